From an optimization exercise on the open Yosys and OpenROAD flow, aimed at small area, a short achievable clock period and few clock cycles per item; shortcuts taken in it are not production practice. Function was checked by simulation only, so behaviour that the tests miss may differ from the original. The runs stand in the order in which they began. Some may have run side by side, so a run need not build on the results above it, and the first need not be the original design. Not every run is shown, and edits may drop behaviour that the tests do not exercise. Power and IR drop assume default switching activity.

$ cat design.v
package xadac_pkg;
  localparam int unsigned VecDataWidth  = 64;
  localparam int unsigned VecSumWidth   = 32;
  localparam int unsigned VecElemWidth  = 8;
  localparam int unsigned IdWidth       = 4;
  localparam int unsigned RsDataWidth   = 32;
  localparam int unsigned NumRs         = 2;
  localparam int unsigned NumVs         = 3;
  localparam int unsigned VregAddrWidth = 5;
  localparam int unsigned InstrVdLsb  = 7;
  localparam int unsigned InstrVs1Lsb = 15;
  localparam int unsigned InstrVs2Lsb = 20;
  typedef logic [IdWidth-1:0]       id_t;
  typedef logic [VecDataWidth-1:0]  vec_t;
  typedef logic [VregAddrWidth-1:0] vreg_addr_t;
  typedef enum logic [1:0] {
    ST_IDLE = 2'd0,
    ST_DEC  = 2'd1,
    ST_EXE  = 2'd2,
    ST_RET  = 2'd3
  } state_e;
  typedef struct packed {
    id_t         id;
    logic [31:0] instr;
  } dec_req_t;
  typedef struct packed {
    id_t  id;
    logic accept;
  } dec_rsp_t;
  typedef struct packed {
    id_t                                    id;
    logic [31:0]                            instr;
    logic [NumRs-1:0][RsDataWidth-1:0]      rs_data;
    logic [NumVs-1:0][VecDataWidth-1:0]     vs_data;
  } exe_req_t;
  typedef struct packed {
    id_t        id;
    vreg_addr_t vd_addr;
    vec_t       vd_data;
    logic       vd_write;
  } exe_rsp_t;
  function automatic logic [VregAddrWidth-1:0] instr_vd(input logic [31:0] ins);
    instr_vd = ins[InstrVdLsb +: VregAddrWidth];
  endfunction
  function automatic logic [VregAddrWidth-1:0] instr_vs1(input logic [31:0] ins);
    instr_vs1 = ins[InstrVs1Lsb +: VregAddrWidth];
  endfunction
  function automatic logic [VregAddrWidth-1:0] instr_vs2(input logic [31:0] ins);
    instr_vs2 = ins[InstrVs2Lsb +: VregAddrWidth];
  endfunction
endpackage
import xadac_pkg::*;
module xadac_vrf
#(
  parameter int unsigned NumVregs = 32
) (
  input  logic                                clk,
  input  logic                                i_wr_en,
  input  logic [VregAddrWidth-1:0]            i_wr_addr,
  input  logic [VecDataWidth-1:0]             i_wr_data,
  input  logic [VregAddrWidth-1:0]            i_rd_addr,
  output logic [VecDataWidth-1:0]             o_rd_data,
  input  logic [NumVs-1:0][VregAddrWidth-1:0] i_src_addr,
  output logic [NumVs-1:0][VecDataWidth-1:0]  o_src_data
);
  logic [VecDataWidth-1:0] r_mem [NumVregs];
  always_ff @(posedge clk) begin
    if (i_wr_en) begin
      r_mem[i_wr_addr] <= i_wr_data;
    end
  end
  assign o_rd_data = r_mem[i_rd_addr];
  always_comb begin
    o_src_data = '0;
    for (int unsigned i = 0; i < NumVs; i++) begin
      o_src_data[i] = r_mem[i_src_addr[i]];
    end
  end
endmodule
import xadac_pkg::*;
module xadac_issue
#(
  parameter int unsigned NumVregs = 32,
  parameter int unsigned IdInit   = 0
) (
  input  logic                     clk,
  input  logic                     rst,
  input  logic                     instr_valid,
  output logic                     instr_ready,
  input  logic [31:0]              instr,
  output logic                     done_valid,
  output logic                     done_accept,
  output logic                     done_err,
  input  logic                     vrf_wr_en,
  input  logic [VregAddrWidth-1:0] vrf_wr_addr,
  input  logic [VecDataWidth-1:0]  vrf_wr_data,
  input  logic [VregAddrWidth-1:0] vrf_rd_addr,
  output logic [VecDataWidth-1:0]  vrf_rd_data,
  output logic                     mst_dec_req_valid,
  input  logic                     mst_dec_req_ready,
  output logic [IdWidth-1:0]       mst_dec_req_id,
  output logic [31:0]              mst_dec_req_instr,
  input  logic                     mst_dec_rsp_valid,
  output logic                     mst_dec_rsp_ready,
  input  logic [IdWidth-1:0]       mst_dec_rsp_id,
  input  logic                     mst_dec_rsp_accept,
  output logic                     mst_exe_req_valid,
  input  logic                     mst_exe_req_ready,
  output logic [IdWidth-1:0]       mst_exe_req_id,
  output logic [31:0]              mst_exe_req_instr,
  output logic [NumRs*RsDataWidth-1:0]  mst_exe_req_rs_data,
  output logic [NumVs*VecDataWidth-1:0] mst_exe_req_vs_data,
  input  logic                     mst_exe_rsp_valid,
  output logic                     mst_exe_rsp_ready,
  input  logic [IdWidth-1:0]       mst_exe_rsp_id,
  input  logic [VregAddrWidth-1:0] mst_exe_rsp_vd_addr,
  input  logic [VecDataWidth-1:0]  mst_exe_rsp_vd_data,
  input  logic                     mst_exe_rsp_vd_write
);
  logic [1:0]                                  r_state;
  logic [IdWidth-1:0]                          r_id;
  logic [IdWidth-1:0]                          r_cur_id;
  logic [31:0]                        r_instr;
  logic                               r_err;
  logic                               r_accept;
  logic [NumVs-1:0][VecDataWidth-1:0] r_vs;
  logic                               w_take;
  logic                               w_dec_done;
  logic                               w_exe_done;
  logic                               w_exe_wr;
  logic                               w_host_wr;
  logic                               w_vrf_we;
  logic [VregAddrWidth-1:0]           w_vrf_waddr;
  logic [VecDataWidth-1:0]            w_vrf_wdata;
  logic [NumVs-1:0][VregAddrWidth-1:0] w_src_addr;
  logic [NumVs-1:0][VecDataWidth-1:0]  w_src_data;
  assign instr_ready = (r_state == ST_IDLE) && !rst;
  assign w_take      = instr_ready && instr_valid;
  assign w_dec_done  = (r_state == ST_DEC) && mst_dec_rsp_valid;
  assign w_exe_done  = (r_state == ST_EXE) && mst_exe_rsp_valid;
  assign w_exe_wr    = w_exe_done && mst_exe_rsp_vd_write && !rst;
  assign w_host_wr   = vrf_wr_en && (r_state == ST_IDLE) && !rst;
  assign w_vrf_we    = w_exe_wr || w_host_wr;
  assign w_vrf_waddr = w_exe_wr ? mst_exe_rsp_vd_addr : vrf_wr_addr;
  assign w_vrf_wdata = w_exe_wr ? mst_exe_rsp_vd_data : vrf_wr_data;
  assign w_src_addr[0] = r_instr[InstrVs1Lsb +: VregAddrWidth];
  assign w_src_addr[1] = r_instr[InstrVs2Lsb +: VregAddrWidth];
  assign w_src_addr[2] = r_instr[InstrVdLsb +: VregAddrWidth];
  xadac_vrf #(
    .NumVregs(NumVregs)
  ) u_vrf (
    .clk        (clk),
    .i_wr_en    (w_vrf_we),
    .i_wr_addr  (w_vrf_waddr),
    .i_wr_data  (w_vrf_wdata),
    .i_rd_addr  (vrf_rd_addr),
    .o_rd_data  (vrf_rd_data),
    .i_src_addr (w_src_addr),
    .o_src_data (w_src_data)
  );
  always_ff @(posedge clk) begin
    if (rst) begin
      r_state  <= ST_IDLE;
      r_id     <= IdWidth'(IdInit);
      r_err    <= 1'b0;
      r_accept <= 1'b0;
    end else begin
      case (r_state)
        ST_IDLE: begin
          if (w_take) begin
            r_err   <= 1'b0;
            r_state <= ST_DEC;
          end
        end
        ST_DEC: begin
          if (w_dec_done) begin
            if (mst_dec_rsp_id != r_cur_id) begin
              r_err <= 1'b1;
            end
            r_accept <= mst_dec_rsp_accept;
            r_state  <= mst_dec_rsp_accept ? ST_EXE : ST_RET;
          end
        end
        ST_EXE: begin
          if (w_exe_done) begin
            if (mst_exe_rsp_id != r_cur_id) begin
              r_err <= 1'b1;
            end
            r_accept <= 1'b1;
            r_state  <= ST_RET;
          end
        end
        ST_RET: begin
          r_err   <= 1'b0;
          r_id    <= r_id + IdWidth'(1);
          r_state <= ST_IDLE;
        end
        default: r_state <= ST_IDLE;
      endcase
    end
  end
  always_ff @(posedge clk) begin
    if (w_take) begin
      r_instr  <= instr;
      r_cur_id <= r_id;
    end
    if (w_dec_done && mst_dec_rsp_accept) begin
      r_vs <= w_src_data;
    end
  end
  assign mst_dec_req_valid = (r_state == ST_DEC);
  assign mst_dec_rsp_ready = (r_state == ST_DEC);
  assign mst_exe_req_valid = (r_state == ST_EXE);
  assign mst_exe_rsp_ready = (r_state == ST_EXE);
  assign mst_dec_req_id      = r_cur_id;
  assign mst_dec_req_instr   = r_instr;
  assign mst_exe_req_id      = r_cur_id;
  assign mst_exe_req_instr   = r_instr;
  assign mst_exe_req_rs_data = '0;
  assign mst_exe_req_vs_data = r_vs;
  assign done_valid  = (r_state == ST_RET);
  assign done_accept = done_valid && r_accept;
  assign done_err    = done_valid && r_err;
endmodule
$ cat run.sh
#!/bin/bash
# synth_recipe.tcl (not shown) runs the flow's synth.tcl, then flattens the netlist and writes it again
# the make line also repeats each setting of config.mk as NAME=value (left out here)
make -C /OpenROAD-flow-scripts/flow DESIGN_CONFIG=/design/flow/config.mk WORK_HOME=/design/flow/orfs CLKGATE_MAP_FILE= SYNTH_SCRIPT=/design/flow/synth_recipe.tcl finish
$ cat config.mk
export PLATFORM = sky130hd
export DESIGN_NAME = xadac_issue
export DESIGN_NICKNAME = xadac_issue
export VERILOG_FILES = /design/flow/design.v
export SDC_FILE = /design/flow/constraint.sdc
export NUM_CORES = 4
export LEC_CHECK = 0
export CAP_MARGIN = 20
export CORE_MARGIN = 2
export CORE_UTILIZATION = 40
export SLEW_MARGIN = 20
$ cat constraint.sdc
create_clock -name core_clock -period 6.0 [get_ports {clk}]
set_input_delay 1.2000 -clock core_clock [delete_from_list [all_inputs] [get_ports {clk}]]
set_output_delay 1.2000 -clock core_clock [all_outputs]
set_load 0.01 [all_outputs]
==> run_results.csv, run 1 <==
group,metric,value,unit
sta,slew_headroom,0.217,
critical_path,worstPathMaxFanout,42,
sta,hold_violations,0,
floorplanning,core_area,337000,um^2
critical_path,worstReg2RegEnd,"u_vrf.r_mem[20][43]$_DFFE_PP_",
routing,dr.first_iter.drc_count,12800,
logic_synthesis,synth_flop_cell,"edfxtp_1",
clock_network,clkSlewWorstSetupHoldPaths,0.06,ns
clock_network,cts.sinks,2284,
routing,drt-met1-wl,182000,um
critical_path,required,4.80,ns
clock_network,cts_tree,"built",
power_and_ir_drop,power_density,285,nW/um^2
routing,met2_length,236000,um
routing,via_per_inst,7.12,
power_and_ir_drop,comb_power_share,0.210,
power_and_ir_drop,pwr-share-seq,0.410,
sta,fmax,186,MHz
power_and_ir_drop,p_leak,48.9,nW
clock_network,cts_setup_buffers,0,
logic_synthesis,synth_top_area_frac,0.506,
logic_synthesis,ys_warn_count,2,
routing,post-route-drc-count,0,
placed_design,port-buffer-count,526,
global_routing,grt_pass1_wl,694000,um
logic_synthesis,syn_inst,6717,
logic_synthesis,yosys.area.top_type,"edfxtp_1",
global_routing,grt_max_degree,115,
clock_network,cts_buffers,278,
routing,dr_total_vias,84700,
critical_path,r2r_start,"r_state[0]$_SDFFE_PP0P_",
floorplanning,initial_core_util,0.402,
cells_and_area,area_delta_synth_final,15.6,%
sta,grt_setup_unrepaired,"false",
routing,drtPass1Iterations,6,
critical_path,critical_path.endpoint,"vrf_rd_data[50]",
cells_and_area,nFillCells,27900,
sta,whs,0.473,ns
critical_path,crit_type,"input pin to output port",
power_and_ir_drop,ir_drop,0.228,mV
routing,wl_met3,59400,um
placed_design,place_hpwl,302000,um
sta,setup_viol,0,
floorplanning,die-area,343000,um^2
cells_and_area,mostFrequentLayoutCells,"edfxtp_1, mux4_2, clkdlybuf4s50_1, mux2_2, mux2i_1",
cells_and_area,finalNonFillerCells,11900,
sta,min_period,5.37,ns
global_routing,antenna_found_initial,17,
cells_and_area,final_common_cell,"edfxtp_1",
placed_design,place.gp.congestion,0.868,
logic_synthesis,seq_area_frac_synth,0.507,
global_routing,grt_pass1_vias,84600,
flow_run,cap_violations,0,
logic_synthesis,synth.area.top_cells,"edfxtp_1, mux4_2, mux2_2",
floorplanning,io_pins,593,
critical_path,cp-start-kind,"input pin",
floorplanning,num_rows,213,
clock_network,root_buffer,"clkbuf_16",
sta,min_period_over_period,0.895,
power_and_ir_drop,power.switching,0.0123,W
power_and_ir_drop,p_int,0.0322,W
min_path,hp-class,"flop to flop",
routing,antenna_left,0,
clock_network,holdBufCountCts,0,
critical_path,r2r_setup_slack,2.05,ns
cells_and_area,drive_gt1_frac,0.471,
clock_network,cts_resized,0,
logic_synthesis,syn_area_per_cell,20.1,um^2
sta,skew,0.0402,ns
run_status,status,"finished clean",
clock_network,insertion_delay,0.92,ns
floorplanning,die_x,585,um
power_and_ir_drop,switching_share,0.277,
logic_synthesis,synth_edf_count,2276,
placed_design,dp.cells,11400,
routing,routedWlPerCell,42.4,um
logic_synthesis,ys_types,50,
global_routing,grt_usage,0.292,
sta,slew_viol_final,0,
logic_synthesis,ys_seq_elements,2284,
logic_synthesis,async_flop_share,0,
min_path,hold_depth,0,
power_and_ir_drop,clkPwrFrac,0.380,
sta,tightest_slew,1.16,ns
clock_network,htreeDepth,5,
critical_path,cp.arrival,4.17,ns
critical_path,crit_path_end_kind,"output port",
routing,maxUsedRoutingLayer,"met5",
sta,tns,0,ns
global_routing,overflow,0,
critical_path,critPathLaunch,"vrf_rd_addr[2]",
cells_and_area,finalNetCount,7368,
routing,drt-total-wl,505000,um
critical_path,reg2reg_depth,8,
logic_synthesis,syn_area,135000,um^2
clock_network,cts_buffer_depth,4,
floorplanning,die_h,585,um
==> registers in the layout (all words and copies together), names as in the netlist <==
signal / cells
u_vrf.r_mem: 2048
r_vs: 192
r_instr: 32
r_cur_id: 4
r_id: 4
r_state: 2
r_accept: 1
r_err: 1
==> Yosys cell counts (all sizes together), types with 2 or more instances <==
master,number
edfxtp,2276
o31ai,3
ha,5
buf,539
nor3b,3
a22oi,5
or2,5
o21ai,47
o22ai,139
nor2b,21
mux2,424
dfxtp,8
nand2b,11
a211oi,24
a21oi,25
clkbuf,234
a221o,33
nor4,2
o2111ai,9
a221oi,89
a21boi,8
and2,9
inv,7
o22a,4
nand3b,2
a21o,27
mux4,2231
and3b,2
xnor2,3
xor2,8
nand2,98
o211ai,4
nor2,46
mux2i,354
nand3,2
==> routing by layer <==
metal / global-route usage / up-vias
met5: 0 / -
met4: 0.137 / 20
met3: 0.0743 / 1203
met2: 0.456 / 6641
met1: 0.383 / 45500
li1: - / 31300
==> power by group through the flow <==
stage	clock network [W]	registers, W	logic (W)
final	0.0169	0.0182	0.00937
after global routing	0.0178	0.0183	0.00974
after CTS	0.0172	0.0182	0.00938
after detailed placement	0	0.0186	0.00935
after global placement	0	0.0186	0.00935
after floorplan	0	0.0186	0.00589
==> area by class of cell <==
type | instances | area, um^2 | share of cell area
inverters | 7 | 31.3 | 0.000200
diodes | 5 | 12.5 | 0.0000801
flip-flops and latches | 2284 | 68500 | 0.438
clock buffers | 334 | 7460 | 0.0478
well taps | 4515 | 5650 | 0.0361
repair buffers | 883 | 9850 | 0.0630
clock inverters | 154 | 1470 | 0.00940
multi-input cells | 3716 | 63300 | 0.405
==> critical path, stage by stage <==
cell and delay [ns]:
buf_8 0.45, buf_4 0.33, mux4_2 0.21, mux2i_1 0.09
a221oi_1 1.03, clkdlybuf4s50_1 0.72
==> cells by family (layout without fill, tap and decap cells) <==
kind of cell             Yosys count  count (layout)  synth area share
AO/OA/AOI/OAI                    420             420            0.0223
XOR/XNOR                          11              11          0.000713
adder cells (fa/ha/maj)            5               5          0.000463
buffers and inverters            780            1378            0.0294
flip-flops                      2284            2284             0.507
multiplexers                    3009            3009             0.433
other                              1              69         0.0000277
AND/OR/NAND/NOR                  207             207           0.00700
==> worst min path at each step <==
stage | to | from
6_report | r_cur_id[3]$_DFFE_PP_ | r_id[3]$_SDFFE_PP0P_
5_1_grt | r_cur_id[3]$_DFFE_PP_ | r_id[3]$_SDFFE_PP0P_
4_1_cts | r_cur_id[3]$_DFFE_PP_ | r_id[3]$_SDFFE_PP0P_
3_5_place_dp | r_cur_id[3]$_DFFE_PP_ | r_id[3]$_SDFFE_PP0P_
3_3_place_gp | r_cur_id[3]$_DFFE_PP_ | r_id[3]$_SDFFE_PP0P_
2_1_floorplan | r_cur_id[3]$_DFFE_PP_ | r_id[3]$_SDFFE_PP0P_
==> stage by stage <==
| stage | total power [W] | setup slack, ns | instance area, um^2 | util |
|---|---|---|---|---|
| after floorplan | 0.0244 | 0.528 | 135000 | - |
| after global placement | 0.0279 | 0.663 | 147000 | 0.438 |
| after detailed placement | 0.0279 | 0.670 | 147000 | 0.438 |
| after CTS | 0.0448 | 0.664 | 156000 | 0.464 |
| after global routing | 0.0458 | 0.544 | 156000 | 0.464 |
| final | 0.0446 | 0.631 | 156000 | 0.464 |
Testbench counts, summed over its fixed seeds: cycles 20,871, instrs 4,000.
==> run 2: changes to the inputs <==
==> design.v (replaced) <==
package xadac_pkg;
  localparam int unsigned VecDataWidth  = 64;
  localparam int unsigned VecSumWidth   = 32;
  localparam int unsigned VecElemWidth  = 8;
  localparam int unsigned IdWidth       = 4;
  localparam int unsigned RsDataWidth   = 32;
  localparam int unsigned NumRs         = 2;
  localparam int unsigned NumVs         = 3;
  localparam int unsigned VregAddrWidth = 5;
  localparam int unsigned InstrVdLsb  = 7;
  localparam int unsigned InstrVs1Lsb = 15;
  localparam int unsigned InstrVs2Lsb = 20;
  typedef logic [IdWidth-1:0]       id_t;
  typedef logic [VecDataWidth-1:0]  vec_t;
  typedef logic [VregAddrWidth-1:0] vreg_addr_t;
  typedef enum logic [1:0] {
    ST_IDLE = 2'd0,
    ST_DEC  = 2'd1,
    ST_EXE  = 2'd2,
    ST_RET  = 2'd3
  } state_e;
  typedef struct packed {
    id_t         id;
    logic [31:0] instr;
  } dec_req_t;
  typedef struct packed {
    id_t  id;
    logic accept;
  } dec_rsp_t;
  typedef struct packed {
    id_t                                    id;
    logic [31:0]                            instr;
    logic [NumRs-1:0][RsDataWidth-1:0]      rs_data;
    logic [NumVs-1:0][VecDataWidth-1:0]     vs_data;
  } exe_req_t;
  typedef struct packed {
    id_t        id;
    vreg_addr_t vd_addr;
    vec_t       vd_data;
    logic       vd_write;
  } exe_rsp_t;
  function automatic logic [VregAddrWidth-1:0] instr_vd(input logic [31:0] ins);
    instr_vd = ins[InstrVdLsb +: VregAddrWidth];
  endfunction
  function automatic logic [VregAddrWidth-1:0] instr_vs1(input logic [31:0] ins);
    instr_vs1 = ins[InstrVs1Lsb +: VregAddrWidth];
  endfunction
  function automatic logic [VregAddrWidth-1:0] instr_vs2(input logic [31:0] ins);
    instr_vs2 = ins[InstrVs2Lsb +: VregAddrWidth];
  endfunction
endpackage
import xadac_pkg::*;
module xadac_vrf
#(
  parameter int unsigned NumVregs = 32
) (
  input  logic                     clk,
  input  logic                     i_wr_en,
  input  logic [VregAddrWidth-1:0] i_wr_addr,
  input  logic [VecDataWidth-1:0]  i_wr_data,
  input  logic [VregAddrWidth-1:0] i_rd_addr,
  output logic [VecDataWidth-1:0]  o_rd_data,
  input  logic [VregAddrWidth-1:0] i_src_addr,
  output logic [VecDataWidth-1:0]  o_src_data
);
  logic [VecDataWidth-1:0] r_mem [NumVregs];
  always_ff @(posedge clk) begin
    if (i_wr_en) begin
      r_mem[i_wr_addr] <= i_wr_data;
    end
  end
  assign o_rd_data  = r_mem[i_rd_addr];
  assign o_src_data = r_mem[i_src_addr];
endmodule
import xadac_pkg::*;
module xadac_issue
#(
  parameter int unsigned NumVregs = 32,
  parameter int unsigned IdInit   = 0
) (
  input  logic                     clk,
  input  logic                     rst,
  input  logic                     instr_valid,
  output logic                     instr_ready,
  input  logic [31:0]              instr,
  output logic                     done_valid,
  output logic                     done_accept,
  output logic                     done_err,
  input  logic                     vrf_wr_en,
  input  logic [VregAddrWidth-1:0] vrf_wr_addr,
  input  logic [VecDataWidth-1:0]  vrf_wr_data,
  input  logic [VregAddrWidth-1:0] vrf_rd_addr,
  output logic [VecDataWidth-1:0]  vrf_rd_data,
  output logic                     mst_dec_req_valid,
  input  logic                     mst_dec_req_ready,
  output logic [IdWidth-1:0]       mst_dec_req_id,
  output logic [31:0]              mst_dec_req_instr,
  input  logic                     mst_dec_rsp_valid,
  output logic                     mst_dec_rsp_ready,
  input  logic [IdWidth-1:0]       mst_dec_rsp_id,
  input  logic                     mst_dec_rsp_accept,
  output logic                     mst_exe_req_valid,
  input  logic                     mst_exe_req_ready,
  output logic [IdWidth-1:0]       mst_exe_req_id,
  output logic [31:0]              mst_exe_req_instr,
  output logic [NumRs*RsDataWidth-1:0]  mst_exe_req_rs_data,
  output logic [NumVs*VecDataWidth-1:0] mst_exe_req_vs_data,
  input  logic                     mst_exe_rsp_valid,
  output logic                     mst_exe_rsp_ready,
  input  logic [IdWidth-1:0]       mst_exe_rsp_id,
  input  logic [VregAddrWidth-1:0] mst_exe_rsp_vd_addr,
  input  logic [VecDataWidth-1:0]  mst_exe_rsp_vd_data,
  input  logic                     mst_exe_rsp_vd_write
);
  logic                     r_dec;
  logic                     r_exe;
  logic [IdWidth-1:0]       r_id;
  logic [31:0]              r_instr;
  logic                     r_err;
  logic [VecDataWidth-1:0]  r_vs1;
  logic [VecDataWidth-1:0]  r_vs2;
  logic                     w_idle;
  logic                     w_take;
  logic                     w_dec_done;
  logic                     w_exe_done;
  logic                     w_exe_wr;
  logic                     w_host_wr;
  logic                     w_vrf_we;
  logic [VregAddrWidth-1:0] w_vrf_waddr;
  logic [VecDataWidth-1:0]  w_vrf_wdata;
  logic [VregAddrWidth-1:0] w_src_addr;
  logic [VecDataWidth-1:0]  w_src_data;
  logic                     w_dec_err;
  logic                     w_exe_err;
  assign w_idle      = !r_dec && !r_exe;
  assign instr_ready = w_idle && !rst;
  assign w_take      = instr_ready && instr_valid;
  assign w_dec_done  = r_dec && mst_dec_rsp_valid;
  assign w_exe_done  = r_exe && mst_exe_rsp_valid;
  assign w_exe_wr    = w_exe_done && mst_exe_rsp_vd_write && !rst;
  assign w_host_wr   = vrf_wr_en && instr_ready;
  assign w_vrf_we    = w_exe_wr || w_host_wr;
  assign w_vrf_waddr = r_exe ? mst_exe_rsp_vd_addr : vrf_wr_addr;
  assign w_vrf_wdata = r_exe ? mst_exe_rsp_vd_data : vrf_wr_data;
  assign w_src_addr = w_idle ? instr[InstrVs1Lsb +: VregAddrWidth] :
                      r_dec  ? r_instr[InstrVs2Lsb +: VregAddrWidth] :
                               r_instr[InstrVdLsb +: VregAddrWidth];
  xadac_vrf #(
    .NumVregs(NumVregs)
  ) u_vrf (
    .clk        (clk),
    .i_wr_en    (w_vrf_we),
    .i_wr_addr  (w_vrf_waddr),
    .i_wr_data  (w_vrf_wdata),
    .i_rd_addr  (vrf_rd_addr),
    .o_rd_data  (vrf_rd_data),
    .i_src_addr (w_src_addr),
    .o_src_data (w_src_data)
  );
  assign w_dec_err = (mst_dec_rsp_id != r_id);
  assign w_exe_err = r_err || (mst_exe_rsp_id != r_id);
  always_ff @(posedge clk) begin
    if (rst) begin
      r_dec <= 1'b0;
      r_exe <= 1'b0;
      r_id  <= IdWidth'(IdInit);
    end else begin
      if (w_take) begin
        r_dec <= 1'b1;
      end
      if (w_dec_done) begin
        r_dec <= 1'b0;
        r_exe <= mst_dec_rsp_accept;
        if (!mst_dec_rsp_accept) begin
          r_id <= r_id + IdWidth'(1);
        end
      end
      if (w_exe_done) begin
        r_exe <= 1'b0;
        r_id  <= r_id + IdWidth'(1);
      end
    end
  end
  always_ff @(posedge clk) begin
    if (w_take) begin
      r_instr <= instr;
    end
    if (w_dec_done) begin
      r_err <= w_dec_err;
    end
    if (w_idle) begin
      r_vs1 <= (vrf_wr_en && vrf_wr_addr == instr[InstrVs1Lsb +: VregAddrWidth]) ?
               vrf_wr_data : w_src_data;
    end
    if (r_dec) begin
      r_vs2 <= w_src_data;
    end
  end
  assign mst_dec_req_valid = r_dec;
  assign mst_dec_rsp_ready = r_dec;
  assign mst_exe_req_valid = r_exe;
  assign mst_exe_rsp_ready = r_exe;
  assign mst_dec_req_id      = r_id;
  assign mst_dec_req_instr   = r_instr;
  assign mst_exe_req_id      = r_id;
  assign mst_exe_req_instr   = r_instr;
  assign mst_exe_req_rs_data = '0;
  assign mst_exe_req_vs_data = {w_src_data, r_vs2, r_vs1};
  assign done_valid  = w_dec_done && !mst_dec_rsp_accept || w_exe_done;
  assign done_accept = r_exe;
  assign done_err    = r_exe ? w_exe_err : w_dec_err;
endmodule
==> flow/run.sh (new file) <==
#!/bin/bash
# Own layout flow: the standard synthesis unchanged, then the standard
# ORFS steps with these changes:
#   - ports buffered with buf_2 instead of the default delay buffer
#   - resizing not restricted to matching footprints, so the repair can
#     size the port buffers and other cells on critical paths
#   - CTS with larger sink clusters and no dummy loads
# Each step's full output goes to a log file of its own here.
set -euo pipefail
bash standard.sh synth > synth.log 2>&1
bash standard.sh \
  MATCH_CELL_FOOTPRINT=0 \
  "BUFFER_PORTS_ARGS=-buffer_cell sky130_fd_sc_hd__buf_2" \
  "CTS_ARGS=-sink_clustering_enable -repair_clock_nets -dont_use_dummy_load" \
  finish > layout.log 2>&1
==> standard.sh (new file) <==
#!/bin/bash
# synth_recipe.tcl (not shown) runs the flow's synth.tcl, then flattens the netlist and writes it again
# the make line also repeats each setting of config.mk as NAME=value (left out here)
make -C /OpenROAD-flow-scripts/flow DESIGN_CONFIG=/design/flow/config.mk WORK_HOME=/design/flow/orfs CLKGATE_MAP_FILE= SYNTH_SCRIPT=/design/flow/synth_recipe.tcl "${@:-finish}"
--- a/config.mk
+++ b/config.mk
@@ -8,4 +8,5 @@
 export CAP_MARGIN = 20
 export CORE_MARGIN = 2
 export CORE_UTILIZATION = 40
+export SETUP_SLACK_MARGIN = 1
 export SLEW_MARGIN = 20
removed: run.sh
==> run_results.csv, run 2 <==
group,metric,value,unit
placed_design,port-buffer-count,526,
floorplanning,die-area,264000,um^2
cells_and_area,largest_reg_flops,2048,
floorplanning,io_pins,593,
run_status,status,"finished clean",
logic_synthesis,ys_types,69,
cells_and_area,area_delta_synth_final,18.8,%
global_routing,overflow,0,
global_routing,grt_usage,0.271,
routing,via_per_inst,6.52,
critical_path,worstPathMaxFanout,7,
logic_synthesis,ys_warn_count,2,
cells_and_area,final_common_cell,"edfxtp_1",
sta,min_period_over_period,0.846,
floorplanning,die_h,514,um
cells_and_area,drive_gt1_frac,0.395,
power_and_ir_drop,ir_drop,0.291,mV
cells_and_area,mostFrequentLayoutCells,"edfxtp_1, mux4_2, nand2_1, buf_2, buf_4",
placed_design,place_hpwl,207000,um
critical_path,cp.arrival,3.87,ns
clock_network,cts_buffer_depth,4,
sta,hold_violations,0,
sta,skew,0.101,ns
logic_synthesis,synth_flop_cell,"edfxtp_1",
global_routing,grt_max_degree,76,
logic_synthesis,syn_area_per_cell,17.5,um^2
clock_network,root_buffer,"clkbuf_16",
critical_path,crit_type,"flop to output port",
logic_synthesis,seq_area_frac_synth,0.639,
global_routing,grt_pass1_vias,64800,
sta,slew_headroom,0.248,
cells_and_area,largestRegisters,"u_vrf.r_mem (2048), r_vs1 (64), r_vs2 (64)",
sta,whs,0.510,ns
min_path,hp-class,"input pin to flop",
placed_design,place.gp.congestion,0.842,
sta,setup_viol,0,
clock_network,cts_buffers,243,
power_and_ir_drop,p_leak,41.3,nW
clock_network,cts.sinks,2215,
routing,post-route-drc-count,0,
logic_synthesis,synth.area.top_cells,"edfxtp_1, mux4_2, nand2_1",
logic_synthesis,syn_area,104000,um^2
cells_and_area,largest-register,"u_vrf.r_mem",
global_routing,antenna_found_initial,24,
routing,drtPass1Iterations,7,
floorplanning,initial_core_util,0.401,
logic_synthesis,yosys.area.top_type,"edfxtp_1",
logic_synthesis,yosys.cell_count.top_type,"edfxtp_1",
critical_path,required,4.80,ns
routing,drt-total-wl,371000,um
routing,antenna_left,0,
critical_path,cp-start-kind,"flop",
clock_network,insertion_delay,0.90,ns
sta,min_period,5.07,ns
floorplanning,num_rows,187,
logic_synthesis,synth_edf_count,2209,
sta,tns,0,ns
clock_network,cts_tree,"built",
logic_synthesis,synthTopCellsByCount,"edfxtp_1, mux4_2, nand2_1",
floorplanning,core_area,259000,um^2
floorplanning,die_x,514,um
logic_synthesis,ys_seq_elements,2215,
clock_network,htreeDepth,4,
cells_and_area,finalNetCount,6983,
logic_synthesis,syn_inst,5940,
power_and_ir_drop,power_density,299,nW/um^2
flow_run,cap_violations,0,
placed_design,dp_worst_setup_slack,0.421,ns
routing,dr_total_vias,66500,
sta,slew_viol_final,0,
global_routing,grt_pass1_wl,503000,um
routing,dr.first_iter.drc_count,10500,
logic_synthesis,synth_top_area_frac,0.638,
routing,routedWlPerCell,36.3,um
sta,grt_setup_unrepaired,"true",
logic_synthesis,async_flop_share,0,
sta,fmax,197,MHz
sta,tightest_slew,1.13,ns
sta,fin_ws,0.926,ns
clock_network,clkSlewWorstSetupHoldPaths,0.06,ns
critical_path,crit_path_end_kind,"output port",
run 2: final timing paths:
check	start	to	slack [ns]	cells past startpoint
worst min register to register	r_id[1]$_SDFFE_PP0P_	r_id[1]$_SDFFE_PP0P_	0.63	2
worst max-delay path	r_instr[20]$_DFFE_PP_	mst_exe_req_vs_data[167]	0.93	12
worst min-delay path	instr[3]	r_instr[3]$_DFFE_PP_	0.51	1
worst max register to register	r_exe$_SDFFE_PP0P_	u_vrf.r_mem[1][33]$_DFFE_PP_	1.83	8
run 2: metrics by stage:
stage | power, W | area, um^2 | util | cells
2_1_floorplan | 0.0211 | 104000 | - | 6003
3_3_place_gp | 0.0233 | 112000 | 0.434 | 9692
3_5_place_dp | 0.0234 | 112000 | 0.434 | 9692
4_1_cts | 0.0366 | 122000 | 0.470 | 10100
5_1_grt | 0.0379 | 123000 | 0.477 | 10200
6_report | 0.0369 | 123000 | 0.477 | 10200
run 2: cell families after synthesis:
logic type      count (synthesis)  share of synthesized area
other cells                     1                  0.0000361
fa+ha+maj                       1                   0.000120
mux                          1289                      0.240
flops                        2215                      0.639
compound gates                451                     0.0319
simple gates                 1418                     0.0608
buf+inv                       549                     0.0268
xor+xnor                       16                    0.00135
run 2: layout make-up:
cell class	instances	area (um^2)
fillers	21600	136000
well taps	3402	4260
flip-flops and latches	2215	66500
diodes	8	20.0
clock buffers	243	6080
inverters	14	55.1
multi-input cells	3241	36500
repair buffers	1074	10100
run 2: worst max-delay path, stage by stage, from the launching register on:
cell and delay, ns:
edfxtp_1 0.39, buf_12 0.14, nand2b_4 0.13, a21boi_4 0.23
buf_8 0.15, buf_16 0.14, buf_16 0.20, clkbuf_16 0.20
mux4_2 0.52, a22oi_2 0.19, nand3_1 0.12, a221o_2 0.42
buf_6 0.16
run 2: layer usage:
metal | global-route usage | vias up | share of wire
met5 | 0 | - | 0.00012
met4 | 0.105 | 6 | 0.043
met3 | 0.0483 | 765 | 0.11
met2 | 0.436 | 4708 | 0.47
met1 | 0.367 | 35100 | 0.38
li1 | - | 26000 | -
run 2: power breakdown:
group	internal [W]	switching [W]	total (W)
clock	0.00702	0.00572	0.0127
combinational	0.00279	0.00378	0.00656
sequential	0.0175	0.0000876	0.0176
total	0.0273	0.00958	0.0369
run 2: repair_timing:
item                       CTS  global route
setup endpoints to repair   64            75
gates resized for setup    275           166
pin swaps                   46            80
hold buffers                 0             0
cloned                      36             8
setup buffers              113            97
Testbench counts for the RTL of run 2, summed over its fixed seeds: cycles 16,871, instrs 4,000.
==> run 3: changes to the inputs <==
--- a/design.v
+++ b/design.v
@@ -50,6 +50,62 @@
   endfunction
 endpackage
 import xadac_pkg::*;
+module xadac_mux4 (
+  input  logic [3:0] d,
+  input  logic [1:0] s,
+  output logic       y
+);
+  assign y = d[s];
+endmodule
+module xadac_aoi222 (
+  input  logic a0, b0, a1, b1, a2, b2,
+  output logic y
+);
+  assign y = !((a0 && b0) || (a1 && b1) || (a2 && b2));
+endmodule
+module xadac_aoi22 (
+  input  logic a0, b0, a1, b1,
+  output logic y
+);
+  assign y = !((a0 && b0) || (a1 && b1));
+endmodule
+module xadac_vrf_rd (
+  input  logic [4:0]                 i_addr,
+  input  logic [32*VecDataWidth-1:0] i_mem,
+  output logic [VecDataWidth-1:0]    o_data
+);
+  logic [7:0] w_sel;
+  always_comb begin
+    for (int unsigned k = 0; k < 8; k++) begin
+      w_sel[k] = (i_addr[4:2] == 3'(k));
+    end
+  end
+  for (genvar b = 0; b < VecDataWidth; b++) begin : g_bit
+    logic [7:0] w_m;
+    logic [2:0] w_grp_n;
+    for (genvar k = 0; k < 8; k++) begin : g_m
+      xadac_mux4 u_mux (
+        .d ({i_mem[(4*k+3)*VecDataWidth + b], i_mem[(4*k+2)*VecDataWidth + b],
+             i_mem[(4*k+1)*VecDataWidth + b], i_mem[(4*k)*VecDataWidth + b]}),
+        .s (i_addr[1:0]),
+        .y (w_m[k])
+      );
+    end
+    xadac_aoi222 u_g0 (
+      .a0(w_sel[0]), .b0(w_m[0]), .a1(w_sel[1]), .b1(w_m[1]), .a2(w_sel[2]), .b2(w_m[2]),
+      .y (w_grp_n[0])
+    );
+    xadac_aoi222 u_g1 (
+      .a0(w_sel[3]), .b0(w_m[3]), .a1(w_sel[4]), .b1(w_m[4]), .a2(w_sel[5]), .b2(w_m[5]),
+      .y (w_grp_n[1])
+    );
+    xadac_aoi22 u_g2 (
+      .a0(w_sel[6]), .b0(w_m[6]), .a1(w_sel[7]), .b1(w_m[7]),
+      .y (w_grp_n[2])
+    );
+    assign o_data[b] = !(&w_grp_n);
+  end
+endmodule
 module xadac_vrf
 #(
   parameter int unsigned NumVregs = 32
@@ -63,14 +119,26 @@
   input  logic [VregAddrWidth-1:0] i_src_addr,
   output logic [VecDataWidth-1:0]  o_src_data
 );
-  logic [VecDataWidth-1:0] r_mem [NumVregs];
+  logic [VecDataWidth-1:0]          r_mem [NumVregs];
+  logic [32*VecDataWidth-1:0]       w_mem;
   always_ff @(posedge clk) begin
     if (i_wr_en) begin
       r_mem[i_wr_addr] <= i_wr_data;
     end
   end
-  assign o_rd_data  = r_mem[i_rd_addr];
-  assign o_src_data = r_mem[i_src_addr];
+  for (genvar r = 0; r < 32; r++) begin : g_mem
+    assign w_mem[r*VecDataWidth +: VecDataWidth] = r_mem[r];
+  end
+  xadac_vrf_rd u_rd (
+    .i_addr (i_rd_addr),
+    .i_mem  (w_mem),
+    .o_data (o_rd_data)
+  );
+  xadac_vrf_rd u_src (
+    .i_addr (i_src_addr),
+    .i_mem  (w_mem),
+    .o_data (o_src_data)
+  );
 endmodule
 import xadac_pkg::*;
 module xadac_issue
--- a/flow/run.sh
+++ b/flow/run.sh
@@ -10,6 +10,6 @@
 bash standard.sh synth > synth.log 2>&1
 bash standard.sh \
   MATCH_CELL_FOOTPRINT=0 \
-  "BUFFER_PORTS_ARGS=-buffer_cell sky130_fd_sc_hd__buf_2" \
-  "CTS_ARGS=-sink_clustering_enable -repair_clock_nets -dont_use_dummy_load" \
+  "BUFFER_PORTS_ARGS=-buffer_cell sky130_fd_sc_hd__buf_1" \
+  "CTS_ARGS=-sink_clustering_enable -repair_clock_nets -dont_use_dummy_load -sink_clustering_size 30 -sink_clustering_max_diameter 100" \
   finish > layout.log 2>&1
--- a/config.mk
+++ b/config.mk
@@ -7,6 +7,6 @@
 export LEC_CHECK = 0
 export CAP_MARGIN = 20
 export CORE_MARGIN = 2
-export CORE_UTILIZATION = 40
-export SETUP_SLACK_MARGIN = 1
+export CORE_UTILIZATION = 45
+export SETUP_SLACK_MARGIN = 1.5
 export SLEW_MARGIN = 20
==> run_results.csv, run 3 <==
group,metric,value,unit
sta,slew_viol_final,0,
critical_path,crit_path_end_kind,"output port",
global_routing,grt_use_met2,0.483,
global_routing,overflow,0,
sta,setup_viol,0,
sta,whs,0.600,ns
cells_and_area,area_delta_synth_final,16.8,%
logic_synthesis,synth.area.top_cells,"edfxtp_1, mux4_2, nand2_1",
critical_path,crit_type,"input pin to output port",
routing,dr_total_vias,74700,
sta,min_period_over_period,0.784,
cells_and_area,finalInstanceArea,119000,um^2
global_routing,antenna_found_initial,12,
power_and_ir_drop,ir_drop,0.267,mV
critical_path,r2r_start,"r_exe$_SDFFE_PP0P_",
placed_design,dp.cells,10600,
cells_and_area,largestRegisters,"u_vrf.r_mem (2048), r_vs1 (64), r_vs2 (64)",
sta,fmax,213,MHz
clock_network,root_buffer,"clkbuf_16",
global_routing,grt_usage,0.309,
routing,routedWlPerCell,35.2,um
placed_design,port-buffer-count,526,
logic_synthesis,synth_edf_count,2209,
global_routing,grt_max_degree,130,
logic_synthesis,async_flop_share,0,
clock_network,htreeDepth,3,
floorplanning,die_x,479,um
routing,drt-total-wl,388000,um
critical_path,reg2reg_depth,9,
critical_path,cp.arrival,3.50,ns
routing,post-route-drc-count,0,
logic_synthesis,synthTopCellsByCount,"edfxtp_1, nand2_1, a21oi_1",
min_path,hold_depth,1,
logic_synthesis,yosys.area.top_type,"edfxtp_1",
cells_and_area,finalNonFillerCells,11000,
cells_and_area,nFillCells,18300,
logic_synthesis,ys_seq_elements,2215,
critical_path,r2r_setup_slack,1.83,ns
sta,min_period,4.70,ns
clock_network,clkSlewWorstSetupHoldPaths,0.09,ns
cells_and_area,largest-register,"u_vrf.r_mem",
logic_synthesis,syn_inst,7395,
cells_and_area,ff_latch_area,66500,um^2
floorplanning,die_h,479,um
logic_synthesis,ys_warn_count,3,
clock_network,cts_buffer_depth,3,
floorplanning,io_pins,593,
power_and_ir_drop,comb_power_share,0.221,
min_path,hp-class,"input pin to flop",
power_and_ir_drop,power.switching,0.00926,W
critical_path,cp-start-kind,"input pin",
critical_path,worstReg2RegEnd,"u_vrf.r_mem[7][37]$_DFFE_PP_",
logic_synthesis,syn_area_per_cell,13.8,um^2
global_routing,gr-max-usage-layer,"met2",
power_and_ir_drop,pwr-share-seq,0.545,
power_and_ir_drop,clkPwrFrac,0.234,
placed_design,place.gp.congestion,0.820,
logic_synthesis,ys_types,40,
clock_network,cts.sinks,2215,
cells_and_area,multi_input_area,34200,um^2
min_path,holdPathEnd,"r_instr[21]$_DFFE_PP_",
placed_design,postPlaceCellArea,108000,um^2
logic_synthesis,syn_area,102000,um^2
floorplanning,die-area,230000,um^2
critical_path,worstPathMaxFanout,9,
cells_and_area,mostFrequentLayoutCells,"edfxtp_1, nand2_1, mux4_2, buf_1, a21oi_1",
sta,tns,0,ns
routing,antenna_left,0,
cells_and_area,largest_reg_flops,2048,
power_and_ir_drop,p_leak,38.8,nW
critical_path,required,4.80,ns
floorplanning,core_area,225000,um^2
min_path,hold_start,"instr[21]",
cells_and_area,finalNetCount,8212,
logic_synthesis,synth_flop_cell,"edfxtp_1",
sta,tightest_slew,1.16,ns
flow_run,cap_violations,0,
clock_network,cts_tree,"built",
global_routing,grt_pass1_wl,507000,um
sta,hold_violations,0,
global_routing,grt.met3_usage,0.0608,
power_and_ir_drop,power_density,272,nW/um^2
routing,drtPass1Iterations,8,
routing,via_per_inst,6.78,
power_and_ir_drop,switching_share,0.287,
sta,grt_setup_unrepaired,"true",
cells_and_area,drive_gt1_frac,0.221,
global_routing,grtUsageMet1,0.420,
clock_network,cts_buffers,94,
routing,dr.first_iter.drc_count,13300,
clock_network,insertion_delay,0.82,ns
sta,skew,0.119,ns
logic_synthesis,seq_area_frac_synth,0.653,
placed_design,place_hpwl,186000,um
floorplanning,initial_core_util,0.453,
global_routing,grt_pass1_vias,68300,
floorplanning,num_rows,174,
power_and_ir_drop,p_total,0.0323,W
logic_synthesis,yosys.cell_count.top_type,"edfxtp_1",
sta,slew_headroom,0.228,
run_status,status,"finished clean",
cells_and_area,final_common_cell,"edfxtp_1",
logic_synthesis,synth_top_area_frac,0.652,
power_and_ir_drop,p_int,0.0230,W
==> run 3: changes by cell type after synthesis, moves of 168 or more <==
| cell | delta |
|---|---|
| nand2_1 | +1242 |
| a21oi_1 | +461 |
| mux4_2 | -429 |
| a32oi_1 | +227 |
| a31oi_1 | +178 |
| a22oi_1 | +168 |
==> run 3: through the flow <==
stage | worst slack [ns] | util
floorplan | 1.53 | -
global placement | 0.824 | 0.482
detailed placement | 0.763 | 0.482
CTS | 1.35 | 0.511
global route | 1.27 | 0.529
finish | 1.30 | 0.529
==> run 3: worst max-delay path by stage <==
| stage | from | to | slack [ns] | depth (start not counted) |
|---|---|---|---|---|
| 3_3_place_gp | instr[18] | mst_exe_req_vs_data[159] | 0.82 | 10 |
| 6_report | instr[16] | mst_exe_req_vs_data[131] | 1.30 | 11 |
| 4_1_cts | instr[16] | mst_exe_req_vs_data[170] | 1.35 | 12 |
| 5_1_grt | instr[16] | mst_exe_req_vs_data[158] | 1.27 | 13 |
| 3_5_place_dp | instr[18] | mst_exe_req_vs_data[157] | 0.76 | 10 |
| 2_1_floorplan | r_dec$_SDFFE_PP0P_ | u_vrf.r_mem[0][0]$_DFFE_PP_ | 1.53 | 7 |
==> run 3: area by class of cell <==
class	instances	area share
Sequential cell	2215	0.560
Multi-Input combinational cell	4561	0.288
Timing Repair Buffer	1140	0.100
Tap cell	2992	0.0315
Clock buffer	94	0.0198
Inverter	6	0.000190
Antenna cell	5	0.000105
==> run 3: layer usage <==
metal	part of all wire	up-vias	routed length (um)
met5	0.000093	-	36
met4	0.054	6	21000
met3	0.13	990	52200
met2	0.45	6418	176000
met1	0.36	37600	139000
li1	-	29700	-
==> run 3: cells by family after synthesis <==
kind of cell | count (synthesis) | synth area share
compound gates | 1299 | 0.0832
xor+xnor | 16 | 0.00138
fa+ha+maj | 1 | 0.000123
buf+inv | 687 | 0.0332
flops | 2215 | 0.653
mux | 648 | 0.128
other cells | 1 | 0.0000369
simple gates | 2528 | 0.100
==> run 3: critical path, stage by stage <==
cell and delay, ns:
buf_8 0.10, mux2_4 0.34, o21a_4 0.25, buf_12 0.17
clkbuf_16 0.23, clkbuf_16 0.19, nand2_2 0.07, nand3_2 0.08
a32oi_2 0.32, nand4_1 0.28, buf_2 0.23
==> run 3: power groups by stage <==
stage | Sequential [W] | Clock [W] | Combinational (W)
2_1_floorplan | 0.0181 | 0 | 0.00304
3_3_place_gp | 0.0179 | 0 | 0.00506
3_5_place_dp | 0.0180 | 0 | 0.00511
4_1_cts | 0.0176 | 0.00759 | 0.00613
5_1_grt | 0.0176 | 0.00805 | 0.00740
6_report | 0.0176 | 0.00754 | 0.00713
==> run 3: what timing repair did <==
item,in CTS,in global routing
gates resized for setup,296,398
setup buffers,141,45
hold buffers,0,0
cloned,81,86
endpoints found under the hold margin,0,0
pin swaps,138,222
endpoints found under the setup margin,128,83
Testbench counts for the RTL of run 3, summed over its fixed seeds: cycles 16,871, instrs 4,000.
==> run 4: changes to the inputs <==
--- a/config.mk
+++ b/config.mk
@@ -8,5 +8,7 @@
 export CAP_MARGIN = 20
 export CORE_MARGIN = 2
 export CORE_UTILIZATION = 45
-export SETUP_SLACK_MARGIN = 1.5
+export SETUP_SLACK_MARGIN = 1.0
 export SLEW_MARGIN = 20
+export SYNTH_HIERARCHICAL = 1
+export SYNTH_MINIMUM_KEEP_SIZE = 0
==> run_results.csv, run 4 <==
group,metric,value,unit
cells_and_area,area_delta_synth_final,12.9,%
flow_run,cap_violations,0,
placed_design,postPlaceCellArea,106000,um^2
power_and_ir_drop,p_leak,33.3,nW
logic_synthesis,synth.area.top_cells,"edfxtp_1, mux4_2, a222oi_1",
routing,via_per_inst,7.01,
global_routing,antenna_found_initial,12,
clock_network,htreeDepth,3,
sta,min_period_over_period,0.850,
routing,post-route-drc-count,0,
critical_path,crit_type,"input pin to output port",
global_routing,grt_pass1_vias,54300,
clock_network,insertion_delay,0.82,ns
clock_network,cts.sinks,2215,
routing,routedWlPerCell,40.1,um
floorplanning,die_h,470,um
cells_and_area,final_common_cell,"edfxtp_1",
logic_synthesis,seq_area_frac_synth,0.680,
sta,fmax,196,MHz
critical_path,worstPathMaxFanout,8,
floorplanning,die-area,221000,um^2
sta,grt_setup_unrepaired,"true",
global_routing,grt_usage,0.276,
floorplanning,die_x,470,um
cells_and_area,largest_reg_flops,2048,
placed_design,place_hpwl,173000,um
critical_path,required,4.80,ns
sta,slew_headroom,0.204,
global_routing,overflow,0,
clock_network,clkSlewWorstSetupHoldPaths,0.11,ns
global_routing,grt_max_degree,80,
logic_synthesis,syn_area_per_cell,23.7,um^2
clock_network,cts_buffers,95,
run_status,status,"finished clean",
cells_and_area,fin_util,0.510,
logic_synthesis,ys_warn_count,9,
cells_and_area,finalInstanceArea,110000,um^2
logic_synthesis,ys_types,39,
sta,fin_ws,0.902,ns
global_routing,gr-max-usage-layer,"met2",
power_and_ir_drop,ir_drop,0.266,mV
logic_synthesis,syn_area,97800,um^2
sta,tns,0,ns
power_and_ir_drop,power_density,274,nW/um^2
sta,min_period,5.10,ns
routing,dr_total_vias,55400,
routing,dr.first_iter.drc_count,9094,
logic_synthesis,yosys.area.top_type,"edfxtp_1",
cells_and_area,largest-register,"u_vrf.r_mem",
critical_path,cp.arrival,3.90,ns
min_path,hp-class,"input pin to flop",
routing,drtPass1Iterations,9,
clock_network,cts_tree,"built",
placed_design,dp_worst_setup_slack,0.504,ns
clock_network,holdBufCountCts,0,
floorplanning,io_pins,593,
critical_path,crit_path_end_kind,"output port",
global_routing,grt_use_met2,0.455,
sta,tightest_slew,1.19,ns
cells_and_area,drive_gt1_frac,0.361,
logic_synthesis,synthTopCellsByCount,"edfxtp_1, mux4_2, a222oi_1",
routing,antenna_left,0,
logic_synthesis,async_flop_share,0,
cells_and_area,mostFrequentLayoutCells,"edfxtp_1, mux4_2, buf_1, a222oi_1, buf_4",
cells_and_area,finalNetCount,5239,
global_routing,grt.met3_usage,0.0381,
floorplanning,num_rows,171,
placed_design,place.gp.congestion,0.801,
sta,slew_viol_final,0,
power_and_ir_drop,p_total,0.0303,W
critical_path,cp-start-kind,"input pin",
logic_synthesis,yosys.cell_count.top_type,"edfxtp_1",
sta,hold_violations,0,
logic_synthesis,synth_edf_count,2209,
cells_and_area,largestRegisters,"u_vrf.r_mem (2048), r_vs1 (64), r_vs2 (64)",
sta,skew,0.0869,ns
sta,setup_viol,0,
floorplanning,core_area,217000,um^2
logic_synthesis,ys_seq_elements,2215,
clock_network,root_buffer,"clkbuf_16",
floorplanning,initial_core_util,0.452,
global_routing,grt_pass1_wl,427000,um
logic_synthesis,syn_inst,4134,
global_routing,grtUsageMet1,0.386,
logic_synthesis,synth_flop_cell,"edfxtp_1",
routing,drt-total-wl,317000,um
placed_design,port-buffer-count,526,
logic_synthesis,synth_top_area_frac,0.678,
clock_network,cts_buffer_depth,3,
run 4: cell count changes after synthesis, moves of 130 or more:
cell      previous run  this run
nand3_1            261       131
mux4_2             512      1024
clkbuf_1           280        12
a222oi_1             0       256
a21oi_1            513         4
buf_2              197         2
a31oi_1            256         0
a32oi_1            257         1
a22oi_1            256         0
nand2_1           2070        10
run 4: cell families (layout without fill, tap and decap cells):
| group | count (synthesis) | after routing | synth area share |
|---|---|---|---|
| buf+inv | 125 | 971 | 0.00993 |
| simple gates | 219 | 219 | 0.0118 |
| compound gates | 395 | 395 | 0.0432 |
| xor+xnor | 16 | 16 | 0.00143 |
| fa+ha+maj | 1 | 1 | 0.000128 |
| other cells | 1 | 68 | 0.0000383 |
| mux | 1162 | 1162 | 0.254 |
| flops | 2215 | 2215 | 0.680 |
run 4: critical path, stage by stage:
cell      delay [ns]
buf_4           0.12
mux2i_4         0.07
o21ai_4         0.18
buf_12          0.14
buf_16          0.16
buf_16          0.18
buf_4           0.24
mux4_2          0.52
a222oi_1        0.57
nand3_2         0.27
buf_1           0.19
run 4: metal layers:
layer / part of all wire / vias to the layer above
met5: 0.00018 / -
met4: 0.035 / 2
met3: 0.093 / 486
met2: 0.49 / 3571
met1: 0.38 / 30300
li1: - / 21100
run 4: repair_timing:
item	in CTS	in global routing
gates resized for setup	46	43
pin swaps	27	41
setup endpoints to repair	77	55
setup buffers	25	60
gates cloned	14	18
run 4: per-stage QoR:
step | hold WS [ns] | instances
floorplan | 0.574 | 4197
global route | 0.564 | 7898
CTS | 0.548 | 7819
global placement | 0.620 | 7682
finish | 0.607 | 7901
detailed placement | 0.627 | 7685
run 4: Yosys stat by module, one instance, submodules excluded, a selection:
module	flip-flops and latches	cells inside	area, um^2	copies in the design
xadac_issue	167	484	8030	1
xadac_vrf_rd	0	72	385	2
xadac_aoi22	0	1	12.5	128
xadac_aoi222	0	1	10.0	256
xadac_mux4	0	1	22.5	1024
run 4: worst paths after layout:
kind              slack (ns)                  from                            end  cells past startpoint
setup / recovery        0.90             instr[15]       mst_exe_req_vs_data[149]                     11
hold / removal          0.61              instr[1]           r_instr[1]$_DFFE_PP_                      1
setup reg to reg        1.79    r_exe$_SDFFE_PP0P_  u_vrf.r_mem[24][44]$_DFFE_PP_                      7
hold reg to reg         0.64  r_id[1]$_SDFFE_PP0P_           r_id[1]$_SDFFE_PP0P_                      2
run 4: where the power goes:
group | internal (W) | total [W] | switching, W
sequential | 0.0175 | 0.0176 | 0.0000989
clock | 0.00284 | 0.00751 | 0.00467
combinational | 0.00217 | 0.00517 | 0.00299
run 4: cell type report:
class | instances | area, um^2
Timing Repair Buffer | 876 | 6900
Fill cell | 17000 | 106000
Tap cell | 2854 | 3570
Antenna cell | 4 | 10.0
Sequential cell | 2215 | 66500
Clock buffer | 95 | 2380
Multi-Input combinational cell | 1857 | 31100
==> run 5: changes to the inputs <==
--- a/design.v
+++ b/design.v
@@ -50,13 +50,6 @@
   endfunction
 endpackage
 import xadac_pkg::*;
-module xadac_mux4 (
-  input  logic [3:0] d,
-  input  logic [1:0] s,
-  output logic       y
-);
-  assign y = d[s];
-endmodule
 module xadac_aoi222 (
   input  logic a0, b0, a1, b1, a2, b2,
   output logic y
@@ -69,76 +62,53 @@
 );
   assign y = !((a0 && b0) || (a1 && b1));
 endmodule
-module xadac_vrf_rd (
-  input  logic [4:0]                 i_addr,
-  input  logic [32*VecDataWidth-1:0] i_mem,
-  output logic [VecDataWidth-1:0]    o_data
-);
-  logic [7:0] w_sel;
-  always_comb begin
-    for (int unsigned k = 0; k < 8; k++) begin
-      w_sel[k] = (i_addr[4:2] == 3'(k));
-    end
-  end
-  for (genvar b = 0; b < VecDataWidth; b++) begin : g_bit
-    logic [7:0] w_m;
-    logic [2:0] w_grp_n;
-    for (genvar k = 0; k < 8; k++) begin : g_m
-      xadac_mux4 u_mux (
-        .d ({i_mem[(4*k+3)*VecDataWidth + b], i_mem[(4*k+2)*VecDataWidth + b],
-             i_mem[(4*k+1)*VecDataWidth + b], i_mem[(4*k)*VecDataWidth + b]}),
-        .s (i_addr[1:0]),
-        .y (w_m[k])
-      );
-    end
-    xadac_aoi222 u_g0 (
-      .a0(w_sel[0]), .b0(w_m[0]), .a1(w_sel[1]), .b1(w_m[1]), .a2(w_sel[2]), .b2(w_m[2]),
-      .y (w_grp_n[0])
-    );
-    xadac_aoi222 u_g1 (
-      .a0(w_sel[3]), .b0(w_m[3]), .a1(w_sel[4]), .b1(w_m[4]), .a2(w_sel[5]), .b2(w_m[5]),
-      .y (w_grp_n[1])
-    );
-    xadac_aoi22 u_g2 (
-      .a0(w_sel[6]), .b0(w_m[6]), .a1(w_sel[7]), .b1(w_m[7]),
-      .y (w_grp_n[2])
-    );
-    assign o_data[b] = !(&w_grp_n);
-  end
-endmodule
-module xadac_vrf
+module xadac_vrf_dec
 #(
   parameter int unsigned NumVregs = 32
 ) (
-  input  logic                     clk,
-  input  logic                     i_wr_en,
-  input  logic [VregAddrWidth-1:0] i_wr_addr,
-  input  logic [VecDataWidth-1:0]  i_wr_data,
-  input  logic [VregAddrWidth-1:0] i_rd_addr,
-  output logic [VecDataWidth-1:0]  o_rd_data,
-  input  logic [VregAddrWidth-1:0] i_src_addr,
-  output logic [VecDataWidth-1:0]  o_src_data
-);
-  logic [VecDataWidth-1:0]          r_mem [NumVregs];
-  logic [32*VecDataWidth-1:0]       w_mem;
-  always_ff @(posedge clk) begin
-    if (i_wr_en) begin
-      r_mem[i_wr_addr] <= i_wr_data;
-    end
-  end
-  for (genvar r = 0; r < 32; r++) begin : g_mem
-    assign w_mem[r*VecDataWidth +: VecDataWidth] = r_mem[r];
-  end
-  xadac_vrf_rd u_rd (
-    .i_addr (i_rd_addr),
-    .i_mem  (w_mem),
-    .o_data (o_rd_data)
-  );
-  xadac_vrf_rd u_src (
-    .i_addr (i_src_addr),
-    .i_mem  (w_mem),
-    .o_data (o_src_data)
-  );
+  input  logic [VregAddrWidth-1:0] i_addr,
+  output logic [NumVregs-1:0]      o_sel
+);
+  always_comb begin
+    for (int unsigned r = 0; r < NumVregs; r++) begin
+      o_sel[r] = (i_addr == VregAddrWidth'(r));
+    end
+  end
+endmodule
+module xadac_vrf_rd
+#(
+  parameter int unsigned NumVregs = 32,
+  parameter int unsigned Width    = VecDataWidth
+) (
+  input  logic [NumVregs-1:0]       i_sel,
+  input  logic [NumVregs*Width-1:0] i_mem,
+  output logic [Width-1:0]          o_data
+);
+  localparam int unsigned NumGrp = (NumVregs + 2) / 3;
+  logic [NumVregs-1:0] w_sel;
+  assign w_sel = i_sel;
+  for (genvar b = 0; b < Width; b++) begin : g_bit
+    logic [NumGrp-1:0] w_grp_n;
+    for (genvar g = 0; g < NumGrp; g++) begin : g_grp
+      if (3*g + 2 < NumVregs) begin : g_3
+        xadac_aoi222 u_aoi (
+          .a0(w_sel[3*g]),   .b0(i_mem[(3*g)*Width + b]),
+          .a1(w_sel[3*g+1]), .b1(i_mem[(3*g+1)*Width + b]),
+          .a2(w_sel[3*g+2]), .b2(i_mem[(3*g+2)*Width + b]),
+          .y (w_grp_n[g])
+        );
+      end else if (3*g + 1 < NumVregs) begin : g_2
+        xadac_aoi22 u_aoi (
+          .a0(w_sel[3*g]),   .b0(i_mem[(3*g)*Width + b]),
+          .a1(w_sel[3*g+1]), .b1(i_mem[(3*g+1)*Width + b]),
+          .y (w_grp_n[g])
+        );
+      end else begin : g_1
+        assign w_grp_n[g] = !(w_sel[3*g] && i_mem[(3*g)*Width + b]);
+      end
+    end
+    assign o_data[b] = &w_grp_n;
+  end
 endmodule
 import xadac_pkg::*;
 module xadac_issue
@@ -196,7 +166,6 @@
   logic                     w_vrf_we;
   logic [VregAddrWidth-1:0] w_vrf_waddr;
   logic [VecDataWidth-1:0]  w_vrf_wdata;
-  logic [VregAddrWidth-1:0] w_src_addr;
   logic [VecDataWidth-1:0]  w_src_data;
   logic                     w_dec_err;
   logic                     w_exe_err;
@@ -210,21 +179,72 @@
   assign w_vrf_we    = w_exe_wr || w_host_wr;
   assign w_vrf_waddr = r_exe ? mst_exe_rsp_vd_addr : vrf_wr_addr;
   assign w_vrf_wdata = r_exe ? mst_exe_rsp_vd_data : vrf_wr_data;
-  assign w_src_addr = w_idle ? instr[InstrVs1Lsb +: VregAddrWidth] :
-                      r_dec  ? r_instr[InstrVs2Lsb +: VregAddrWidth] :
-                               r_instr[InstrVdLsb +: VregAddrWidth];
-  xadac_vrf #(
-    .NumVregs(NumVregs)
-  ) u_vrf (
-    .clk        (clk),
-    .i_wr_en    (w_vrf_we),
-    .i_wr_addr  (w_vrf_waddr),
-    .i_wr_data  (w_vrf_wdata),
-    .i_rd_addr  (vrf_rd_addr),
-    .o_rd_data  (vrf_rd_data),
-    .i_src_addr (w_src_addr),
-    .o_src_data (w_src_data)
+  logic [NumVregs*VecDataWidth-1:0] r_mem;
+  always_ff @(posedge clk) begin
+    for (int unsigned r = 0; r < NumVregs; r++) begin
+      if (w_vrf_we && w_vrf_waddr == VregAddrWidth'(r)) begin
+        r_mem[r*VecDataWidth +: VecDataWidth] <= ~w_vrf_wdata;
+      end
+    end
+  end
+  logic [NumVregs-1:0] w_vs2_sel;
+  logic [NumVregs-1:0] w_vd_sel;
+  logic [NumVregs-1:0] r_src_sel;
+  xadac_vrf_dec #(.NumVregs(NumVregs)) u_vs2_dec (
+    .i_addr (instr[InstrVs2Lsb +: VregAddrWidth]),
+    .o_sel  (w_vs2_sel)
   );
+  xadac_vrf_dec #(.NumVregs(NumVregs)) u_vd_dec (
+    .i_addr (r_instr[InstrVdLsb +: VregAddrWidth]),
+    .o_sel  (w_vd_sel)
+  );
+  always_ff @(posedge clk) begin
+    if (rst) begin
+      r_src_sel <= '0;
+    end else if (w_take) begin
+      r_src_sel <= w_vs2_sel;
+    end else if (w_dec_done) begin
+      r_src_sel <= mst_dec_rsp_accept ? w_vd_sel : '0;
+    end else if (w_exe_done) begin
+      r_src_sel <= '0;
+    end
+  end
+  localparam int unsigned NumSlc = 4;
+  localparam int unsigned SlcW   = VecDataWidth / NumSlc;
+  for (genvar s = 0; s < NumSlc; s++) begin : g_slc
+    logic [NumVregs*SlcW-1:0] w_mem_slc;
+    logic [NumVregs-1:0]      w_rd_sel;
+    logic [NumVregs-1:0]      w_vs1_sel;
+    logic [NumVregs-1:0]      w_src_sel;
+    for (genvar r = 0; r < NumVregs; r++) begin : g_reg
+      assign w_mem_slc[r*SlcW +: SlcW] = r_mem[r*VecDataWidth + s*SlcW +: SlcW];
+    end
+    xadac_vrf_dec #(.NumVregs(NumVregs)) u_rd_dec (
+      .i_addr (vrf_rd_addr),
+      .o_sel  (w_rd_sel)
+    );
+    xadac_vrf_dec #(.NumVregs(NumVregs)) u_vs1_dec (
+      .i_addr (instr[InstrVs1Lsb +: VregAddrWidth]),
+      .o_sel  (w_vs1_sel)
+    );
+    assign w_src_sel = ({NumVregs{w_idle}} & w_vs1_sel) | r_src_sel;
+    xadac_vrf_rd #(
+      .NumVregs(NumVregs),
+      .Width   (SlcW)
+    ) u_rd (
+      .i_sel  (w_rd_sel),
+      .i_mem  (w_mem_slc),
+      .o_data (vrf_rd_data[s*SlcW +: SlcW])
+    );
+    xadac_vrf_rd #(
+      .NumVregs(NumVregs),
+      .Width   (SlcW)
+    ) u_src (
+      .i_sel  (w_src_sel),
+      .i_mem  (w_mem_slc),
+      .o_data (w_src_data[s*SlcW +: SlcW])
+    );
+  end
   assign w_dec_err = (mst_dec_rsp_id != r_id);
   assign w_exe_err = r_err || (mst_exe_rsp_id != r_id);
   always_ff @(posedge clk) begin
--- a/config.mk
+++ b/config.mk
@@ -7,8 +7,9 @@
 export LEC_CHECK = 0
 export CAP_MARGIN = 20
 export CORE_MARGIN = 2
-export CORE_UTILIZATION = 45
-export SETUP_SLACK_MARGIN = 1.0
+export CORE_UTILIZATION = 40
+export PLACE_DENSITY = 0.5
+export SETUP_SLACK_MARGIN = 1.5
 export SLEW_MARGIN = 20
 export SYNTH_HIERARCHICAL = 1
 export SYNTH_MINIMUM_KEEP_SIZE = 0
==> run_results.csv, run 5 <==
group,metric,value,unit
logic_synthesis,synth_flop_cell,"edfxtp_1",
logic_synthesis,yosys.cell_count.top_type,"edfxtp_1",
global_routing,overflow,0,
sta,hold_violations,0,
routing,met2_length,179000,um
cells_and_area,finalNetCount,6770,
critical_path,cp-start-kind,"input pin",
clock_network,cts_buffer_depth,3,
routing,dr.first_iter.drc_count,15600,
placed_design,port-buffer-count,526,
routing,drt-met1-wl,140000,um
cells_and_area,mostFrequentLayoutCells,"edfxtp_1, a222oi_1, buf_4, buf_1, nor2_1",
routing,wl_met3,47300,um
critical_path,r2r_start,"r_exe$_SDFFE_PP0P_",
cells_and_area,largest_reg_flops,2048,
sta,skew,0.102,ns
logic_synthesis,ys_types,42,
logic_synthesis,ys_warn_count,8,
min_path,hold_depth,1,
clock_network,holdBufCountCts,0,
global_routing,grt_max_degree,79,
logic_synthesis,syn_inst,5223,
routing,antenna_left,0,
global_routing,grt_pass1_vias,64600,
logic_synthesis,syn_area,91700,um^2
routing,routedWlPerCell,40.0,um
cells_and_area,area_delta_synth_final,21.1,%
run_status,status,"finished clean",
placed_design,place_hpwl,221000,um
routing,dr_total_vias,68900,
power_and_ir_drop,power_density,261,nW/um^2
floorplanning,core_area,228000,um^2
power_and_ir_drop,p_leak,35.1,nW
floorplanning,num_rows,175,
sta,min_period,4.80,ns
clock_network,cts.sinks,2247,
sta,fmax,208,MHz
critical_path,crit_type,"input pin to output port",
sta,min_period_over_period,0.801,
global_routing,grt_usage,0.310,
clock_network,cts_buffers,101,
sta,setup_viol,0,
clock_network,root_buffer,"clkbuf_16",
sta,slew_viol_final,0,
critical_path,r2r_setup_slack,2.15,ns
clock_network,cts_tree,"built",
critical_path,reg2reg_depth,5,
critical_path,worstReg2RegEnd,"r_mem[227]$_DFFE_PP_",
logic_synthesis,syn_area_per_cell,17.6,um^2
cells_and_area,drive_gt1_frac,0.265,
routing,drt-total-wl,384000,um
sta,grt_setup_unrepaired,"true",
power_and_ir_drop,ir_drop,0.203,mV
global_routing,antenna_found_initial,10,
critical_path,worstPathMaxFanout,10,
routing,maxUsedRoutingLayer,"met5",
cells_and_area,fin_util,0.488,
placed_design,place.gp.congestion,0.871,
critical_path,crit_path_end_kind,"output port",
min_path,holdPathEnd,"r_instr[12]$_DFFE_PP_",
clock_network,insertion_delay,0.81,ns
floorplanning,io_pins,593,
logic_synthesis,synthTopCellsByCount,"edfxtp_1, a222oi_1, nor2_1",
floorplanning,die-area,233000,um^2
min_path,hp-class,"input pin to flop",
flow_run,cap_violations,0,
min_path,hold_start,"instr[12]",
routing,post-route-drc-count,0,
logic_synthesis,synth_edf_count,2209,
logic_synthesis,synth.area.top_cells,"edfxtp_1, a222oi_1, nand4_1",
floorplanning,initial_core_util,0.403,
sta,tightest_slew,1.08,ns
cells_and_area,final_common_cell,"edfxtp_1",
sta,slew_headroom,0.283,
logic_synthesis,async_flop_share,0,
logic_synthesis,seq_area_frac_synth,0.732,
clock_network,clkSlewWorstSetupHoldPaths,0.11,ns
logic_synthesis,synth_top_area_frac,0.723,
floorplanning,die_h,483,um
critical_path,required,4.80,ns
routing,drtPass1Iterations,13,
routing,via_per_inst,7.18,
global_routing,grt_pass1_wl,506000,um
cells_and_area,largestRegisters,"r_mem (2048), r_vs1 (64), r_vs2 (64)",
logic_synthesis,ys_seq_elements,2247,
clock_network,htreeDepth,3,
cells_and_area,largest-register,"r_mem",
placed_design,dp_worst_setup_slack,0.528,ns
floorplanning,die_x,483,um
critical_path,cp.arrival,3.60,ns
logic_synthesis,yosys.area.top_type,"edfxtp_1",
sta,fin_ws,1.20,ns
sta,tns,0,ns
==> run 5: cell types whose count changed after synthesis, sizes merged, moves of 68 or more <==
cell    change
nor2      +354
mux4     -1024
nand4     +255
nor3      +124
a21o      +128
a222oi   +1056
mux2       -68
==> run 5: per-module statistics from Yosys (local to each module, per instance), excerpt <==
| module | cells | copies in the design |
|---|---|---|
| xadac_aoi222 | 1 | 1280 |
| xadac_issue | 2833 | 1 |
| xadac_aoi22 | 1 | 128 |
==> run 5: logic make-up after synthesis <==
| family | Yosys count | synth area share |
|---|---|---|
| muxes | 130 | 0.0151 |
| xor gates and xnor gates | 16 | 0.00153 |
| DFF | 2247 | 0.732 |
| other | 1 | 0.0000409 |
| AOI/OAI and AO/OA | 1583 | 0.172 |
| adders and majority gates | 1 | 0.000136 |
| buffers and inverters | 184 | 0.0123 |
| and+or+nand+nor | 1061 | 0.0668 |
==> run 5: per-layer routing <==
metal | vias up | global-route usage
li1 | 27200 | -
met4 | 6 | 0.126
met1 | 35200 | 0.408
met5 | - | 0
met2 | 5546 | 0.500
met3 | 874 | 0.0683
==> run 5: final cells by class <==
class | count | area (um^2)
multi-input cells | 2873 | 26200
clock buffers | 101 | 2530
diodes | 11 | 27.5
repair buffers | 1349 | 11500
fillers | 19200 | 117000
flip-flops and latches | 2247 | 67100
well taps | 3009 | 3760
inverters | 4 | 15.0
==> run 5: critical path: stages <==
cell,delay [ns]
buf_12,0.13
buf_12,0.15
or3b_4,0.28
nor2_4,0.06
a21o_4,0.27
buf_4,0.17
a222oi_1,0.48
nand4_1,0.34
nor3_4,0.31
buf_2,0.17
==> run 5: metrics by stage <==
step	instances	hold slack [ns]	cell area (um^2)	total power, W
after floorplan	5286	0.567	92000	0.0195
after global placement	9092	0.567	101000	0.0208
after detailed placement	9097	0.576	101000	0.0209
after CTS	9398	0.501	108000	0.0289
after global routing	9586	0.520	111000	0.0297
final	9594	0.562	111000	0.0290
==> run 5: report_power, final <==
group	internal [W]	switching, W	total (W)
combinational	0.00119	0.00224	0.00343
clock	0.00301	0.00483	0.00784
sequential	0.0176	0.0000852	0.0177
total	0.0218	0.00715	0.0290
==> run 5: repair_timing <==
action / in CTS / in global routing
cloned: 43 / 28
endpoints found under the setup margin: 128 / 127
setup buffers: 157 / 156
resized for setup: 741 / 293
pin swaps: 487 / 448
hold endpoints to repair: 0 / 0
==> run 5: how the worst max path moves through the flow <==
stage | depth (start not counted) | slack (ns) | startpoint | endpoint
after detailed placement | 8 | 0.53 | vrf_rd_addr[1] | vrf_rd_data[53]
after floorplan | 4 | 0.80 | vrf_wr_en | r_mem[448]$_DFFE_PP_
final | 10 | 1.20 | instr[15] | mst_exe_req_vs_data[169]
after global placement | 8 | 0.56 | vrf_rd_addr[1] | vrf_rd_data[53]
after CTS | 10 | 1.32 | instr[16] | mst_exe_req_vs_data[189]
after global routing | 10 | 1.17 | instr[17] | mst_exe_req_vs_data[173]
Testbench counts for the RTL of run 5, summed over its fixed seeds: cycles 16,871, instrs 4,000.
==> run 6: changes to the inputs <==
==> design.v: back to that of run 3 <==
--- a/flow/run.sh
+++ b/flow/run.sh
@@ -11,5 +11,5 @@
 bash standard.sh \
   MATCH_CELL_FOOTPRINT=0 \
   "BUFFER_PORTS_ARGS=-buffer_cell sky130_fd_sc_hd__buf_1" \
-  "CTS_ARGS=-sink_clustering_enable -repair_clock_nets -dont_use_dummy_load -sink_clustering_size 30 -sink_clustering_max_diameter 100" \
+  "CTS_ARGS=-sink_clustering_enable -repair_clock_nets -dont_use_dummy_load -sink_clustering_size 25 -sink_clustering_max_diameter 100" \
   finish > layout.log 2>&1
--- a/config.mk
+++ b/config.mk
@@ -7,9 +7,8 @@
 export LEC_CHECK = 0
 export CAP_MARGIN = 20
 export CORE_MARGIN = 2
-export CORE_UTILIZATION = 40
-export PLACE_DENSITY = 0.5
-export SETUP_SLACK_MARGIN = 1.5
+export CORE_UTILIZATION = 45
+export SETUP_SLACK_MARGIN = 1.6
 export SLEW_MARGIN = 20
 export SYNTH_HIERARCHICAL = 1
 export SYNTH_MINIMUM_KEEP_SIZE = 0
==> run_results.csv, run 6 <==
group,metric,value,unit
min_path,hp-class,"flop to flop",
logic_synthesis,seq_area_frac_synth,0.680,
cells_and_area,largestRegisters,"u_vrf.r_mem (2048), r_vs1 (64), r_vs2 (64)",
clock_network,cts_buffer_depth,3,
clock_network,cts_tree,"built",
logic_synthesis,syn_area,97800,um^2
power_and_ir_drop,ir_drop,0.221,mV
cells_and_area,largest_reg_flops,2048,
routing,dr_total_vias,57100,
clock_network,cts.sinks,2215,
floorplanning,num_rows,171,
critical_path,crit_path_end_kind,"output port",
floorplanning,core_area,217000,um^2
logic_synthesis,syn_inst,4134,
logic_synthesis,synth_flop_cell,"edfxtp_1",
logic_synthesis,yosys.area.top_type,"edfxtp_1",
routing,drt-total-wl,331000,um
clock_network,cts_buffers,105,
logic_synthesis,yosys.cell_count.top_type,"edfxtp_1",
routing,routedWlPerCell,40.3,um
routing,dr.first_iter.drc_count,9116,
cells_and_area,ff_latch_area,66500,um^2
logic_synthesis,ys_warn_count,9,
logic_synthesis,synthTopCellsByCount,"edfxtp_1, mux4_2, a222oi_1",
power_and_ir_drop,power.switching,0.00801,W
clock_network,insertion_delay,0.80,ns
logic_synthesis,ys_types,39,
run_status,status,"finished clean",
cells_and_area,largest-register,"u_vrf.r_mem",
cells_and_area,multi_input_area,31300,um^2
placed_design,place.gp.congestion,0.780,
logic_synthesis,async_flop_share,0,
global_routing,grt_pass1_vias,56600,
logic_synthesis,syn_area_per_cell,23.7,um^2
placed_design,place_hpwl,169000,um
sta,tightest_slew,1.15,ns
sta,setup_viol,0,
placed_design,dp_worst_setup_slack,0.633,ns
cells_and_area,nFillCells,16700,
logic_synthesis,synth.area.top_cells,"edfxtp_1, mux4_2, a222oi_1",
power_and_ir_drop,p_leak,35.8,nW
clock_network,root_buffer,"clkbuf_16",
global_routing,grt_max_degree,88,
sta,fmax,198,MHz
critical_path,crit_type,"flop to output port",
logic_synthesis,ys_seq_elements,2215,
global_routing,antenna_found_initial,11,
clock_network,holdBufCountCts,0,
sta,min_period_over_period,0.843,
routing,antenna_left,0,
cells_and_area,area_delta_synth_final,17.6,%
routing,post-route-drc-count,0,
cells_and_area,final_common_cell,"edfxtp_1",
floorplanning,die_x,470,um
sta,hold_violations,0,
power_and_ir_drop,p_total,0.0313,W
power_and_ir_drop,clkPwrFrac,0.252,
global_routing,grt_usage,0.292,
logic_synthesis,synth_top_area_frac,0.678,
floorplanning,die-area,221000,um^2
critical_path,worstPathMaxFanout,7,
critical_path,cp.arrival,3.86,ns
cells_and_area,mostFrequentLayoutCells,"edfxtp_1, mux4_2, buf_1, buf_4, a222oi_1",
global_routing,overflow,0,
sta,slew_headroom,0.234,
placed_design,port-buffer-count,526,
cells_and_area,finalNetCount,5529,
sta,min_period,5.06,ns
floorplanning,initial_core_util,0.452,
sta,slew_viol_final,0,
clock_network,clkSlewWorstSetupHoldPaths,0.08,ns
sta,fin_ws,0.942,ns
floorplanning,die_h,470,um
sta,skew,0.0632,ns
global_routing,grt_pass1_wl,449000,um
floorplanning,io_pins,593,
critical_path,required,4.80,ns
power_and_ir_drop,p_int,0.0233,W
critical_path,cp-start-kind,"flop",
power_and_ir_drop,switching_share,0.256,
sta,grt_setup_unrepaired,"true",
routing,drtPass1Iterations,9,
power_and_ir_drop,power_density,272,nW/um^2
clock_network,htreeDepth,3,
flow_run,cap_violations,0,
power_and_ir_drop,comb_power_share,0.185,
logic_synthesis,synth_edf_count,2209,
sta,whs,0.576,ns
power_and_ir_drop,pwr-share-seq,0.562,
cells_and_area,drive_gt1_frac,0.412,
routing,via_per_inst,6.97,
==> run 6: power by group through the flow <==
stage               Clock (W)  Sequential [W]  Combinational [W]
global route          0.00848          0.0176            0.00602
detailed placement          0          0.0179            0.00466
finish                0.00789          0.0176            0.00580
global placement            0          0.0179            0.00464
floorplan                   0          0.0180            0.00366
CTS                   0.00804          0.0176            0.00554
==> run 6: cell families after synthesis <==
| logic type | after synthesis | synth area share |
|---|---|---|
| XOR/XNOR | 16 | 0.00143 |
| adder cells (fa/ha/maj) | 1 | 0.000128 |
| AO/OA/AOI/OAI | 395 | 0.0432 |
| buffers and inverters | 125 | 0.00993 |
| other | 1 | 0.0000383 |
| AND/OR/NAND/NOR | 219 | 0.0118 |
| flip-flops | 2215 | 0.680 |
| multiplexers | 1162 | 0.254 |
==> run 6: path summary, 6_finish.rpt <==
kind                                          from                  endpoint  slack [ns]  depth (start not counted)
worst min-delay path            r_dec$_SDFFE_PP0P_       r_vs2[42]$_DFFE_PP_        0.58                          0
worst max-delay path            r_exe$_SDFFE_PP0P_  mst_exe_req_vs_data[186]        0.94                         11
worst max register to register  r_exe$_SDFFE_PP0P_       r_vs1[58]$_DFFE_PP_        2.31                         13
worst min register to register  r_dec$_SDFFE_PP0P_       r_vs2[42]$_DFFE_PP_        0.58                          0
==> run 6: metrics by stage <==
step                 util  cells  setup TNS [ns]  instance area [um^2]
global placement    0.489   7678               0                106000
finish              0.531   8193               0                115000
floorplan               -   4197        -2276.66                 98200
global route        0.531   8190               0                115000
detailed placement  0.489   7680               0                106000
CTS                 0.524   8082               0                114000
==> run 6: final cells by class <==
cell class | count | share of cell area
Sequential cell | 2215 | 0.578
Clock buffer | 105 | 0.0229
Antenna cell | 6 | 0.000131
Tap cell | 2854 | 0.0311
Timing Repair Buffer | 1153 | 0.0960
Multi-Input combinational cell | 1860 | 0.272
==> run 6: repair_timing <==
action	4_1_cts	5_1_grt
endpoints found under the setup margin	128	128
gates cloned	71	10
setup buffers	226	95
resized for setup	365	112
pin swaps	198	137
==> run 6: layer usage <==
layer | GRT usage | up-vias | wire length (um)
met2 | 0.476 | 3846 | 161000
met4 | 0.0796 | 8 | 8950
met5 | 0 | - | 46
li1 | - | 21700 | -
met1 | 0.408 | 31100 | 126000
met3 | 0.0507 | 455 | 34700
==> run 6: modules after synthesis, one instance, submodules excluded, a selection <==
module        flops+latches  cell area [um^2]
xadac_aoi22               0              12.5
xadac_mux4                0              22.5
xadac_vrf_rd              0               385
xadac_aoi222              0              10.0
xadac_issue             167              8030
==> run 6: critical path, cell delays in order (launching register included) <==
cell and delay, ns:
dfxtp_4 0.37, buf_12 0.14, mux2i_4 0.18, o21ai_4 0.20, buf_12 0.21, buf_12 0.13, buf_16 0.16, buf_12 0.14
mux4_2 0.50, a222oi_1 0.54, nand3_1 0.31, buf_1 0.20
Testbench counts for the RTL of run 6, summed over its fixed seeds: cycles 16,871, instrs 4,000.
==> run 7: changes to the inputs <==
--- a/config.mk
+++ b/config.mk
@@ -8,7 +8,5 @@
 export CAP_MARGIN = 20
 export CORE_MARGIN = 2
 export CORE_UTILIZATION = 45
-export SETUP_SLACK_MARGIN = 1.6
+export SETUP_SLACK_MARGIN = 2.0
 export SLEW_MARGIN = 20
-export SYNTH_HIERARCHICAL = 1
-export SYNTH_MINIMUM_KEEP_SIZE = 0
==> run_results.csv, run 7 <==
group,metric,value,unit
clock_network,holdBufCountCts,0,
clock_network,insertion_delay,0.84,ns
global_routing,grt_max_degree,106,
logic_synthesis,synth_edf_count,2209,
floorplanning,die-area,230000,um^2
global_routing,overflow,0,
critical_path,required,4.80,ns
global_routing,grtUsageMet1,0.465,
global_routing,gr-max-usage-layer,"met2",
cells_and_area,finalInstanceArea,124000,um^2
clock_network,root_buffer,"clkbuf_16",
cells_and_area,largest-register,"u_vrf.r_mem",
critical_path,cp.arrival,3.48,ns
sta,slew_headroom,0.219,
logic_synthesis,async_flop_share,0,
sta,grt_setup_unrepaired,"true",
critical_path,crit_slowest_cell,"mux2_4",
logic_synthesis,synthTopCellsByCount,"edfxtp_1, nand2_1, a21oi_1",
global_routing,antenna_found_initial,18,
sta,fin_ws,1.32,ns
placed_design,place_hpwl,198000,um
logic_synthesis,syn_area_per_cell,13.8,um^2
floorplanning,num_rows,174,
routing,drtPass1Iterations,8,
sta,min_period_over_period,0.780,
routing,antenna_left,0,
run_status,status,"finished clean",
cells_and_area,drive_gt1_frac,0.264,
routing,dr_total_vias,77600,
placed_design,port-buffer-count,526,
clock_network,htreeDepth,3,
logic_synthesis,synth_flop_cell,"edfxtp_1",
critical_path,crit_family,"buffers and inverters",
routing,post-route-drc-count,0,
global_routing,grt_pass1_wl,565000,um
critical_path,path_buf_inv,5,
cells_and_area,mostFrequentLayoutCells,"edfxtp_1, nand2_1, mux4_2, a21oi_1, buf_1",
clock_network,cts_tree,"built",
logic_synthesis,seq_area_frac_synth,0.653,
flow_run,cap_violations,0,
cells_and_area,finalNetCount,8445,
power_and_ir_drop,p_total,0.0334,W
logic_synthesis,yosys.area.top_type,"edfxtp_1",
logic_synthesis,ys_types,40,
critical_path,cp-start-kind,"input pin",
sta,fmax,214,MHz
power_and_ir_drop,power_density,270,nW/um^2
global_routing,grt_usage,0.350,
floorplanning,die_h,479,um
sta,tns,0,ns
critical_path,worstPathMaxFanout,9,
logic_synthesis,ys_warn_count,3,
global_routing,grt_use_met2,0.526,
floorplanning,initial_core_util,0.453,
cells_and_area,largestRegisters,"u_vrf.r_mem (2048), r_vs1 (64), r_vs2 (64)",
placed_design,dp_worst_setup_slack,0.702,ns
power_and_ir_drop,p_leak,41.1,nW
logic_synthesis,syn_inst,7395,
sta,tightest_slew,1.17,ns
global_routing,grt_pass1_vias,72000,
global_routing,grt.met3_usage,0.0895,
critical_path,cpPeakStageDelay,0.31,ns
clock_network,cts.sinks,2215,
critical_path,crit_chain,"buf_8, mux2_4, o21a_4, buf_12, buf_16, clkbuf_16, nand2_1, nand3_1, a32oi_1, nand4_1, buf_2",
routing,drt-total-wl,424000,um
logic_synthesis,ys_seq_elements,2215,
sta,setup_viol,0,
logic_synthesis,syn_area,102000,um^2
floorplanning,core_area,225000,um^2
routing,routedWlPerCell,37.7,um
power_and_ir_drop,ir_drop,0.230,mV
clock_network,cts_buffer_depth,3,
cells_and_area,largest_reg_flops,2048,
logic_synthesis,synth.area.top_cells,"edfxtp_1, mux4_2, nand2_1",
sta,slew_viol_final,0,
sta,hold_violations,0,
cells_and_area,area_delta_synth_final,21.7,%
critical_path,crit_type,"input pin to output port",
floorplanning,die_x,479,um
placed_design,place.gp.congestion,0.845,
routing,dr.first_iter.drc_count,15000,
sta,min_period,4.68,ns
critical_path,crit_path_end_kind,"output port",
placed_design,postPlaceCellArea,109000,um^2
floorplanning,io_pins,593,
clock_network,cts_buffers,105,
cells_and_area,final_common_cell,"edfxtp_1",
logic_synthesis,synth_top_area_frac,0.652,
logic_synthesis,yosys.cell_count.top_type,"edfxtp_1",
clock_network,clkSlewWorstSetupHoldPaths,0.10,ns
routing,via_per_inst,6.89,
min_path,hp-class,"input pin to flop",
sta,skew,0.0922,ns
-- run 7: metrics by stage --
step / hold WS [ns] / std cells / util
3_5_place_dp: 0.650 / 10600 / 0.484
5_1_grt: 0.558 / 11200 / 0.551
6_report: 0.589 / 11300 / 0.551
4_1_cts: 0.545 / 11100 / 0.538
3_3_place_gp: 0.615 / 10600 / 0.483
2_1_floorplan: 0.615 / 7458 / -
-- run 7: final cells by class --
cell class / instances / area [um^2]
fillers: 17700 / 101000
multi-input cells: 4561 / 34900
flip-flops and latches: 2215 / 66500
repair buffers: 1362 / 15900
well taps: 2992 / 3740
clock buffers: 105 / 2630
inverters: 6 / 22.5
diodes: 15 / 37.5
-- run 7: what timing repair did --
| action | CTS | global route |
|---|---|---|
| pin swaps | 304 | 211 |
| setup buffers | 275 | 52 |
| gates cloned | 182 | 40 |
| gates resized for setup | 831 | 318 |
| endpoints found under the setup margin | 129 | 128 |
-- run 7: worst paths after layout --
check	end	depth (start not counted)	slack, ns	start
worst max-delay path	mst_exe_req_vs_data[190]	11	1.32	instr[16]
worst min register to register	r_id[1]$_SDFFE_PP0P_	2	0.69	r_id[1]$_SDFFE_PP0P_
worst min-delay path	r_instr[11]$_DFFE_PP_	1	0.59	instr[11]
worst max register to register	u_vrf.r_mem[16][38]$_DFFE_PP_	6	2.23	r_exe$_SDFFE_PP0P_
-- run 7: report_power, final --
| group | total (W) | switching [W] | internal, W | leakage, nW |
|---|---|---|---|---|
| Sequential | 0.0176 | 0.0000955 | 0.0175 | 20.0 |
| Combinational | 0.00778 | 0.00477 | 0.00301 | 19.7 |
| Clock | 0.00799 | 0.00487 | 0.00312 | 1.29 |
| Total | 0.0334 | 0.00974 | 0.0236 | 41.1 |
-- run 7: worst reg2reg max path: cells and delay by family, from the launching register on --
kind,cells,cell delay (ns)
buffers and inverters,3,1.25
DFF,1,0.42
muxes,1,0.43
and+or+nand+nor,2,1.29
-- run 7: per-layer routing --
metal  routed length [um]  share of wire
met1               145000           0.34
met2               187000           0.44
met3                63200           0.15
met4                29300          0.069
met5                   73        0.00017
-- run 7: cells by family (layout without fill, tap and decap cells) --
logic type / Yosys count / in the layout / synth area share
and+or+nand+nor: 2528 / 2529 / 0.100
DFF: 2215 / 2215 / 0.653
AOI/OAI and AO/OA: 1299 / 1303 / 0.0832
buffers and inverters: 687 / 1473 / 0.0332
muxes: 648 / 648 / 0.128
xor gates and xnor gates: 16 / 16 / 0.00138
adders and majority gates: 1 / 1 / 0.000123
other: 1 / 79 / 0.0000369
==> run 8: changes to the inputs <==
==> design.v: back to that of run 5 <==
--- a/config.mk
+++ b/config.mk
@@ -7,6 +7,9 @@
 export LEC_CHECK = 0
 export CAP_MARGIN = 20
 export CORE_MARGIN = 2
-export CORE_UTILIZATION = 45
+export CORE_UTILIZATION = 40
+export PLACE_DENSITY = 0.5
 export SETUP_SLACK_MARGIN = 2.0
 export SLEW_MARGIN = 20
+export SYNTH_HIERARCHICAL = 1
+export SYNTH_MINIMUM_KEEP_SIZE = 0
==> run_results.csv, run 8 <==
group,metric,value,unit
placed_design,place_hpwl,222000,um
sta,setup_viol,0,
critical_path,crit_path_end_kind,"output port",
routing,dr_total_vias,67700,
clock_network,cts.sinks,2247,
logic_synthesis,yosys.cell_count.top_type,"edfxtp_1",
placed_design,place.gp.congestion,0.907,
sta,min_period,4.88,ns
logic_synthesis,synth.area.top_cells,"edfxtp_1, a222oi_1, nand4_1",
logic_synthesis,synthTopCellsByCount,"edfxtp_1, a222oi_1, nor2_1",
cells_and_area,area_delta_synth_final,20.2,%
clock_network,cts_tree,"built",
clock_network,clkSlewWorstSetupHoldPaths,0.10,ns
placed_design,port-buffer-count,526,
logic_synthesis,synth_edf_count,2209,
logic_synthesis,ys_seq_elements,2247,
power_and_ir_drop,power.switching,0.00706,W
sta,skew,0.0614,ns
global_routing,antenna_found_initial,4,
cells_and_area,fin_util,0.484,
power_and_ir_drop,p_int,0.0219,W
sta,tightest_slew,1.09,ns
cells_and_area,final_common_cell,"edfxtp_1",
floorplanning,initial_core_util,0.403,
logic_synthesis,syn_area_per_cell,17.6,um^2
logic_synthesis,ys_types,42,
sta,grt_setup_unrepaired,"true",
clock_network,insertion_delay,0.77,ns
floorplanning,die_h,483,um
power_and_ir_drop,switching_share,0.244,
placed_design,postPlaceCellArea,101000,um^2
clock_network,cts_buffer_depth,3,
critical_path,crit_chain,"buf_12, clkbuf_16, buf_12, nand3b_1, nor2_1, a21o_2, buf_12, a222oi_1, nand4_1, nor3_2, buf_4, buf_6",
power_and_ir_drop,ir_drop,0.214,mV
global_routing,grt_usage,0.308,
cells_and_area,largestRegisters,"r_mem (2048), r_vs1 (64), r_vs2 (64)",
critical_path,cp-start-kind,"input pin",
routing,dr.first_iter.drc_count,15200,
flow_run,cap_violations,0,
critical_path,worstPathMaxFanout,8,
clock_network,htreeDepth,3,
floorplanning,die_x,483,um
global_routing,grt_pass1_vias,64800,
routing,post-route-drc-count,0,
power_and_ir_drop,power_density,263,nW/um^2
cells_and_area,largest_reg_flops,2048,
clock_network,cts_buffers,106,
power_and_ir_drop,comb_power_share,0.114,
power_and_ir_drop,clkPwrFrac,0.275,
logic_synthesis,syn_inst,5223,
sta,whs,0.548,ns
clock_network,root_buffer,"clkbuf_16",
sta,min_period_over_period,0.813,
cells_and_area,finalInstanceArea,110000,um^2
routing,drtPass1Iterations,11,
power_and_ir_drop,p_total,0.0290,W
cells_and_area,mostFrequentLayoutCells,"edfxtp_1, a222oi_1, buf_4, buf_1, nor2_1",
routing,drt-total-wl,378000,um
critical_path,required,4.80,ns
logic_synthesis,syn_area,91700,um^2
floorplanning,io_pins,593,
logic_synthesis,synth_top_area_frac,0.723,
cells_and_area,drive_gt1_frac,0.259,
min_path,hp-class,"input pin to flop",
routing,antenna_left,0,
sta,hold_violations,0,
logic_synthesis,ys_warn_count,8,
run_status,status,"finished clean",
floorplanning,die-area,233000,um^2
power_and_ir_drop,pwr-share-seq,0.611,
sta,fmax,205,MHz
sta,slew_headroom,0.262,
logic_synthesis,seq_area_frac_synth,0.732,
logic_synthesis,synth_flop_cell,"edfxtp_1",
global_routing,grt_pass1_wl,503000,um
sta,tns,0,ns
global_routing,overflow,0,
critical_path,crit_top_cell,"buf_12",
logic_synthesis,async_flop_share,0,
floorplanning,core_area,228000,um^2
critical_path,cp.arrival,3.68,ns
cells_and_area,finalNetCount,6711,
logic_synthesis,yosys.area.top_type,"edfxtp_1",
critical_path,cpPeakStageDelay,0.46,ns
critical_path,crit_type,"input pin to output port",
cells_and_area,largest-register,"r_mem",
sta,slew_viol_final,0,
power_and_ir_drop,p_leak,34.8,nW
floorplanning,num_rows,175,
routing,via_per_inst,7.11,
critical_path,crit_slowest_cell,"nand4_1",
routing,routedWlPerCell,39.6,um
global_routing,grt_max_degree,85,
[run 8: cell types whose count changed in the layout (fill, tap and decap cells not counted), moves of 78 or more]
cell       before   now
a32oi_1       169     2
a32oi_2        88     0
a222oi_1        0  1312
buf_16         82     4
nand4_1       130   257
a31oi_1       232     0
nand3_1       255   138
nor2_1          8   263
mux4_2        512     0
nand2_1      2055    12
clkbuf_16     257   126
buf_4         257   448
a21oi_1       437     4
[run 8: worst paths after layout]
path	depth (start not counted)	startpoint	end	slack [ns]
min	1	instr[6]	r_instr[6]$_DFFE_PP_	0.55
max	12	instr[16]	mst_exe_req_vs_data[183]	1.12
max reg2reg	7	r_exe$_SDFFE_PP0P_	r_mem[94]$_DFFE_PP_	2.27
min reg2reg	2	r_id[1]$_SDFFE_PP0P_	r_id[1]$_SDFFE_PP0P_	0.59
[run 8: logic make-up after synthesis]
logic type,share of synthesized area
DFF,0.732
AOI/OAI and AO/OA,0.172
and+or+nand+nor,0.0668
buffers and inverters,0.0123
muxes,0.0151
xor gates and xnor gates,0.00153
adders and majority gates,0.000136
other,0.0000409
[run 8: final cells by class]
cell class	instances	area, um^2
antenna	5	12.5
multi-input combinational	2873	26200
sequential	2247	67100
tap	3009	3760
inverter	4	15.0
fill	19300	117000
timing repair buffer	1285	10500
clock buffer	106	2650
[run 8: power by group through the flow]
stage          combinational (W)  clock, W  sequential [W]
2_1_floorplan            0.00131         0          0.0182
3_3_place_gp             0.00270         0          0.0181
3_5_place_dp             0.00273         0          0.0181
4_1_cts                  0.00314   0.00809          0.0177
5_1_grt                  0.00346   0.00857          0.0177
6_report                 0.00331   0.00797          0.0177
[run 8: Yosys stat by module, one instance, submodules excluded, a selection]
module / cells / times used
xadac_aoi222: 1 / 1280
xadac_issue: 2833 / 1
xadac_aoi22: 1 / 128
[run 8: routing by layer]
layer / GRT usage / vias up / wire length [um]
li1: - / 27100 / -
met1: 0.405 / 34700 / 139000
met2: 0.493 / 5124 / 175000
met3: 0.0590 / 839 / 42900
met4: 0.147 / 0 / 21200
met5: 0 / - / 0
[run 8: timing repair]
action	CTS	global route
hold buffers	0	0
setup endpoints to repair	129	128
setup buffers	188	84
resized for setup	834	209
gates cloned	41	11
pin swaps	608	365
[run 8: critical path: cells and delay by family]
family	cells	cell delay [ns]
AND/OR/NAND/NOR	4	1.11
AO/OA/AOI/OAI	2	0.45
buffers and inverters	6	0.89
[run 8: metrics by stage]
| step | std cells | worst slack (ns) |
|---|---|---|
| 2_1_floorplan | 5286 | 1.59 |
| 3_3_place_gp | 9093 | 0.479 |
| 3_5_place_dp | 9093 | 0.432 |
| 4_1_cts | 9428 | 1.21 |
| 5_1_grt | 9526 | 1.10 |
| 6_report | 9529 | 1.12 |
Testbench counts for the RTL of run 8, summed over its fixed seeds: cycles 16,871, instrs 4,000.

-- port drivers added, routing unchanged --
Ports are ideal in the flow. The routed layouts listed here were re-timed in OpenROAD.
Step 1 (the two cells are an assumption about what drives the block):
set clk [get_ports {clk}]
set_driving_cell -lib_cell sky130_fd_sc_hd__clkbuf_16 $clk
set_driving_cell -lib_cell sky130_fd_sc_hd__buf_2 [delete_from_list [all_inputs] $clk]
Step 2 also shifts input and output timing later by t, the mid clock arrival at the registers, as if the neighbouring blocks saw the same clock.
Three values: no drivers, after step 1, after step 2; two values: the first two.
| run | t, ns | setup slack, ns | worst register clock-pin slew, ns | worst data-port slew with drivers (ns) |
|---|---|---|---|---|
| run 1 | 1.002 | 0.631 / 0.554 / 0.554 | 0.07 / 0.07 | 0.07 |
| run 2 | 0.965 | 0.926 / 0.823 / 0.902 | 0.06 / 0.06 | 0.17 |
| run 3 | 0.856 | 1.298 / 1.140 / 1.140 | 0.12 / 0.12 | 0.23 |
| run 4 | 0.857 | 0.902 / 0.856 / 0.860 | 0.12 / 0.12 | 0.15 |
| run 5 | 0.861 | 1.196 / 1.056 / 1.056 | 0.12 / 0.12 | 0.36 |
| run 6 | 0.867 | 0.942 / 0.848 / 0.924 | 0.10 / 0.10 | 0.13 |
| run 7 | 0.887 | 1.317 / 1.268 / 1.268 | 0.11 / 0.11 | 0.19 |
| run 8 | 0.859 | 1.123 / 0.934 / 0.934 | 0.10 / 0.10 | 0.33 |
After both steps setup and hold are still met in every run listed. For run 8, which loses most, drivers alone change the setup slack by -0.189 ns; drivers and shift together by -0.189 ns.
